What follows belongs to an exercise in optimizing a design on an open flow for small area; a production flow would make more cautious choices.
The RTL was checked by simulation tests, not by an equivalence proof against the original design.
Runs are listed by start time; runs that overlapped did not see each other's results, and the first one shown may already differ from the original design.
The series may have gaps, and a smaller design here may also do less where the tests do not look.
Power is estimated from default activity; no workload was simulated.

**flow/run.sh**
```bash
#!/bin/bash
# synth_recipe.tcl (not shown) runs the flow's synth.tcl, then flattens the netlist and writes it again
# the make line also repeats each setting of config.mk as NAME=value (left out here)
make -C /OpenROAD-flow-scripts/flow DESIGN_CONFIG=/design/flow/config.mk WORK_HOME=/design/flow/orfs CLKGATE_MAP_FILE= SYNTH_SCRIPT=/design/flow/synth_recipe.tcl finish
```
**flow/constraint.sdc**
```tcl
create_clock -name core_clock -period 4.0 [get_ports {clk}]
set_input_delay 0.8000 -clock core_clock [delete_from_list [all_inputs] [get_ports {clk}]]
set_output_delay 0.8000 -clock core_clock [all_outputs]
set_load 0.01 [all_outputs]
```
**flow/config.mk**
```make
export PLATFORM = sky130hd
export DESIGN_NAME = axis_lane_packer
export DESIGN_NICKNAME = axis_lane_packer
export VERILOG_FILES = /design/flow/design.v
export SDC_FILE = /design/flow/constraint.sdc
export NUM_CORES = 4
export LEC_CHECK = 0
export CAP_MARGIN = 20
export CORE_MARGIN = 2
export CORE_UTILIZATION = 40
export SLEW_MARGIN = 20
```
**flow/design.v**
```verilog
package axis_lane_packer_pkg;
  localparam int LANE_WIDTH    = 16;
  localparam int DEF_IN_WIDTH  = 64;
  localparam int DEF_OUT_WIDTH = 256;
  localparam int MAX_LANES     = 64;
  typedef logic [MAX_LANES-1:0] lane_mask_t;
  function automatic lane_mask_t keep_mask(input int unsigned nbeats,
                                           input int unsigned lanes_per_beat);
    lane_mask_t mask;
    mask = '0;
    for (int unsigned i = 0; i < MAX_LANES; i++) begin
      if (i < nbeats * lanes_per_beat) mask[i] = 1'b1;
    end
    keep_mask = mask;
  endfunction
endpackage
module axis_pack_slot #(
  parameter int DATA_WIDTH = axis_lane_packer_pkg::DEF_OUT_WIDTH,
  parameter int KEEP_WIDTH = axis_lane_packer_pkg::DEF_OUT_WIDTH / axis_lane_packer_pkg::LANE_WIDTH
) (
  input  logic                  clk,
  input  logic                  rst,
  input  logic                  load,
  input  logic                  unload,
  input  logic [DATA_WIDTH-1:0] load_data,
  input  logic                  load_last,
  input  logic [KEEP_WIDTH-1:0] load_keep,
  output logic                  valid,
  output logic [DATA_WIDTH-1:0] data,
  output logic                  last,
  output logic [KEEP_WIDTH-1:0] keep
);
  always_ff @(posedge clk) begin
    if (rst) begin
      valid <= 1'b0;
      data  <= '0;
      last  <= 1'b0;
      keep  <= '0;
    end else if (load) begin
      valid <= 1'b1;
      data  <= load_data;
      last  <= load_last;
      keep  <= load_keep;
    end else if (unload) begin
      valid <= 1'b0;
    end
  end
endmodule
module axis_lane_packer #(
  parameter int IN_WIDTH  = axis_lane_packer_pkg::DEF_IN_WIDTH,
  parameter int OUT_WIDTH = axis_lane_packer_pkg::DEF_OUT_WIDTH
) (
  input  logic                             clk,
  input  logic                             rst,
  input  logic                             activate,
  input  logic                             s_valid,
  input  logic                             s_last,
  input  logic [IN_WIDTH-1:0]              s_data,
  output logic                             s_ready,
  output logic                             m_valid,
  output logic                             m_last,
  output logic [OUT_WIDTH-1:0]             m_data,
  output logic [OUT_WIDTH/axis_lane_packer_pkg::LANE_WIDTH-1:0]  m_keep,
  input  logic                             m_ready,
  output logic [31:0]                      words_out
);
  localparam int RATIO          = OUT_WIDTH / IN_WIDTH;
  localparam int LANES          = OUT_WIDTH / axis_lane_packer_pkg::LANE_WIDTH;
  localparam int LANES_PER_BEAT = IN_WIDTH / axis_lane_packer_pkg::LANE_WIDTH;
  localparam int IDX_W          = (RATIO > 1) ? $clog2(RATIO) : 1;
  localparam logic [IDX_W-1:0] LAST_IDX = IDX_W'(RATIO - 1);
  logic                 clear;
  logic [IDX_W-1:0]     beat_idx_reg;
  logic [OUT_WIDTH-1:0] pack_reg;
  logic                 s_fire;
  logic                 final_beat;
  logic                 out_free;
  logic                 m_fire;
  logic                 pend_full;
  logic                 pend_load;
  logic                 pend_drain;
  logic                 out_load;
  logic [OUT_WIDTH-1:0] word_data;
  logic [LANES-1:0]     word_keep;
  logic [OUT_WIDTH-1:0] pend_data;
  logic [LANES-1:0]     pend_keep;
  logic                 pend_last;
  logic [OUT_WIDTH-1:0] out_src_data;
  logic [LANES-1:0]     out_src_keep;
  logic                 out_src_last;
  assign clear = rst | ~activate;
  assign s_ready    = activate & ~rst & ~pend_full;
  assign s_fire     = s_valid & s_ready;
  assign final_beat = s_fire & (s_last | (beat_idx_reg == LAST_IDX));
  assign out_free = ~m_valid | m_ready;
  assign m_fire   = m_valid & m_ready;
  assign pend_load  = final_beat & ~out_free;
  assign pend_drain = pend_full & out_free;
  assign out_load   = out_free & (pend_full | final_beat);
  for (genvar gi = 0; gi < RATIO; gi++) begin : g_word
    assign word_data[gi*IN_WIDTH +: IN_WIDTH] =
        (IDX_W'(gi) == beat_idx_reg) ? s_data :
        (IDX_W'(gi) <  beat_idx_reg) ? pack_reg[gi*IN_WIDTH +: IN_WIDTH] :
                                       '0;
  end
  assign word_keep = LANES'(axis_lane_packer_pkg::keep_mask(32'(beat_idx_reg) + 32'd1, LANES_PER_BEAT));
  always_ff @(posedge clk) begin
    if (clear) begin
      beat_idx_reg <= '0;
      pack_reg     <= '0;
    end else if (s_fire) begin
      if (final_beat) begin
        beat_idx_reg <= '0;
        pack_reg     <= '0;
      end else begin
        beat_idx_reg <= beat_idx_reg + 1'b1;
        pack_reg[beat_idx_reg*IN_WIDTH +: IN_WIDTH] <= s_data;
      end
    end
  end
  axis_pack_slot #(
    .DATA_WIDTH (OUT_WIDTH),
    .KEEP_WIDTH (LANES)
  ) u_pend (
    .clk       (clk),
    .rst       (clear),
    .load      (pend_load),
    .unload    (pend_drain),
    .load_data (word_data),
    .load_last (s_last),
    .load_keep (word_keep),
    .valid     (pend_full),
    .data      (pend_data),
    .last      (pend_last),
    .keep      (pend_keep)
  );
  assign out_src_data = pend_full ? pend_data : word_data;
  assign out_src_keep = pend_full ? pend_keep : word_keep;
  assign out_src_last = pend_full ? pend_last : s_last;
  axis_pack_slot #(
    .DATA_WIDTH (OUT_WIDTH),
    .KEEP_WIDTH (LANES)
  ) u_out (
    .clk       (clk),
    .rst       (clear),
    .load      (out_load),
    .unload    (m_fire),
    .load_data (out_src_data),
    .load_last (out_src_last),
    .load_keep (out_src_keep),
    .valid     (m_valid),
    .data      (m_data),
    .last      (m_last),
    .keep      (m_keep)
  );
  always_ff @(posedge clk) begin
    if (clear) begin
      words_out <= '0;
    end else if (m_fire) begin
      words_out <= words_out + 32'd1;
    end
  end
endmodule
```
==> qor_table.md, run 1 <==
| Result | This run |
| --- | --- |
| Number of clock sinks | 750 |
| Top fanout value on the critical path | 4 |
| Share of flip-flops with an asynchronous set or reset | 0% |
| Placer congestion estimate | 0.795 |
| Total global routing overflow | 0 |
| DRT antenna net count | 0 |
| # nets final | 4,131 |
| Cell Int Power | 12.2 mW |
| Critical path required time | 3200 ps |
| Maximum achievable frequency | 298 MHz |
| Maximum number of pins on one net before global-route repair | 211 |
| Ports | 377 |
| Post-synthesis instance area | 0.0320 mm² |
| Yosys warning total | 2 |
| Endpoint kind of the worst setup timing path | output port |
| Share of the yosys chip area belonging to registers | 46.9% |
| Post-CTS Repair Setup Buffers | 0 |
| Result of the run | finished clean |
| Pins Over Slew Limit | 0 |
| Maximum root-to-sink buffer count | 3 |
| Clock latency of the later-clocked register in the worst-skew pair | 630 ps |
| Antenna diode count | 0 |
| Width of the die | 287 µm |
| Depth of the CTS H-tree | 3 |
| Final critical path time including I/O delays and setup | 3360 ps |
| Row count | 103 |
| IO buf count | 376 |
| Detailed router's first-iteration violation count | 2,211 |
| Share of total power in sequential cells | 47.2% |
| Area post-placement | 0.0361 mm² |
| Number of cells produced by synthesis | 4,022 |
| Slew at the pin with the worst max-slew slack | 1030 ps |
| Final total negative setup slack | 0 ps |
| Wire length of the first global-routing pass | 163,000 µm |
| Leading cell types by count after synthesis | 750 x sky130_fd_sc_hd__dfxtp_1, 481 x sky130_fd_sc_hd__nor2_1, 468 x sky130_fd_sc_hd__nand2_1 |
| Yosys reg bits | 750 |
| Number of buffers added by the clock tree synthesis step | 82 |
| Post-synthesis to final-layout area growth | 21.0% |
| Biggest area contributors in the synthesized netlist | sky130_fd_sc_hd__dfxtp_1 47%, sky130_fd_sc_hd__a21oi_1 6.6%, sky130_fd_sc_hd__o21ai_0 6.1% |
| Clk_skew | 24.7 ps |
| Floorplan die area | 0.0824 mm² |
| Critical path launch point type | primary input |
| Via count normalized by instance count | 5.61 |
| Setup repair after global routing missed its margin | false |
| CTS root buffer | sky130_fd_sc_hd__clkbuf_16 |
| Average footprint of a synthesized cell | 7.97 µm² |
| DR DRC count | 0 |
| Hold Crit Class | reg -> reg |
| Combinational share of power | 4.3% |
| Setup Crit Path Kind | in -> out |
| GRT Total Usage | 24.9% |
| Core occupancy in the finished layout | 49.0% |
| Share of total power in the clock network | 48.5% |
| Cell taking the most area after synthesis | sky130_fd_sc_hd__dfxtp_1 |
| Final-report setup violation count | 0 |
| Areal power density over the cells | 410 mW/mm² |
| Overall power after layout | 15.9 mW |
| Sum of net half-perimeters after detailed placement | 63,200 µm |
| Clock tree from TritonCTS | built |
| Switching power of the nets | 3.67 mW |
| CTS clk-pin slew, worst paths | 60 ps |
| Pre-Repair DR Iteration Count | 7 |
| Vias in the first global route | 26.6k |
| Share of layout cells above drive strength 1 | 5.18% |
| Initial core utilization | 40.5% |
| Cell with the most instances after synthesis | sky130_fd_sc_hd__dfxtp_1 |
| Worst Path Arrival | 2560 ps |
| Max IR drop VDD | 0.000294 V |
| Yosys cell types | 46 |
| Final design area excluding fillers | 0.0388 mm² |
| Number of maximum-capacitance constraint violations | 0 |
| Detailed-route wire length per cell | 20.6 µm |
| Most frequently used flop master after synthesis | sky130_fd_sc_hd__dfxtp_1 |
| Static leakage | 12.3 nW |
| DR vias | 29.0k |
| Post-cts sizing count | 0 |
| Net switching fraction of the power | 23.1% |
| Endpoints failing hold | 0 |
| Core footprint | 0.0791 mm² |
| Period Utilization, post-route | 83.9% |
| Area share of the largest cell type after synthesis | 46.9% |
| Hold-fix buffers, CTS | 0 |
| Worst-case headroom to the max-slew limit | 31.3% |
| Drt total wl | 106,000 µm |
| Die boundary height | 287 µm |
| Number of flops mapped to enable cells by yosys | 0 |
| Antenna violations before repair | 3 |
## cells by family after synthesis
group | count (synthesis) | synth area share, %
multiplexers | 66 | 2.06
AO/OA/AOI/OAI | 1287 | 24.8
buffers and inverters | 489 | 6.35
AND/OR/NAND/NOR | 1413 | 19.4
adder cells (fa/ha/maj) | 7 | 0.273
flip-flops | 750 | 46.9
XOR/XNOR | 10 | 0.273
## through the flow
step | hold WS [ps] | std cells | setup WS [ps]
floorplan | 436 | 4022 | 1120
global placement | 442 | 5020 | 558
detailed placement | 446 | 5020 | 526
CTS | 455 | 5162 | 659
global route | 472 | 5162 | 595
finish | 453 | 5162 | 644
## routing by layer
metal	part of all wire (%)	vias up	GRT usage [%]	wire length (µm)
met5	0.020	-	0	21
met4	3.4	4	8.95	3660
met3	4.5	173	3.30	4740
met2	49	715	42.6	52100
met1	43	13900	32.0	45700
li1	-	14200	-	-
## power groups by stage
stage | Clock, mW | Combinational, mW | Sequential [mW]
after global routing | 8.16 | 0.725 | 7.50
after floorplan | 0 | 0.367 | 7.68
after CTS | 7.85 | 0.687 | 7.51
final | 7.70 | 0.682 | 7.51
after global placement | 0 | 0.685 | 7.67
after detailed placement | 0 | 0.685 | 7.67
## critical path, stage by stage
cell and delay (ps):
sky130_fd_sc_hd__clkdlybuf4s50_1 470, sky130_fd_sc_hd__nand2b_4 210, sky130_fd_sc_hd__nor2_1 430, sky130_fd_sc_hd__clkdlybuf4s50_1 640
## cell usage in the layout (no fill, tap or decap), types with 9 or more instances in the layout
master / Yosys / routed
sky130_fd_sc_hd__dfxtp_1: 750 / 748
sky130_fd_sc_hd__clkinv_2: 0 / 16
sky130_fd_sc_hd__o21ai_0: 391 / 391
sky130_fd_sc_hd__nand2b_1: 131 / 129
sky130_fd_sc_hd__or4_1: 16 / 16
sky130_fd_sc_hd__nand3_1: 142 / 141
sky130_fd_sc_hd__clkdlybuf4s50_1: 0 / 376
sky130_fd_sc_hd__buf_12: 0 / 28
sky130_fd_sc_hd__a211oi_1: 132 / 132
sky130_fd_sc_hd__o2111ai_1: 128 / 128
sky130_fd_sc_hd__nand2_1: 468 / 468
sky130_fd_sc_hd__nor3_1: 133 / 132
sky130_fd_sc_hd__nor2_1: 481 / 480
sky130_fd_sc_hd__nand4_1: 9 / 9
sky130_fd_sc_hd__o31ai_1: 16 / 16
sky130_fd_sc_hd__a21oi_1: 421 / 420
sky130_fd_sc_hd__buf_4: 13 / 27
sky130_fd_sc_hd__clkbuf_16: 0 / 85
sky130_fd_sc_hd__a22o_1: 110 / 110
sky130_fd_sc_hd__clkbuf_8: 0 / 19
sky130_fd_sc_hd__a22oi_1: 82 / 82
sky130_fd_sc_hd__clkbuf_1: 356 / 11
sky130_fd_sc_hd__mux2i_1: 66 / 66
sky130_fd_sc_hd__or3_1: 9 / 9
## worst paths after layout
| kind | from | end | slack [ps] | depth (start not counted) |
|---|---|---|---|---|
| setup / recovery | rst | s_ready | 640 | 4 |
| hold / removal | u_pend.data[208] | u_pend.data[208] | 450 | 2 |
| setup reg to reg | beat_idx_reg[1] | pack_reg[87] | 800 | 6 |
| hold reg to reg | u_pend.data[208] | u_pend.data[208] | 450 | 2 |
## area by class of cell
class                      count  area, µm²
clock inverter                27        279
multi-input combinational   2783      15200
sequential                   750      15000
tap                         1050       1310
timing repair buffer         431       4530
clock buffer                 115       2430
inverter                       6       22.5
fill                        7667      40400
==> run 2: changes to the inputs <==
==> flow/design.v (replaced) <==
package axis_lane_packer_pkg;
  localparam int LANE_WIDTH    = 16;
  localparam int DEF_IN_WIDTH  = 64;
  localparam int DEF_OUT_WIDTH = 256;
endpackage
module axis_pack_slot #(
  parameter int WIDTH = axis_lane_packer_pkg::DEF_IN_WIDTH
) (
  input  logic             clk,
  input  logic             wr,         
  input  logic             load,       
  input  logic             hold,       
  input  logic [WIDTH-1:0] s_data,
  output logic [WIDTH-1:0] m_data
);
  logic [WIDTH-1:0] pack_q;
  logic [WIDTH-1:0] pack_d;
  assign pack_d = wr ? s_data : pack_q;
  always_ff @(posedge clk) begin
    pack_q <= pack_d;
    m_data <= ({WIDTH{load}} & pack_d) | ({WIDTH{hold}} & m_data);
  end
endmodule
module axis_lane_packer #(
  parameter int IN_WIDTH  = axis_lane_packer_pkg::DEF_IN_WIDTH,
  parameter int OUT_WIDTH = axis_lane_packer_pkg::DEF_OUT_WIDTH
) (
  input  logic                             clk,
  input  logic                             rst,
  input  logic                             activate,
  input  logic                             s_valid,
  input  logic                             s_last,
  input  logic [IN_WIDTH-1:0]              s_data,
  output logic                             s_ready,
  output logic                             m_valid,
  output logic                             m_last,
  output logic [OUT_WIDTH-1:0]             m_data,
  output logic [OUT_WIDTH/axis_lane_packer_pkg::LANE_WIDTH-1:0]  m_keep,
  input  logic                             m_ready,
  output logic [31:0]                      words_out
);
  localparam int RATIO          = OUT_WIDTH / IN_WIDTH;
  localparam int LANES_PER_BEAT = IN_WIDTH / axis_lane_packer_pkg::LANE_WIDTH;
  localparam int IDX_W          = (RATIO > 1) ? $clog2(RATIO) : 1;
  localparam logic [IDX_W-1:0] LAST_IDX = IDX_W'(RATIO - 1);
  logic             clear;
  logic [IDX_W-1:0] idx_reg;     
  logic             pend_full;
  logic             pend_last;
  logic [IDX_W-1:0] out_idx;     
  logic             s_fire;
  logic             final_beat;
  logic             out_free;
  logic             m_fire;
  logic             out_load;
  assign clear = rst | ~activate;
  assign s_ready    = activate & ~rst & ~pend_full;
  assign s_fire     = s_valid & s_ready;
  assign final_beat = s_fire & (s_last | (idx_reg == LAST_IDX));
  assign out_free = ~m_valid | m_ready;
  assign m_fire   = m_valid & m_ready;
  assign out_load = out_free & (pend_full | final_beat);
  for (genvar gi = 0; gi < RATIO; gi++) begin : g_beat
    axis_pack_slot #(.WIDTH(IN_WIDTH)) u_slot (
      .clk    (clk),
      .wr     (s_fire & (idx_reg == IDX_W'(gi))),
      .load   (out_load & (IDX_W'(gi) <= idx_reg)),
      .hold   (~out_load),
      .s_data (s_data),
      .m_data (m_data[gi*IN_WIDTH +: IN_WIDTH])
    );
    for (genvar li = 0; li < LANES_PER_BEAT; li++) begin : g_keep
      assign m_keep[gi*LANES_PER_BEAT + li] = (out_idx >= IDX_W'(gi));
    end
  end
  always_ff @(posedge clk) begin
    if (clear) begin
      idx_reg   <= '0;
      pend_full <= 1'b0;
      m_valid   <= 1'b0;
    end else begin
      if (out_load) begin
        idx_reg   <= '0;
        pend_full <= 1'b0;
        m_valid   <= 1'b1;
      end else begin
        if (final_beat) pend_full <= 1'b1;
        else if (s_fire) idx_reg <= idx_reg + 1'b1;
        if (m_fire) m_valid <= 1'b0;
      end
    end
  end
  always_ff @(posedge clk) begin
    if (final_beat) pend_last <= s_last;
    if (out_load) begin
      out_idx <= idx_reg;
      m_last  <= pend_full ? pend_last : s_last;
    end
  end
  always_ff @(posedge clk) begin
    if (clear) begin
      words_out <= '0;
    end else if (m_fire) begin
      words_out <= words_out + 32'd1;
    end
  end
endmodule
==> flow/flow/run.sh (new file) <==
#!/bin/bash
# Standard layout, with each port buffered by the smallest buffer cell.
set -euo pipefail
bash standard.sh finish "BUFFER_PORTS_ARGS=-buffer_cell sky130_fd_sc_hd__buf_1" > standard.log 2>&1
==> flow/standard.sh (new file) <==
#!/bin/bash
# synth_recipe.tcl (not shown) runs the flow's synth.tcl, then flattens the netlist and writes it again
# the make line also repeats each setting of config.mk as NAME=value (left out here)
make -C /OpenROAD-flow-scripts/flow DESIGN_CONFIG=/design/flow/config.mk WORK_HOME=/design/flow/orfs CLKGATE_MAP_FILE= SYNTH_SCRIPT=/design/flow/synth_recipe.tcl "${@:-finish}"
--- a/flow/config.mk
+++ b/flow/config.mk
@@ -8,4 +8,4 @@
 export CAP_MARGIN = 20
 export CORE_MARGIN = 2
-export CORE_UTILIZATION = 40
+export CORE_UTILIZATION = 55
 export SLEW_MARGIN = 20
removed: flow/run.sh
==> run 2 against run 1 <==
  * Still clean
  * Global-route usage decreased by 0.72 points
  * Register-to-register slack improved by 610 ps
  * Sequential power decreased by 22%
  * Critical path depth increased by 1
  * Flip-flop and latch count decreased by 198
  * Cell count decreased by 56%
  * Non-clock buffer count decreased by 39
  * Hold slack improved by 9.1 ps
  * Die area decreased by 56%
  * Critical path type is now reg -> reg
==> qor_table.md, run 2 <==
| Result | This run | Delta |
| --- | --- | --- |
| Result of the run | finished clean | unchanged |
| Clk_skew | 10.0 ps | was 24.7 ps |
| Setup Crit Path Kind | reg -> reg | was in -> out |
| R2r endpoint | g_beat[3].u_slot.m_data[3] | was pack_reg[87] |
| Antenna violations before repair | 1 | was 3 |
| Leading cell types in the layout, fill and taps excluded | 484 x sky130_fd_sc_hd__dfxtp_1, 372 x sky130_fd_sc_hd__buf_1, 236 x sky130_fd_sc_hd__mux2_2 | was 748 x sky130_fd_sc_hd__dfxtp_1, 480 x sky130_fd_sc_hd__nor2_1, 468 x sky130_fd_sc_hd__nand2_1 |
| Worst Path Arrival | 3050 ps | was 2560 ps |
| Row count | 67 | was 103 |
| DR DRC count | 0 | unchanged |
| Leading cell types by count after synthesis | 484 x sky130_fd_sc_hd__dfxtp_1, 236 x sky130_fd_sc_hd__mux2_2, 129 x sky130_fd_sc_hd__o21a_1 | was 750 x sky130_fd_sc_hd__dfxtp_1, 481 x sky130_fd_sc_hd__nor2_1, 468 x sky130_fd_sc_hd__nand2_1 |
| Core footprint | 0.0337 mm² | was 0.0791 mm² |
| IO buf count | 372 | was 376 |
| Share of the yosys chip area belonging to registers | 61.9% | was 46.9% |
| Smallest hold slack | 462 ps | was 453 ps |
| Final design area excluding fillers | 0.0223 mm² | was 0.0388 mm² |
| Hold-fix buffers, CTS | 0 | unchanged |
| Depth of the CTS H-tree | 2 | was 3 |
| Initial core utilization | 56.2% | was 40.5% |
| Placer congestion estimate | 0.742 | was 0.795 |
| # nets final | 1,830 | was 4,131 |
| Detailed router's first-iteration violation count | 478 | was 2,211 |
| Share of flip-flops with an asynchronous set or reset | 0% | unchanged |
| Final total negative setup slack | 0 ps | unchanged |
| Clock tree from TritonCTS | built | unchanged |
| Cell with the most instances after synthesis | sky130_fd_sc_hd__dfxtp_1 | unchanged |
| Pre-Repair DR Iteration Count | 4 | was 7 |
| Most frequently used flop master after synthesis | sky130_fd_sc_hd__dfxtp_1 | unchanged |
| Setup repair after global routing missed its margin | false | unchanged |
| Biggest area contributors in the synthesized netlist | sky130_fd_sc_hd__dfxtp_1 51%, sky130_fd_sc_hd__mux2_2 14%, sky130_fd_sc_hd__edfxtp_1 11% | was sky130_fd_sc_hd__dfxtp_1 47%, sky130_fd_sc_hd__a21oi_1 6.6%, sky130_fd_sc_hd__o21ai_0 6.1% |
| Area post-placement | 0.0206 mm² | was 0.0361 mm² |
| FILL cells | 2,674 | was 7,667 |
| Final-report setup violation count | 0 | unchanged |
| Critical path launch point type | flip-flop | was primary input |
| Endpoint of the most critical setup path | g_beat[3].u_slot.m_data[3] | was s_ready |
| Detailed-route wire length per cell | 19.9 µm | was 20.6 µm |
| Number of flops mapped to enable cells by yosys | 68 | was 0 |
| Die boundary height | 190 µm | was 287 µm |
| Average footprint of a synthesized cell | 13.3 µm² | was 7.97 µm² |
| Period Utilization, post-route | 64.8% | was 83.9% |
| Maximum number of pins on one net before global-route repair | 76 | was 211 |
| Top fanout value on the critical path | 64 | was 4 |
| Maximum achievable frequency | 386 MHz | was 298 MHz |
| Total global routing overflow | 0 | unchanged |
| Number of maximum-capacitance constraint violations | 0 | unchanged |
| Final critical path time including I/O delays and setup | 2590 ps | was 3360 ps |
| Max IR drop VDD | 0.000376 V | was 0.000294 V |
| Post-synthesis to final-layout area growth | 17.9% | was 21.0% |
| Minimum setup slack after placement | 955 ps | was 526 ps |
| Sum of net half-perimeters after detailed placement | 28,100 µm | was 63,200 µm |
| Cell taking the most area after synthesis | sky130_fd_sc_hd__dfxtp_1 | unchanged |
| DRT antenna net count | 0 | unchanged |
| Wire length of the first global-routing pass | 68,600 µm | was 163,000 µm |
| Yosys reg bits | 552 | was 750 |
| Clock latency of the later-clocked register in the worst-skew pair | 560 ps | was 630 ps |
| Post-synthesis instance area | 0.0189 mm² | was 0.0320 mm² |
| Width of the die | 190 µm | was 287 µm |
| Floorplan die area | 0.0359 mm² | was 0.0824 mm² |
| Post-CTS Repair Setup Buffers | 0 | unchanged |
| Maximum root-to-sink buffer count | 3 | unchanged |
| Yosys cell types | 47 | was 46 |
| Areal power density over the cells | 499 mW/mm² | was 410 mW/mm² |
| CTS root buffer | sky130_fd_sc_hd__clkbuf_16 | unchanged |
| Vias in the first global route | 12.1k | was 26.6k |
| Endpoints failing hold | 0 | unchanged |
| Register-to-register setup slack | 1410 ps | was 800 ps |
| Number of clock sinks | 552 | was 750 |
| Critical path required time | 4450 ps | was 3200 ps |
| Worst-case headroom to the max-slew limit | 29.8% | was 31.3% |
| Number of buffers added by the clock tree synthesis step | 54 | was 82 |
| Post-cts sizing count | 0 | unchanged |
| Ports | 377 | unchanged |
| Number of cells after detailed placement | 2,146 | was 5,020 |
| Post-route setup slack | 1410 ps | was 644 ps |
| Core occupancy in the finished layout | 66.3% | was 49.0% |
| R2R Path Start | pend_full | was beat_idx_reg[1] |
| Number of cells produced by synthesis | 1,420 | was 4,022 |
| Static leakage | 8.75 nW | was 12.3 nW |
| Overall power after layout | 11.1 mW | was 15.9 mW |
| Share of layout cells above drive strength 1 | 26.2% | was 5.18% |
| Logic depth of the worst register-to-register path | 5 | was 6 |
| Leading cell type in the layout, fill and taps excluded | sky130_fd_sc_hd__dfxtp_1 | unchanged |
| Endpoint kind of the worst setup timing path | flip-flop | was output port |
| Yosys warning total | 2 | unchanged |
| Hold Crit Class | reg -> reg | unchanged |
| First element of the critical path | pend_full | was rst |
| Number of standard cells in the final layout excluding fillers | 2,246 | was 5,162 |
| DR vias | 12.4k | was 29.0k |
| Drt total wl | 44,600 µm | was 106,000 µm |
| CTS clk-pin slew, worst paths | 60 ps | about the same |
| Pins Over Slew Limit | 0 | unchanged |
| Area share of the largest cell type after synthesis | 51.1% | was 46.9% |
| GRT Total Usage | 24.2% | was 24.9% |
| Via count normalized by instance count | 5.53 | was 5.61 |
| Slew at the pin with the worst max-slew slack | 1050 ps | was 1030 ps |
[run 2: cell count changes after synthesis, sizes merged, moves of 127 or more]
cell	previous run	this run
a211oi	132	0
a31o	1	128
nor3	134	4
nor2	481	17
dfxtp	750	484
o21ai	393	4
o21a	1	129
mux2	0	257
clkbuf	406	56
nand3	142	15
nand2	468	21
a21oi	421	18
o2111ai	128	0
[run 2: final cells by class]
cell class	count	area (µm²)	share of cell area (%)
multi-input combinational	746	6680	29.9
tap	448	561	2.51
sequential	552	11700	52.5
inverter	8	35.0	0.157
timing repair buffer	392	1620	7.26
clock inverter	17	143	0.638
antenna	1	2.50	0.0112
clock buffer	82	1570	7.02
[run 2: critical path, stage by stage (launching register included)]
cell                       delay, ps
sky130_fd_sc_hd__dfxtp_1         460
sky130_fd_sc_hd__and4bb_1        390
sky130_fd_sc_hd__nand2_4         130
sky130_fd_sc_hd__buf_4           760
sky130_fd_sc_hd__mux2_2          440
sky130_fd_sc_hd__a31o_2          250
[run 2: worst min-delay path by stage]
stage / startpoint / endpoint / slack (ps) / cells after the start
final: g_beat[1].u_slot.pack_q[16] / g_beat[1].u_slot.pack_q[16] / 460 / 1
after floorplan: g_beat[2].u_slot.pack_q[53] / g_beat[2].u_slot.pack_q[53] / 440 / 1
after detailed placement: g_beat[1].u_slot.pack_q[16] / g_beat[1].u_slot.pack_q[16] / 450 / 1
after global placement: g_beat[2].u_slot.pack_q[59] / g_beat[2].u_slot.pack_q[59] / 450 / 1
after global routing: g_beat[1].u_slot.pack_q[42] / g_beat[1].u_slot.pack_q[42] / 480 / 1
after CTS: g_beat[1].u_slot.pack_q[16] / g_beat[1].u_slot.pack_q[16] / 470 / 1
[run 2: metal layers]
metal	routed length [µm]	GRT usage (%)	up-vias	part of all wire [%]
met5	0	0	-	0
met4	1020	7.04	0	2.3
met3	3230	6.97	64	7.2
met2	21000	40.0	318	47
met1	19400	30.9	6141	44
li1	-	-	5905	-
[run 2: kinds of logic after synthesis]
group,count (synthesis),synth area share (%)
compound gates,357,15.2
xor+xnor,11,0.509
fa+ha+maj,6,0.396
buf+inv,125,3.09
flops,552,61.9
mux,261,15.5
other cells,1,0.0198
simple gates,107,3.37
[run 2: power breakdown]
part	leakage (nW)	switching [mW]	total [mW]	internal, mW
clock	0.838	2.03	4.86	2.82
sequential	4.54	0.0446	5.89	5.84
combinational	3.37	0.221	0.395	0.174
==> run 3: changes to the inputs <==
--- a/flow/design.v
+++ b/flow/design.v
@@ -9,4 +9,5 @@
   input  logic             clk,
   input  logic             wr,         
+  input  logic             keep,       
   input  logic             load,       
   input  logic             hold,       
@@ -16,5 +17,5 @@
   logic [WIDTH-1:0] pack_q;
   logic [WIDTH-1:0] pack_d;
-  assign pack_d = wr ? s_data : pack_q;
+  assign pack_d = ({WIDTH{wr}} & s_data) | ({WIDTH{keep}} & pack_q);
   always_ff @(posedge clk) begin
     pack_q <= pack_d;
@@ -65,4 +66,5 @@
       .clk    (clk),
       .wr     (s_fire & (idx_reg == IDX_W'(gi))),
+      .keep   (~s_fire | (idx_reg != IDX_W'(gi))),
       .load   (out_load & (IDX_W'(gi) <= idx_reg)),
       .hold   (~out_load),
==> flow/flow/run.sh (replaced) <==
#!/bin/bash
# Standard layout, with each port buffered by the smallest buffer cell and a clock tree
# built from small clock buffers without dummy loads.
set -euo pipefail
bash standard.sh finish \
  "BUFFER_PORTS_ARGS=-buffer_cell sky130_fd_sc_hd__buf_1" \
  "CTS_ARGS=-sink_clustering_enable -repair_clock_nets -dont_use_dummy_load -buf_list sky130_fd_sc_hd__clkbuf_4 sky130_fd_sc_hd__clkbuf_8 -root_buf sky130_fd_sc_hd__clkbuf_8" \
  > standard.log 2>&1
--- a/flow/config.mk
+++ b/flow/config.mk
@@ -9,3 +9,6 @@
 export CORE_MARGIN = 2
 export CORE_UTILIZATION = 55
+export CTS_BUF_LIST = sky130_fd_sc_hd__clkbuf_4 sky130_fd_sc_hd__clkbuf_8
 export SLEW_MARGIN = 20
+export SYNTH_HIERARCHICAL = 1
+export SYNTH_MINIMUM_KEEP_SIZE = 0
==> run 3 against run 2 <==
  * The flow now stops in clock tree synthesis (4_1_cts)
  * Synthesized cell count decreased by 2.5%
  * Synthesized area decreased by 7.3%
==> qor_table.md, run 3 <==
| Result | This run | Delta |
| --- | --- | --- |
| Result of the run | aborted with a tool error | was finished clean |
| Stage reached | clock tree synthesis (4_1_cts) |  |
| First error in the log | [ERROR STA-0564] clock_tree_synthesis positional arguments not supported. |  |
| Area post-placement | 0.0189 mm² | was 0.0206 mm² |
| Area share of the largest cell type after synthesis | 62.5% | was 51.1% |
| Yosys warning total | 8 | was 2 |
| Share of the yosys chip area belonging to registers | 63.2% | was 61.9% |
| Average footprint of a synthesized cell | 12.7 µm² | was 13.3 µm² |
| Most frequently used flop master after synthesis | sky130_fd_sc_hd__dfxtp_1 | unchanged |
| Number of flops mapped to enable cells by yosys | 4 | was 68 |
| IO buf count | 372 | unchanged |
| Die boundary height | 183 µm | was 190 µm |
| Row count | 65 | was 67 |
| Number of cells produced by synthesis | 1,384 | was 1,420 |
| Cell with the most instances after synthesis | sky130_fd_sc_hd__dfxtp_1 | unchanged |
| Minimum setup slack after placement | 1090 ps | was 955 ps |
| Sum of net half-perimeters after detailed placement | 29,500 µm | was 28,100 µm |
| Width of the die | 183 µm | was 190 µm |
| Yosys reg bits | 552 | unchanged |
| Number of cells after detailed placement | 2,053 | was 2,146 |
| Initial core utilization | 55.8% | was 56.2% |
| Post-synthesis instance area | 0.0176 mm² | was 0.0189 mm² |
| Share of flip-flops with an asynchronous set or reset | 0% | unchanged |
| Biggest area contributors in the synthesized netlist | sky130_fd_sc_hd__dfxtp_1 62%, sky130_fd_sc_hd__a22o_1 26%, sky130_fd_sc_hd__buf_6 2.4% | was sky130_fd_sc_hd__dfxtp_1 51%, sky130_fd_sc_hd__mux2_2 14%, sky130_fd_sc_hd__edfxtp_1 11% |
| Leading cell types by count after synthesis | 548 x sky130_fd_sc_hd__dfxtp_1, 512 x sky130_fd_sc_hd__a22o_1, 39 x sky130_fd_sc_hd__clkbuf_1 | was 484 x sky130_fd_sc_hd__dfxtp_1, 236 x sky130_fd_sc_hd__mux2_2, 129 x sky130_fd_sc_hd__o21a_1 |
| Ports | 377 | unchanged |
| Cell taking the most area after synthesis | sky130_fd_sc_hd__dfxtp_1 | unchanged |
| Yosys cell types | 40 | was 47 |
| Placer congestion estimate | 0.810 | was 0.742 |
## run 3: logic make-up after synthesis
group	count (synthesis)	share of synthesized area, %
DFF	552	63.2
and+or+nand+nor	104	3.41
adders and majority gates	6	0.428
buffers and inverters	149	5.26
xor gates and xnor gates	10	0.499
AOI/OAI and AO/OA	559	27.0
other	1	0.0214
muxes	3	0.178
## run 3: how the worst max path moves through the flow
| stage | start | endpoint | slack, ps | depth (start not counted) |
|---|---|---|---|---|
| floorplan | activate | g_beat[1].u_slot.m_data[10] | 1670 | 8 |
| global placement | activate | g_beat[2].u_slot.m_data[9] | 1150 | 7 |
| detailed placement | activate | g_beat[2].u_slot.m_data[2] | 1090 | 7 |
## run 3: per-stage QoR
stage	total power, mW	utilization [%]
floorplan	6.49	-
detailed placement	6.80	60.0
global placement	6.78	60.0
## run 3: power by group through the flow
| stage | clock network [mW] | logic, mW | registers (mW) |
|---|---|---|---|
| 2_1_floorplan | 0 | 0.363 | 6.13 |
| 3_3_place_gp | 0 | 0.714 | 6.07 |
| 3_5_place_dp | 0 | 0.726 | 6.07 |
==> run 4: changes to the inputs <==
==> flow/flow/run.sh (replaced) <==
#!/bin/bash
# Standard layout, with each port buffered by the smallest buffer cell and a clock tree
# built from small clock buffers, in clusters of at most 10 registers, without dummy loads.
set -euo pipefail
bash standard.sh finish \
  "BUFFER_PORTS_ARGS=-buffer_cell sky130_fd_sc_hd__buf_1" \
  "CTS_ARGS=-sink_clustering_enable -repair_clock_nets -dont_use_dummy_load -buf_list {sky130_fd_sc_hd__clkbuf_4} -root_buf sky130_fd_sc_hd__clkbuf_8 -sink_clustering_size 10 -sink_clustering_max_diameter 40" \
  > standard.log 2>&1
--- a/flow/config.mk
+++ b/flow/config.mk
@@ -9,5 +9,4 @@
 export CORE_MARGIN = 2
 export CORE_UTILIZATION = 55
-export CTS_BUF_LIST = sky130_fd_sc_hd__clkbuf_4 sky130_fd_sc_hd__clkbuf_8
 export SLEW_MARGIN = 20
 export SYNTH_HIERARCHICAL = 1
==> run 4 against run 3 <==
  * Now clean on timing, DRC and antenna
  * Synthesized area did not move
  * Synthesized cell count did not move
==> qor_table.md, run 4 <==
| Result | This run | Delta |
| --- | --- | --- |
| Result of the run | finished clean | was aborted with a tool error |
| Maximum achievable frequency | 382 MHz |  |
| DR vias | 12.7k |  |
| Setup repair after global routing missed its margin | false |  |
| Core footprint | 0.0315 mm² |  |
| Period Utilization, post-route | 65.4% |  |
| Pins Over Slew Limit | 0 |  |
| Initial core utilization | 55.8% | unchanged |
| Width of the die | 183 µm | unchanged |
| Leading cell types by count after synthesis | 548 x sky130_fd_sc_hd__dfxtp_1, 512 x sky130_fd_sc_hd__a22o_1, 39 x sky130_fd_sc_hd__clkbuf_1 | unchanged |
| Share of flip-flops with an asynchronous set or reset | 0% | unchanged |
| Antenna diode count | 0 |  |
| Antenna violations before repair | 1 |  |
| Leading cell types in the layout, fill and taps excluded | 548 x sky130_fd_sc_hd__dfxtp_1, 512 x sky130_fd_sc_hd__a22o_1, 372 x sky130_fd_sc_hd__buf_1 |  |
| Row count | 65 | unchanged |
| Area taken by flip-flops and latches | 0.0111 mm² |  |
| IO buf count | 372 | unchanged |
| Max IR drop VDD | 0.000266 V |  |
| CTS root buffer | sky130_fd_sc_hd__clkbuf_8 |  |
| Wire length of the first global-routing pass | 70,400 µm |  |
| Yosys warning total | 8 | unchanged |
| Floorplan die area | 0.0334 mm² |  |
| Vias in the first global route | 11.8k |  |
| Sum of net half-perimeters after detailed placement | 29,500 µm | unchanged |
| Share of total power in the clock network | 28.0% |  |
| Total global routing overflow | 0 |  |
| Leading cell type in the layout, fill and taps excluded | sky130_fd_sc_hd__dfxtp_1 |  |
| GRT Total Usage | 26.8% |  |
| Detailed-route wire length per cell | 22.0 µm |  |
| Share of layout cells above drive strength 1 | 6.74% |  |
| Clock latency of the later-clocked register in the worst-skew pair | 590 ps |  |
| Register-to-register setup slack | 1380 ps |  |
| Endpoints failing hold | 0 |  |
| DRT antenna net count | 0 |  |
| Detailed router's first-iteration violation count | 704 |  |
| Maximum root-to-sink buffer count | 3 |  |
| Area share of the largest cell type after synthesis | 62.5% | unchanged |
| Maximum number of pins on one net before global-route repair | 126 |  |
| Biggest area contributors in the synthesized netlist | sky130_fd_sc_hd__dfxtp_1 62%, sky130_fd_sc_hd__a22o_1 26%, sky130_fd_sc_hd__buf_6 2.4% | unchanged |
| Critical path required time | 4510 ps |  |
| FILL cells | 2,686 |  |
| Post-cts sizing count | 0 |  |
| Post-CTS Repair Setup Buffers | 0 |  |
| Top fanout value on the critical path | 125 |  |
| Die boundary height | 183 µm | unchanged |
| Setup Crit Path Kind | reg -> reg |  |
| Cell taking the most area after synthesis | sky130_fd_sc_hd__dfxtp_1 | unchanged |
| Cell with the most instances after synthesis | sky130_fd_sc_hd__dfxtp_1 | unchanged |
| Number of flops mapped to enable cells by yosys | 4 | unchanged |
| Average footprint of a synthesized cell | 12.7 µm² | unchanged |
| Slew at the pin with the worst max-slew slack | 865 ps |  |
| Via count normalized by instance count | 5.99 |  |
| Number of clock sinks | 552 |  |
| Critical path launch point type | flip-flop |  |
| Switching power of the nets | 2.23 mW |  |
| Number of cells produced by synthesis | 1,384 | unchanged |
| Final critical path time including I/O delays and setup | 2620 ps |  |
| Depth of the CTS H-tree | 3 |  |
| Smallest hold slack | 477 ps |  |
| Worst Path Arrival | 3130 ps |  |
| Clk_skew | 65.5 ps |  |
| Pre-Repair DR Iteration Count | 4 |  |
| Areal power density over the cells | 477 mW/mm² |  |
| Worst-case headroom to the max-slew limit | 42.3% |  |
| DR DRC count | 0 |  |
| Endpoint kind of the worst setup timing path | flip-flop |  |
| Yosys reg bits | 552 | unchanged |
| Share of the yosys chip area belonging to registers | 63.2% | unchanged |
| Final-report setup violation count | 0 |  |
| Share of total power in sequential cells | 64.2% |  |
| Placer congestion estimate | 0.810 | unchanged |
| Post-synthesis to final-layout area growth | 10.8% |  |
| # nets final | 1,798 |  |
| Most frequently used flop master after synthesis | sky130_fd_sc_hd__dfxtp_1 | unchanged |
| Final total negative setup slack | 0 ps |  |
| Net switching fraction of the power | 24.0% |  |
| CTS clk-pin slew, worst paths | 100 ps |  |
| Number of maximum-capacitance constraint violations | 0 |  |
| Area of combinational cells with multiple inputs | 0.00558 mm² |  |
| Ports | 377 | unchanged |
| Clock tree from TritonCTS | built |  |
| Number of buffers added by the clock tree synthesis step | 69 |  |
| Static leakage | 7.50 nW |  |
| Yosys cell types | 40 | unchanged |
| Hold-fix buffers, CTS | 0 |  |
| Combinational share of power | 7.8% |  |
| Cell Int Power | 7.04 mW |  |
| Hold Crit Class | reg -> reg |  |
| Post-synthesis instance area | 0.0176 mm² | unchanged |
| Drt total wl | 46,600 µm |  |
-- run 4: power groups by stage --
stage	registers, mW	clock network (mW)	logic (mW)
2_1_floorplan	6.13	0	0.363
3_3_place_gp	6.07	0	0.714
3_5_place_dp	6.07	0	0.726
4_1_cts	5.95	2.67	0.728
5_1_grt	5.98	2.89	0.786
6_report	5.95	2.59	0.727
-- run 4: worst max-delay path, stage by stage (launching register included) --
cell and delay (ps):
sky130_fd_sc_hd__dfxtp_1 380, sky130_fd_sc_hd__ha_1 270, sky130_fd_sc_hd__o21a_1 210, sky130_fd_sc_hd__a21oi_1 330
sky130_fd_sc_hd__nor2b_4 140, sky130_fd_sc_hd__inv_8 530, sky130_fd_sc_hd__buf_4 430, sky130_fd_sc_hd__a22o_1 190
-- run 4: path summary, 6_finish.rpt --
path,to,depth (start not counted),startpoint
max reg2reg,g_beat[0].u_slot.m_data[43],7,idx_reg[1]
max,g_beat[0].u_slot.m_data[43],7,idx_reg[1]
min,g_beat[1].u_slot.pack_q[59],1,g_beat[1].u_slot.pack_q[59]
min reg2reg,g_beat[1].u_slot.pack_q[59],1,g_beat[1].u_slot.pack_q[59]
-- run 4: area by class of cell --
| type | count | share of cell area [%] |
|---|---|---|
| inverters | 14 | 0.309 |
| flip-flops and latches | 552 | 57.0 |
| multi-input cells | 686 | 28.7 |
| clock buffers | 69 | 2.95 |
| well taps | 402 | 2.59 |
| repair buffers | 399 | 8.42 |
-- run 4: logic make-up (layout without fill, tap and decap cells) --
group / count (synthesis) / after routing / share of synthesized area, %
AO/OA/AOI/OAI: 559 / 559 / 27.0
flip-flops: 552 / 552 / 63.2
buffers and inverters: 149 / 482 / 5.26
AND/OR/NAND/NOR: 104 / 104 / 3.41
XOR/XNOR: 10 / 10 / 0.499
adder cells (fa/ha/maj): 6 / 6 / 0.428
multiplexers: 3 / 3 / 0.178
other: 1 / 4 / 0.0214
-- run 4: stage by stage --
stage / cell area (µm²) / power (mW) / util, % / std cells / worst slack [ps]
after floorplan: 17600 / 6.49 / - / 1387 / 1670
after global placement: 18900 / 6.78 / 60.0 / 2053 / 1150
after detailed placement: 18900 / 6.80 / 60.0 / 2053 / 1090
after CTS: 19400 / 9.35 / 61.8 / 2122 / 1380
after global routing: 19400 / 9.66 / 61.8 / 2122 / 1190
final: 19400 / 9.27 / 61.8 / 2122 / 1380
-- run 4: metal layers --
layer	share of wire [%]	GRT usage, %	up-vias
met5	0.028	0	-
met4	2.6	8.87	2
met3	7.8	7.16	81
met2	44	40.8	445
met1	45	37.0	6253
li1	-	-	5933
==> run 5: changes to the inputs <==
--- a/flow/config.mk
+++ b/flow/config.mk
@@ -8,5 +8,5 @@
 export CAP_MARGIN = 20
 export CORE_MARGIN = 2
-export CORE_UTILIZATION = 55
+export CORE_UTILIZATION = 70
 export SLEW_MARGIN = 20
 export SYNTH_HIERARCHICAL = 1
==> run 5 against run 4 <==
  * Still clean on timing, DRC and antenna
  * Design area decreased by 0.72%
  * First-iteration DRC count increased by 49%
  * Via count increased by 2.7%
  * Worst setup slack got worse by 120 ps
  * Non-clock buffer count decreased by 4
  * Critical endpoint is now g_beat[1].u_slot.m_data[55]
  * Largest cell class unchanged
  * Largest power group unchanged
==> qor_table.md, run 5 <==
| Result | This run | Delta |
| --- | --- | --- |
| Critical path required time | 4500 ps | was 4510 ps |
| Maximum achievable frequency | 365 MHz | was 382 MHz |
| Number of maximum-capacitance constraint violations | 0 | unchanged |
| Clock tree from TritonCTS | built | unchanged |
| Area post-placement | 0.0187 mm² | was 0.0189 mm² |
| Min-delay src | g_beat[2].u_slot.pack_q[29] | was g_beat[1].u_slot.pack_q[59] |
| Average footprint of a synthesized cell | 12.7 µm² | unchanged |
| CTS clk-pin slew, worst paths | 100 ps | about the same |
| Post-cts sizing count | 0 | unchanged |
| Sum of net half-perimeters after detailed placement | 29,400 µm | was 29,500 µm |
| Endpoint kind of the worst setup timing path | flip-flop | unchanged |
| Cell with the most instances after synthesis | sky130_fd_sc_hd__dfxtp_1 | unchanged |
| Clock latency of the later-clocked register in the worst-skew pair | 590 ps | about the same |
| Wire length of the first global-routing pass | 70,300 µm | was 70,400 µm |
| Hold Crit Class | reg -> reg | unchanged |
| Cell taking the most area after synthesis | sky130_fd_sc_hd__dfxtp_1 | unchanged |
| Most frequently used flop master after synthesis | sky130_fd_sc_hd__dfxtp_1 | unchanged |
| Ports | 377 | unchanged |
| Share of the yosys chip area belonging to registers | 63.2% | unchanged |
| Endpoints failing hold | 0 | unchanged |
| Pre-Repair DR Iteration Count | 7 | was 4 |
| Yosys cell types | 40 | unchanged |
| Number of buffers added by the clock tree synthesis step | 67 | was 69 |
| Setup repair after global routing missed its margin | false | unchanged |
| Via count normalized by instance count | 6.41 | was 5.99 |
| Areal power density over the cells | 479 mW/mm² | was 477 mW/mm² |
| Biggest area contributors in the synthesized netlist | sky130_fd_sc_hd__dfxtp_1 62%, sky130_fd_sc_hd__a22o_1 26%, sky130_fd_sc_hd__buf_6 2.4% | unchanged |
| Slew at the pin with the worst max-slew slack | 827 ps | was 865 ps |
| End point of the worst hold path | g_beat[2].u_slot.pack_q[29] | was g_beat[1].u_slot.pack_q[59] |
| Leading cell type in the layout, fill and taps excluded | sky130_fd_sc_hd__dfxtp_1 | unchanged |
| Detailed router's first-iteration violation count | 1,047 | was 704 |
| Number of cells produced by synthesis | 1,384 | unchanged |
| IO buf count | 372 | unchanged |
| Period Utilization, post-route | 68.5% | was 65.4% |
| Final-report setup violation count | 0 | unchanged |
| Critical path launch point type | flip-flop | unchanged |
| Maximum number of pins on one net before global-route repair | 130 | was 126 |
| Worst-case headroom to the max-slew limit | 44.9% | was 42.3% |
| DR DRC count | 0 | unchanged |
| Top fanout value on the critical path | 64 | was 125 |
| Register-to-register setup slack | 1260 ps | was 1380 ps |
| Width of the die | 162 µm | was 183 µm |
| Initial core utilization | 71.8% | was 55.8% |
| Leading cell types in the layout, fill and taps excluded | 548 x sky130_fd_sc_hd__dfxtp_1, 512 x sky130_fd_sc_hd__a22o_1, 372 x sky130_fd_sc_hd__buf_1 | unchanged |
| Post-CTS Repair Setup Buffers | 0 | unchanged |
| Detailed-route wire length per cell | 22.4 µm | was 22.0 µm |
| Number of clock sinks | 552 | unchanged |
| CTS root buffer | sky130_fd_sc_hd__clkbuf_8 | unchanged |
| Row count | 57 | was 65 |
| Floorplan die area | 0.0264 mm² | was 0.0334 mm² |
| Final design area excluding fillers | 0.0193 mm² | was 0.0194 mm² |
| Final total negative setup slack | 0 ps | unchanged |
| Core footprint | 0.0245 mm² | was 0.0315 mm² |
| DRT antenna net count | 0 | unchanged |
| Share of flip-flops with an asynchronous set or reset | 0% | unchanged |
| Depth of the CTS H-tree | 3 | unchanged |
| R2R Path Start | idx_reg[1] | unchanged |
| Maximum root-to-sink buffer count | 3 | unchanged |
| Result of the run | finished clean | unchanged |
| Worst Hold Path Cells | 1 | unchanged |
| Post-synthesis to final-layout area growth | 9.96% | was 10.8% |
| R2r endpoint | g_beat[1].u_slot.m_data[55] | was g_beat[0].u_slot.m_data[43] |
| Max IR drop VDD | 0.000296 V | was 0.000266 V |
| Clk_skew | 51.5 ps | was 65.5 ps |
| Final critical path time including I/O delays and setup | 2740 ps | was 2620 ps |
| Antenna violations before repair | 1 | unchanged |
| Share of layout cells above drive strength 1 | 6.42% | was 6.74% |
| Static leakage | 7.47 nW | was 7.50 nW |
| Die boundary height | 162 µm | was 183 µm |
| Yosys reg bits | 552 | unchanged |
| Setup Crit Path Kind | reg -> reg | unchanged |
| Drt total wl | 45,600 µm | was 46,600 µm |
| Yosys warning total | 8 | unchanged |
| Pins Over Slew Limit | 0 | unchanged |
| Number of flops mapped to enable cells by yosys | 4 | unchanged |
| Leading cell types by count after synthesis | 548 x sky130_fd_sc_hd__dfxtp_1, 512 x sky130_fd_sc_hd__a22o_1, 39 x sky130_fd_sc_hd__clkbuf_1 | unchanged |
| Logic depth of the worst register-to-register path | 7 | unchanged |
| DR vias | 13.1k | was 12.7k |
| GRT Total Usage | 33.7% | was 26.8% |
| Area share of the largest cell type after synthesis | 62.5% | unchanged |
| Post-synthesis instance area | 0.0176 mm² | unchanged |
| Placer congestion estimate | 0.848 | was 0.810 |
| Worst Path Arrival | 3240 ps | was 3130 ps |
| Overall power after layout | 9.24 mW | was 9.27 mW |
| Core occupancy in the finished layout | 78.9% | was 61.8% |
| Hold-fix buffers, CTS | 0 | unchanged |
| Vias in the first global route | 12.6k | was 11.8k |
| # nets final | 1,792 | was 1,798 |
| Total global routing overflow | 0 | unchanged |
-- run 5: cell count changes in the layout (fill, tap and decap cells not counted) --
cell,change
sky130_fd_sc_hd__diode_2,+1
sky130_fd_sc_hd__buf_4,-4
sky130_fd_sc_hd__clkbuf_4,-2
-- run 5: critical path: stages, from the launching register on --
cell                      delay [ps]
sky130_fd_sc_hd__dfxtp_1         460
sky130_fd_sc_hd__ha_1            280
sky130_fd_sc_hd__o21a_1          140
sky130_fd_sc_hd__a21oi_1         130
sky130_fd_sc_hd__nor2b_4         510
sky130_fd_sc_hd__nor2b_4         240
sky130_fd_sc_hd__buf_4           640
sky130_fd_sc_hd__a22o_1          240
-- run 5: logic make-up (layout without fill, tap and decap cells) --
| kind of cell | count (synthesis) | count (layout) | share of synthesized area (%) |
|---|---|---|---|
| multiplexers | 3 | 3 | 0.178 |
| other | 1 | 5 | 0.0214 |
| buffers and inverters | 149 | 476 | 5.26 |
| adder cells (fa/ha/maj) | 6 | 6 | 0.428 |
| XOR/XNOR | 10 | 10 | 0.499 |
| AND/OR/NAND/NOR | 104 | 104 | 3.41 |
| AO/OA/AOI/OAI | 559 | 559 | 27.0 |
| flip-flops | 552 | 552 | 63.2 |
-- run 5: worst max path at each step --
stage / from / endpoint / slack [ps] / depth (start not counted)
2_1_floorplan: activate / g_beat[1].u_slot.m_data[10] / 1670 / 8
3_3_place_gp: activate / g_beat[3].u_slot.m_data[21] / 810 / 8
3_5_place_dp: activate / g_beat[3].u_slot.m_data[28] / 810 / 8
4_1_cts: idx_reg[1] / g_beat[1].u_slot.m_data[55] / 1260 / 7
5_1_grt: idx_reg[1] / g_beat[1].u_slot.m_data[55] / 1080 / 7
6_report: idx_reg[1] / g_beat[1].u_slot.m_data[55] / 1260 / 7
-- run 5: layout make-up --
type,count,area [µm²]
Antenna cell,1,2.50
Clock buffer,67,559
Fill cell,1651,5150
Inverter,14,60.1
Multi-Input combinational cell,686,5580
Sequential cell,552,11100
Tap cell,324,405
Timing Repair Buffer,395,1610
-- run 5: stage by stage --
step / hold WS, ps / worst slack, ps / std cells
final: 478 / 1260 / 2039
after global routing: 489 / 1080 / 2039
after CTS: 479 / 1260 / 2038
after detailed placement: 453 / 810 / 1971
after global placement: 452 / 811 / 1971
after floorplan: 440 / 1670 / 1387
-- run 5: where the power goes --
group	total (mW)	leakage, nW	switching, mW	internal [mW]
clock network	2.55	0.332	1.67	0.881
registers	5.96	4.49	0.137	5.82
logic	0.730	2.64	0.413	0.317
total	9.24	7.47	2.22	7.02
-- run 5: routing by layer --
layer / vias up / GRT usage (%) / share of wire (%) / wire length, µm
met5: - / 0 / 0 / 0
met4: 0 / 15.2 / 4.0 / 1800
met3: 115 / 8.33 / 8.9 / 4050
met2: 648 / 53.1 / 46 / 21000
met1: 6393 / 44.3 / 41 / 18700
li1: 5907 / - / - / -
==> run 6: changes to the inputs <==
--- a/flow/design.v
+++ b/flow/design.v
@@ -21,4 +21,18 @@
     pack_q <= pack_d;
     m_data <= ({WIDTH{load}} & pack_d) | ({WIDTH{hold}} & m_data);
+  end
+endmodule
+module axis_count_bit (
+  input  logic clk,
+  input  logic inc,      
+  input  logic hold,     
+  input  logic a_in,     
+  output logic a_out,    
+  output logic q
+);
+  logic sum;
+  assign {a_out, sum} = {1'b0, q} + {1'b0, a_in};
+  always_ff @(posedge clk) begin
+    q <= (inc & sum) | (hold & q);
   end
 endmodule
@@ -100,9 +114,29 @@
     end
   end
-  always_ff @(posedge clk) begin
-    if (clear) begin
-      words_out <= '0;
-    end else if (m_fire) begin
-      words_out <= words_out + 32'd1;
+  logic [32:0] cnt_carry;
+  logic [3:0]  cnt_ones;
+  logic        cnt_inc;
+  logic        cnt_hold;
+  assign cnt_inc  = m_fire & ~clear;
+  assign cnt_hold = ~m_fire & ~clear;
+  for (genvar gk = 0; gk < 4; gk++) begin : g_cnt_grp
+    assign cnt_ones[gk] = &words_out[8*gk +: 8];
+    for (genvar gb = 0; gb < 8; gb++) begin : g_cnt_bit
+      logic a_in;
+      if (gb != 0) begin : g_chain
+        assign a_in = cnt_carry[8*gk+gb];
+      end else if (gk == 0) begin : g_lsb
+        assign a_in = 1'b1;
+      end else begin : g_grp_in
+        assign a_in = &cnt_ones[gk-1:0];
+      end
+      axis_count_bit u_bit (
+        .clk   (clk),
+        .inc   (cnt_inc),
+        .hold  (cnt_hold),
+        .a_in  (a_in),
+        .a_out (cnt_carry[8*gk+gb+1]),
+        .q     (words_out[8*gk+gb])
+      );
     end
   end
==> run 6 against run 5 <==
  * Flip-flop and latch count stayed put
  * Total power is 0.74% lower
  * Non-clock buffer count is 3 lower
  * Cell count shrank 3.2%
  * Sequential share of layout area is 0.19 points higher
  * Worst setup slack worse by 16 ps
  * Largest cell class unchanged
==> qor_table.md, run 6 <==
| Result | This run | Delta |
| --- | --- | --- |
| Detailed-route wire length per cell | 22.5 µm | was 22.4 µm |
| Core occupancy in the finished layout | 78.9% | about the same |
| Via count normalized by instance count | 6.29 | was 6.41 |
| Drt total wl | 44,300 µm | was 45,600 µm |
| Depth of the CTS H-tree | 3 | unchanged |
| Setup Crit Path Kind | reg -> reg | unchanged |
| Smallest hold slack | 476 ps | was 478 ps |
| Final-report setup violation count | 0 | unchanged |
| Sum of met2 wire segment lengths after detailed routing | 19,700 µm | was 21,000 µm |
| Number of cells produced by synthesis | 1,313 | was 1,384 |
| Maximum achievable frequency | 363 MHz | was 365 MHz |
| Area taken by flip-flops and latches | 0.0111 mm² | unchanged |
| Pins Over Slew Limit | 0 | unchanged |
| Adder and majority gate portion of the synthesized area | 2.65% | was 0.428% |
| Worst-path cell chain | nand4_1 -> nor4_1 -> and2_1 -> ha_1 -> ha_1 -> ha_1 -> ha_1 -> ha_1 -> ha_1 -> ha_1 -> ha_1 -> a22o_1 | was ha_1 -> o21a_1 -> a21oi_1 -> nor2b_4 -> nor2b_4 -> buf_4 -> a22o_1 |
| Core footprint | 0.0244 mm² | was 0.0245 mm² |
| Max IR drop VDD | 0.000339 V | was 0.000296 V |
| Post-route setup slack | 1250 ps | was 1260 ps |
| Yosys reg bits | 552 | unchanged |
| Metal3 WL | 3920 µm | was 4050 µm |
| End point of the worst hold path | g_beat[1].u_slot.pack_q[62] | was g_beat[2].u_slot.pack_q[29] |
| Result of the run | finished clean | unchanged |
| Slew at the pin with the worst max-slew slack | 1110 ps | was 827 ps |
| Final critical path time including I/O delays and setup | 2750 ps | was 2740 ps |
| Ports | 377 | unchanged |
| Yosys cell types | 34 | was 40 |
| Combinational share of power | 7.7% | was 7.9% |
| Maximum number of pins on one net before global-route repair | 96 | was 130 |
| Yosys warning total | 9 | was 8 |
| Number of cells after detailed placement | 1,907 | was 1,971 |
| R2r endpoint | g_cnt_grp[3].g_cnt_bit[7].u_bit.q | was g_beat[1].u_slot.m_data[55] |
| Width of the die | 162 µm | about the same |
| Floorplan die area | 0.0262 mm² | was 0.0264 mm² |
| Maximum root-to-sink buffer count | 3 | unchanged |
| Post-synthesis to final-layout area growth | 10.2% | was 9.96% |
| Share of the yosys chip area belonging to registers | 63.5% | was 63.2% |
| Min-delay src | g_beat[1].u_slot.pack_q[62] | was g_beat[2].u_slot.pack_q[29] |
| Leading cell type in the layout, fill and taps excluded | sky130_fd_sc_hd__dfxtp_1 | unchanged |
| Overall power after layout | 9.17 mW | was 9.24 mW |
| Number of maximum-capacitance constraint violations | 0 | unchanged |
| Cell with the most instances on the worst path | sky130_fd_sc_hd__ha_1 | was sky130_fd_sc_hd__nor2b_4 |
| Leading cell types by count after synthesis | 548 x sky130_fd_sc_hd__dfxtp_1, 544 x sky130_fd_sc_hd__a22o_1, 37 x sky130_fd_sc_hd__ha_1 | was 548 x sky130_fd_sc_hd__dfxtp_1, 512 x sky130_fd_sc_hd__a22o_1, 39 x sky130_fd_sc_hd__clkbuf_1 |
| Clock latency of the later-clocked register in the worst-skew pair | 580 ps | was 590 ps |
| CTS clk-pin slew, worst paths | 110 ps | was 100 ps |
| Post-CTS Repair Setup Buffers | 0 | unchanged |
| Biggest area contributors in the synthesized netlist | sky130_fd_sc_hd__dfxtp_1 63%, sky130_fd_sc_hd__a22o_1 27%, sky130_fd_sc_hd__ha_1 2.7% | was sky130_fd_sc_hd__dfxtp_1 62%, sky130_fd_sc_hd__a22o_1 26%, sky130_fd_sc_hd__buf_6 2.4% |
| Period Utilization, post-route | 68.9% | was 68.5% |
| DRT antenna net count | 0 | unchanged |
| Total global routing overflow | 0 | unchanged |
| Pre-Repair DR Iteration Count | 5 | was 7 |
| Static leakage | 7.78 nW | was 7.47 nW |
| Number of clock sinks | 552 | unchanged |
| Endpoints failing hold | 0 | unchanged |
| Share of the synthesized area in compound gates (AO/OA/AOI/OAI) | 27.7% | was 27.0% |
| Number of flops mapped to enable cells by yosys | 4 | unchanged |
| CTS root buffer | sky130_fd_sc_hd__clkbuf_8 | unchanged |
| Antenna violations before repair | 1 | unchanged |
| Worst Hold Path Cells | 1 | unchanged |
| Placer congestion estimate | 0.844 | was 0.848 |
| Row count | 57 | unchanged |
| Detailed router's first-iteration violation count | 1,075 | was 1,047 |
| Dominant combinational cell family by area after synthesis | compound AO/OA/AOI/OAI gates | unchanged |
| Xor/xnor share of the synthesized area | 0% | was 0.499% |
| Worst Path Arrival | 3240 ps | about the same |
| Sum of net half-perimeters after detailed placement | 27,900 µm | was 29,400 µm |
| Vias in the first global route | 12.2k | was 12.6k |
| Endpoint kind of the worst setup timing path | flip-flop | unchanged |
| Number of standard cells in the final layout excluding fillers | 1,974 | was 2,039 |
| # nets final | 1,758 | was 1,792 |
| Number of buffers added by the clock tree synthesis step | 66 | was 67 |
| Slowest library cell on the worst path | sky130_fd_sc_hd__nor4_1 | was sky130_fd_sc_hd__buf_4 |
| Cell taking the most area after synthesis | sky130_fd_sc_hd__dfxtp_1 | unchanged |
| Hold Crit Class | reg -> reg | unchanged |
| Cell with the most instances after synthesis | sky130_fd_sc_hd__dfxtp_1 | unchanged |
| Share of total power in sequential cells | 64.8% | was 64.5% |
| Share of layout cells above drive strength 1 | 6.49% | was 6.42% |
| Initial core utilization | 71.6% | was 71.8% |
| Minimum setup slack after placement | 1200 ps | was 810 ps |
| Post-synthesis instance area | 0.0175 mm² | was 0.0176 mm² |
| Leading cell types in the layout, fill and taps excluded | 548 x sky130_fd_sc_hd__dfxtp_1, 544 x sky130_fd_sc_hd__a22o_1, 372 x sky130_fd_sc_hd__buf_1 | was 548 x sky130_fd_sc_hd__dfxtp_1, 512 x sky130_fd_sc_hd__a22o_1, 372 x sky130_fd_sc_hd__buf_1 |
| Register-to-register setup slack | 1250 ps | was 1260 ps |
| DR DRC count | 0 | unchanged |
| Clk_skew | 55.6 ps | was 51.5 ps |
| R2R Path Start | g_cnt_grp[0].g_cnt_bit[7].u_bit.q | was idx_reg[1] |
| Logic depth of the worst register-to-register path | 12 | was 7 |
| Area share of the largest cell type after synthesis | 62.8% | was 62.5% |
| FILL cells | 1,594 | was 1,651 |
| Area post-placement | 0.0187 mm² | about the same |
| Final design area excluding fillers | 0.0192 mm² | was 0.0193 mm² |
| Setup repair after global routing missed its margin | false | unchanged |
| Wire length on met1 | 18,700 µm | about the same |
| DR vias | 12.4k | was 13.1k |
| Net switching fraction of the power | 23.9% | was 24.0% |
| DR top layer | met4 | unchanged |
| Share of synthesized cell area in and, or, nand and nor gates | 1.21% | was 3.41% |
| IO buf count | 372 | unchanged |
| Post-cts sizing count | 0 | unchanged |
| Share of total power in the clock network | 27.5% | was 27.6% |
| Area of combinational cells with multiple inputs | 0.00557 mm² | was 0.00558 mm² |
| Critical path required time | 4480 ps | was 4500 ps |
| Worst-case headroom to the max-slew limit | 25.7% | was 44.9% |
| Top fanout value on the critical path | 4 | was 64 |
| Share of flip-flops with an asynchronous set or reset | 0% | unchanged |
| GRT Total Usage | 32.9% | was 33.7% |
| Worst path max stage delay | 480 ps | was 640 ps |
| Areal power density over the cells | 477 mW/mm² | was 479 mW/mm² |
| Mux contribution to synthesized area | 0.0645% | was 0.178% |
| Clock tree from TritonCTS | built | unchanged |
| Critical path launch point type | flip-flop | unchanged |
| Hold-fix buffers, CTS | 0 | unchanged |
| Wire length of the first global-routing pass | 68,400 µm | was 70,300 µm |
| Cell Int Power | 6.98 mW | was 7.02 mW |
| Final total negative setup slack | 0 ps | unchanged |
| Die boundary height | 162 µm | about the same |
| Switching power of the nets | 2.19 mW | was 2.22 mW |
| Most frequently used flop master after synthesis | sky130_fd_sc_hd__dfxtp_1 | unchanged |
| Average footprint of a synthesized cell | 13.3 µm² | was 12.7 µm² |
-- run 6: cell count changes after synthesis, moves of 11 or more --
| cell | change |
|---|---|
| sky130_fd_sc_hd__a22o_1 | +32 |
| sky130_fd_sc_hd__ha_1 | +31 |
| sky130_fd_sc_hd__a21oi_1 | -21 |
| sky130_fd_sc_hd__nand2_1 | -13 |
| sky130_fd_sc_hd__nand3_1 | -12 |
| sky130_fd_sc_hd__o21ai_0 | -12 |
| sky130_fd_sc_hd__or3_1 | -11 |
-- run 6: Yosys stat by module (local to each module, per instance), a selection --
module / flip-flops and latches / area [µm²]
axis_count_bit: 1 / 41.3
axis_lane_packer: 8 / 678
-- run 6: cell families after synthesis --
family / count (synthesis)
other: 1
flip-flops: 552
adder cells (fa/ha/maj): 37
buffers and inverters: 132
multiplexers: 1
AND/OR/NAND/NOR: 37
AO/OA/AOI/OAI: 553
-- run 6: worst max path at each step --
stage	startpoint	endpoint	slack, ps
floorplan	rst	g_cnt_grp[0].g_cnt_bit[0].u_bit.q	1460
global placement	s_last	g_beat[2].u_slot.m_data[30]	1230
detailed placement	s_last	g_beat[3].u_slot.m_data[12]	1200
CTS	g_cnt_grp[0].g_cnt_bit[0].u_bit.q	g_cnt_grp[3].g_cnt_bit[7].u_bit.q	1240
global route	g_cnt_grp[0].g_cnt_bit[6].u_bit.q	g_cnt_grp[3].g_cnt_bit[7].u_bit.q	1090
finish	g_cnt_grp[0].g_cnt_bit[7].u_bit.q	g_cnt_grp[3].g_cnt_bit[7].u_bit.q	1250
-- run 6: layer usage --
metal | GRT usage (%) | vias up
met2 | 49.7 | 571
met3 | 8.30 | 114
met5 | 0 | -
met1 | 44.6 | 6033
li1 | - | 5690
met4 | 15.6 | 0
-- run 6: layout make-up --
cell class	count	share of cell area, %
Antenna cell	1	0.0130
Timing Repair Buffer	392	8.30
Sequential cell	552	57.6
Inverter	6	0.117
Multi-Input combinational cell	633	29.0
Tap cell	324	2.11
Clock buffer	66	2.87
-- run 6: power by group through the flow --
stage,combinational (mW),clock (mW),sequential [mW]
after floorplan,0.350,0,6.11
after global placement,0.685,0,6.05
after detailed placement,0.702,0,6.06
after CTS,0.707,2.55,5.94
after global routing,0.762,2.77,5.97
final,0.708,2.52,5.94
-- run 6: critical path, delay by kind of cell, from the launching register on --
family,cells,cell delay [ps]
simple gates,3,810
fa+ha+maj,8,1290
flops,1,400
compound gates,1,170
==> run 7: changes to the inputs <==
--- a/flow/design.v
+++ b/flow/design.v
@@ -25,6 +25,5 @@
 module axis_count_bit (
   input  logic clk,
-  input  logic inc,      
-  input  logic hold,     
+  input  logic keep,     
   input  logic a_in,     
   output logic a_out,    
@@ -34,5 +33,5 @@
   assign {a_out, sum} = {1'b0, q} + {1'b0, a_in};
   always_ff @(posedge clk) begin
-    q <= (inc & sum) | (hold & q);
+    q <= keep & sum;
   end
 endmodule
@@ -116,8 +115,6 @@
   logic [32:0] cnt_carry;
   logic [3:0]  cnt_ones;
-  logic        cnt_inc;
-  logic        cnt_hold;
-  assign cnt_inc  = m_fire & ~clear;
-  assign cnt_hold = ~m_fire & ~clear;
+  logic        cnt_keep;
+  assign cnt_keep = ~clear;
   for (genvar gk = 0; gk < 4; gk++) begin : g_cnt_grp
     assign cnt_ones[gk] = &words_out[8*gk +: 8];
@@ -127,12 +124,11 @@
         assign a_in = cnt_carry[8*gk+gb];
       end else if (gk == 0) begin : g_lsb
-        assign a_in = 1'b1;
+        assign a_in = m_fire;
       end else begin : g_grp_in
-        assign a_in = &cnt_ones[gk-1:0];
+        assign a_in = m_fire & (&cnt_ones[gk-1:0]);
       end
       axis_count_bit u_bit (
         .clk   (clk),
-        .inc   (cnt_inc),
-        .hold  (cnt_hold),
+        .keep  (cnt_keep),
         .a_in  (a_in),
         .a_out (cnt_carry[8*gk+gb+1]),
==> run 7 against run 6 <==
  * Wire length is 1.5% lower
  * Global-route usage is 0.075 points lower
  * Maximum frequency shrank 7.1%
  * First-iteration DRC count is 3.3% lower
  * Synthesized area shrank 0.48%
  * Largest power group unchanged
==> qor_table.md, run 7 <==
| Result | This run | Delta |
| --- | --- | --- |
| IO buf count | 372 | unchanged |
| Combinational share of power | 7.7% | about the same |
| Biggest area contributors in the synthesized netlist | sky130_fd_sc_hd__dfxtp_1 63%, sky130_fd_sc_hd__a22o_1 26%, sky130_fd_sc_hd__ha_1 2.7% | was sky130_fd_sc_hd__dfxtp_1 63%, sky130_fd_sc_hd__a22o_1 27%, sky130_fd_sc_hd__ha_1 2.7% |
| Number of maximum-capacitance constraint violations | 0 | unchanged |
| Net switching fraction of the power | 23.8% | was 23.9% |
| First element of the critical path | g_cnt_grp[0].g_cnt_bit[2].u_bit.q | was g_cnt_grp[0].g_cnt_bit[7].u_bit.q |
| Row count | 57 | unchanged |
| Minimum setup slack after placement | 561 ps | was 1200 ps |
| R2r endpoint | g_cnt_grp[3].g_cnt_bit[7].u_bit.q | unchanged |
| Slew at the pin with the worst max-slew slack | 858 ps | was 1110 ps |
| Static leakage | 7.80 nW | was 7.78 nW |
| Clk_skew | 51.3 ps | was 55.6 ps |
| Setup Crit Path Kind | reg -> reg | unchanged |
| Post-route setup slack | 1030 ps | was 1250 ps |
| R2R Path Start | g_cnt_grp[0].g_cnt_bit[2].u_bit.q | was g_cnt_grp[0].g_cnt_bit[7].u_bit.q |
| Wire length of the first global-routing pass | 67,400 µm | was 68,400 µm |
| Placer congestion estimate | 0.814 | was 0.844 |
| Via count normalized by instance count | 6.25 | was 6.29 |
| Cell taking the most area after synthesis | sky130_fd_sc_hd__dfxtp_1 | unchanged |
| Share of the yosys chip area belonging to registers | 63.8% | was 63.5% |
| Antenna violations before repair | 2 | was 1 |
| Cell with the most instances after synthesis | sky130_fd_sc_hd__dfxtp_1 | unchanged |
| Pins Over Slew Limit | 0 | unchanged |
| DR vias | 12.4k | about the same |
| Yosys cell types | 34 | unchanged |
| Leading cell types by count after synthesis | 548 x sky130_fd_sc_hd__dfxtp_1, 512 x sky130_fd_sc_hd__a22o_1, 37 x sky130_fd_sc_hd__ha_1 | was 548 x sky130_fd_sc_hd__dfxtp_1, 544 x sky130_fd_sc_hd__a22o_1, 37 x sky130_fd_sc_hd__ha_1 |
| Ports | 377 | unchanged |
| Maximum root-to-sink buffer count | 3 | unchanged |
| Final critical path time including I/O delays and setup | 2970 ps | was 2750 ps |
| Clock tree from TritonCTS | built | unchanged |
| Post-synthesis instance area | 0.0174 mm² | was 0.0175 mm² |
| Post-synthesis to final-layout area growth | 10.5% | was 10.2% |
| Area share of the largest cell type after synthesis | 63.1% | was 62.8% |
| Floorplan die area | 0.0261 mm² | was 0.0262 mm² |
| Pre-Repair DR Iteration Count | 5 | unchanged |
| Detailed router's first-iteration violation count | 1,039 | was 1,075 |
| Area post-placement | 0.0186 mm² | was 0.0187 mm² |
| Maximum achievable frequency | 337 MHz | was 363 MHz |
| Switching power of the nets | 2.19 mW | about the same |
| Logic depth of the worst register-to-register path | 12 | unchanged |
| Endpoint of the most critical setup path | g_cnt_grp[3].g_cnt_bit[7].u_bit.q | unchanged |
| Hold-fix buffers, CTS | 0 | unchanged |
| Depth of the CTS H-tree | 3 | unchanged |
| Areal power density over the cells | 478 mW/mm² | was 477 mW/mm² |
| Worst Path Arrival | 3390 ps | was 3240 ps |
| Number of cells produced by synthesis | 1,314 | was 1,313 |
| Max IR drop VDD | 0.000332 V | was 0.000339 V |
| Leading cell types in the layout, fill and taps excluded | 548 x sky130_fd_sc_hd__dfxtp_1, 512 x sky130_fd_sc_hd__a22o_1, 372 x sky130_fd_sc_hd__buf_1 | was 548 x sky130_fd_sc_hd__dfxtp_1, 544 x sky130_fd_sc_hd__a22o_1, 372 x sky130_fd_sc_hd__buf_1 |
| Endpoints failing hold | 0 | unchanged |
| # nets final | 1,760 | was 1,758 |
| Result of the run | finished clean | unchanged |
| Register-to-register setup slack | 1030 ps | was 1250 ps |
| Detailed-route wire length per cell | 22.1 µm | was 22.5 µm |
| Hold Crit Class | reg -> reg | unchanged |
| Yosys reg bits | 552 | unchanged |
| Critical path launch point type | flip-flop | unchanged |
| Yosys warning total | 9 | unchanged |
| Most frequently used flop master after synthesis | sky130_fd_sc_hd__dfxtp_1 | unchanged |
| Total global routing overflow | 0 | unchanged |
| Top fanout value on the critical path | 3 | was 4 |
| Number of buffers added by the clock tree synthesis step | 66 | unchanged |
| Number of flops mapped to enable cells by yosys | 4 | unchanged |
| Critical path required time | 4420 ps | was 4480 ps |
| Endpoint kind of the worst setup timing path | flip-flop | unchanged |
| Final-report setup violation count | 0 | unchanged |
| Share of layout cells above drive strength 1 | 6.42% | was 6.49% |
| Share of total power in sequential cells | 64.7% | was 64.8% |
| Vias in the first global route | 12.0k | was 12.2k |
| Post-CTS Repair Setup Buffers | 0 | unchanged |
| Clock latency of the later-clocked register in the worst-skew pair | 580 ps | about the same |
| Final total negative setup slack | 0 ps | unchanged |
| Die boundary height | 162 µm | about the same |
| Width of the die | 162 µm | about the same |
| Worst-case headroom to the max-slew limit | 42.8% | was 25.7% |
| Final design area excluding fillers | 0.0192 mm² | about the same |
| Cell Int Power | 6.98 mW | about the same |
| Sum of net half-perimeters after detailed placement | 28,000 µm | was 27,900 µm |
| Period Utilization, post-route | 74.2% | was 68.9% |
| Share of flip-flops with an asynchronous set or reset | 0% | unchanged |
| Setup repair after global routing missed its margin | false | unchanged |
| Initial core utilization | 71.4% | was 71.6% |
| FILL cells | 1,637 | was 1,594 |
| Smallest hold slack | 478 ps | was 476 ps |
| Leading cell type in the layout, fill and taps excluded | sky130_fd_sc_hd__dfxtp_1 | unchanged |
| GRT Total Usage | 32.8% | was 32.9% |
| CTS root buffer | sky130_fd_sc_hd__clkbuf_8 | unchanged |
| Drt total wl | 43,700 µm | was 44,300 µm |
| Average footprint of a synthesized cell | 13.2 µm² | was 13.3 µm² |
| Share of total power in the clock network | 27.5% | about the same |
| DRT antenna net count | 0 | unchanged |
| Number of clock sinks | 552 | unchanged |
| DR DRC count | 0 | unchanged |
| Maximum number of pins on one net before global-route repair | 82 | was 96 |
| CTS clk-pin slew, worst paths | 100 ps | was 110 ps |
| Post-cts sizing count | 0 | unchanged |
| Core footprint | 0.0243 mm² | was 0.0244 mm² |
## run 7: cell count changes after synthesis, moves of 2 or more
cell,previous run,this run
sky130_fd_sc_hd__nor2_1,8,6
sky130_fd_sc_hd__nor2b_1,2,0
sky130_fd_sc_hd__and2_1,2,33
sky130_fd_sc_hd__a22o_1,544,512
sky130_fd_sc_hd__inv_1,6,8
## run 7: how the worst min path moves through the flow
stage                                startpoint                          end  depth (start not counted)  slack, ps
CTS                 g_beat[2].u_slot.pack_q[63]  g_beat[2].u_slot.pack_q[63]                          1        480
detailed placement  g_beat[3].u_slot.pack_q[60]  g_beat[3].u_slot.pack_q[60]                          1        450
global placement    g_beat[1].u_slot.pack_q[16]  g_beat[1].u_slot.pack_q[16]                          1        450
floorplan           g_beat[0].u_slot.pack_q[61]  g_beat[0].u_slot.pack_q[61]                          1        440
finish              g_beat[1].u_slot.pack_q[62]  g_beat[1].u_slot.pack_q[62]                          1        480
global route        g_beat[2].u_slot.pack_q[63]  g_beat[2].u_slot.pack_q[63]                          1        490
## run 7: cell families (layout without fill, tap and decap cells)
| family | Yosys count | in the layout | synth area share, % |
|---|---|---|---|
| compound gates | 521 | 521 | 26.1 |
| fa+ha+maj | 37 | 37 | 2.66 |
| buf+inv | 135 | 469 | 4.95 |
| flops | 552 | 552 | 63.8 |
| mux | 1 | 1 | 0.0648 |
| other cells | 1 | 6 | 0.0216 |
| simple gates | 67 | 67 | 2.36 |
## run 7: power groups by stage
stage	registers [mW]	clock network (mW)	logic (mW)
final	5.93	2.52	0.710
after global routing	5.96	2.79	0.758
after CTS	5.93	2.56	0.710
after detailed placement	6.06	0	0.706
after global placement	6.04	0	0.687
after floorplan	6.11	0	0.346
## run 7: metal layers
metal	share of wire (%)	global-route usage (%)
met2	45	50.4
met4	4.3	15.7
met1	42	43.6
met5	0	0
met3	8.8	8.42
## run 7: per-stage QoR
step | utilization (%) | std cells | power, mW
finish | 78.9 | 1977 | 9.17
global placement | 76.6 | 1909 | 6.73
global route | 78.9 | 1977 | 9.51
CTS | 78.9 | 1975 | 9.21
floorplan | - | 1317 | 6.45
detailed placement | 76.6 | 1909 | 6.76
## run 7: layout make-up
class                   count  area, µm²  share of cell area, %
inverters                   9       33.8                  0.176
repair buffers            394       1640                   8.53
clock buffers              66        552                   2.87
well taps                 324        405                   2.11
multi-input cells         630       5470                   28.5
flip-flops and latches    552      11100                   57.8
diodes                      2       5.00                 0.0261
## run 7: worst max-delay path, cell delays in order, from the launching register on
cell	delay [ps]
sky130_fd_sc_hd__dfxtp_1	370
sky130_fd_sc_hd__nand4_1	200
sky130_fd_sc_hd__or4_4	540
sky130_fd_sc_hd__nor4_2	280
sky130_fd_sc_hd__ha_1	180
sky130_fd_sc_hd__ha_1	150
sky130_fd_sc_hd__ha_1	150
sky130_fd_sc_hd__ha_1	150
sky130_fd_sc_hd__ha_1	150
sky130_fd_sc_hd__ha_1	150
sky130_fd_sc_hd__ha_1	150
sky130_fd_sc_hd__ha_1	220
sky130_fd_sc_hd__and2_1	150
## run 7: per-module statistics from Yosys (local to each module, per instance), a selection
module / cells / flops+latches
axis_count_bit: 3 / 1
axis_lane_packer: 82 / 8
==> run 8: changes to the inputs <==
--- a/flow/config.mk
+++ b/flow/config.mk
@@ -6,8 +6,8 @@
 export NUM_CORES = 4
 export LEC_CHECK = 0
-export CAP_MARGIN = 20
+export CAP_MARGIN = 5
 export CORE_MARGIN = 2
 export CORE_UTILIZATION = 70
-export SLEW_MARGIN = 20
+export SLEW_MARGIN = 5
 export SYNTH_HIERARCHICAL = 1
 export SYNTH_MINIMUM_KEEP_SIZE = 0
==> run 8 against run 7 <==
  * Sequential power about the same
  * Total power unchanged
  * Design area unchanged
  * Sequential share of layout area unchanged
  * Register-to-register slack about the same
  * Highest routed layer unchanged
  * Worst setup slack unchanged
  * Clock power about the same
  * Largest cell class unchanged
==> qor_table.md, run 8 <==
| Result | This run | Delta |
| --- | --- | --- |
| Top fanout value on the critical path | 3 | unchanged |
| Die boundary height | 162 µm | unchanged |
| Row count | 57 | unchanged |
| Total global routing overflow | 0 | unchanged |
| Number of clock sinks | 552 | unchanged |
| Period Utilization, post-route | 74.2% | unchanged |
| Core footprint | 0.0243 mm² | unchanged |
| Xor/xnor share of the synthesized area | 0% | unchanged |
| Biggest area contributors in the synthesized netlist | sky130_fd_sc_hd__dfxtp_1 63%, sky130_fd_sc_hd__a22o_1 26%, sky130_fd_sc_hd__ha_1 2.7% | unchanged |
| Number of cells produced by synthesis | 1,314 | unchanged |
| Share of the yosys chip area belonging to registers | 63.8% | unchanged |
| CTS clk-pin slew, worst paths | 100 ps | about the same |
| Cell with the most instances after synthesis | sky130_fd_sc_hd__dfxtp_1 | unchanged |
| Worst-case headroom to the max-slew limit | 42.8% | unchanged |
| Depth of the CTS H-tree | 3 | unchanged |
| Endpoints failing hold | 0 | unchanged |
| Setup repair after global routing missed its margin | false | unchanged |
| Overall power after layout | 9.17 mW | unchanged |
| Final critical path time including I/O delays and setup | 2970 ps | unchanged |
| Maximum achievable frequency | 337 MHz | unchanged |
| CTS root buffer | sky130_fd_sc_hd__clkbuf_8 | unchanged |
| GRT Total Usage | 32.8% | unchanged |
| Vias in the first global route | 12.0k | unchanged |
| Average footprint of a synthesized cell | 13.2 µm² | unchanged |
| Worst Path Arrival | 3390 ps | about the same |
| Via count normalized by instance count | 6.25 | unchanged |
| Area taken by flip-flops and latches | 0.0111 mm² | unchanged |
| Antenna violations before repair | 2 | unchanged |
| DR vias | 12.4k | unchanged |
| Detailed-route wire length per cell | 22.1 µm | unchanged |
| IO buf count | 372 | unchanged |
| Placer congestion estimate | 0.814 | unchanged |
| Most frequently used flop master after synthesis | sky130_fd_sc_hd__dfxtp_1 | unchanged |
| Pins Over Slew Limit | 0 | unchanged |
| Critical path launch point type | flip-flop | unchanged |
| Share of the synthesized area in compound gates (AO/OA/AOI/OAI) | 26.1% | unchanged |
| Static leakage | 7.80 nW | unchanged |
| Slew at the pin with the worst max-slew slack | 858 ps | unchanged |
| Leading cell type in the layout, fill and taps excluded | sky130_fd_sc_hd__dfxtp_1 | unchanged |
| Post-synthesis instance area | 0.0174 mm² | unchanged |
| Smallest hold slack | 478 ps | unchanged |
| # nets final | 1,760 | unchanged |
| Detailed router's first-iteration violation count | 1,039 | unchanged |
| Dominant combinational cell family by area after synthesis | compound AO/OA/AOI/OAI gates | unchanged |
| First element of the critical path | g_cnt_grp[0].g_cnt_bit[2].u_bit.q | unchanged |
| Drt total wl | 43,700 µm | unchanged |
| Critical path required time | 4420 ps | about the same |
| Clock tree from TritonCTS | built | unchanged |
| Max IR drop VDD | 0.000332 V | unchanged |
| Number of flops mapped to enable cells by yosys | 4 | unchanged |
| DR DRC count | 0 | unchanged |
| Post-cts sizing count | 0 | unchanged |
| Yosys cell types | 34 | unchanged |
| Pre-Repair DR Iteration Count | 5 | unchanged |
| Share of layout cells above drive strength 1 | 6.42% | unchanged |
| Share of synthesized cell area in and, or, nand and nor gates | 2.36% | unchanged |
| Maximum number of pins on one net before global-route repair | 82 | unchanged |
| Maximum root-to-sink buffer count | 3 | unchanged |
| Clock latency of the later-clocked register in the worst-skew pair | 580 ps | about the same |
| Final total negative setup slack | 0 ps | unchanged |
| R2R Path Start | g_cnt_grp[0].g_cnt_bit[2].u_bit.q | unchanged |
| Leading cell types by count after synthesis | 548 x sky130_fd_sc_hd__dfxtp_1, 512 x sky130_fd_sc_hd__a22o_1, 37 x sky130_fd_sc_hd__ha_1 | unchanged |
| Areal power density over the cells | 478 mW/mm² | unchanged |
| Result of the run | finished clean | unchanged |
| Floorplan die area | 0.0261 mm² | unchanged |
| Final-report setup violation count | 0 | unchanged |
| Adder and majority gate portion of the synthesized area | 2.66% | unchanged |
| Hold Crit Class | reg -> reg | unchanged |
| Leading cell types in the layout, fill and taps excluded | 548 x sky130_fd_sc_hd__dfxtp_1, 512 x sky130_fd_sc_hd__a22o_1, 372 x sky130_fd_sc_hd__buf_1 | unchanged |
| Wire length of the first global-routing pass | 67,400 µm | unchanged |
| Cell taking the most area after synthesis | sky130_fd_sc_hd__dfxtp_1 | unchanged |
| Area share of the largest cell type after synthesis | 63.1% | unchanged |
| Min-delay src | g_beat[1].u_slot.pack_q[62] | unchanged |
| Mux contribution to synthesized area | 0.0648% | unchanged |
| FILL cells | 1,637 | unchanged |
| Share of flip-flops with an asynchronous set or reset | 0% | unchanged |
| DRT antenna net count | 0 | unchanged |
| Ports | 377 | unchanged |
| Post-synthesis to final-layout area growth | 10.5% | unchanged |
| Yosys reg bits | 552 | unchanged |
| Initial core utilization | 71.4% | unchanged |
| Setup Crit Path Kind | reg -> reg | unchanged |
| Sum of net half-perimeters after detailed placement | 28,000 µm | unchanged |
| Area of combinational cells with multiple inputs | 0.00547 mm² | unchanged |
| Yosys warning total | 9 | unchanged |
| Hold-fix buffers, CTS | 0 | unchanged |
| Width of the die | 162 µm | unchanged |
| Number of buffers added by the clock tree synthesis step | 66 | unchanged |
| Endpoint kind of the worst setup timing path | flip-flop | unchanged |
| Number of maximum-capacitance constraint violations | 0 | unchanged |
| Clk_skew | 51.3 ps | unchanged |
| Post-CTS Repair Setup Buffers | 0 | unchanged |
==> run 8: power by group <==
part	total, mW	switching, mW	internal [mW]
sequential	5.93	0.132	5.80
combinational	0.710	0.402	0.309
clock	2.52	1.65	0.870
==> run 8: cell type report <==
cell class,count,share of cell area [%]
flip-flops and latches,552,57.8
inverters,9,0.176
well taps,324,2.11
repair buffers,394,8.53
clock buffers,66,2.87
diodes,2,0.0261
multi-input cells,630,28.5
==> run 8: worst paths after layout <==
path | end | slack [ps] | cells past startpoint
worst min-delay path | g_beat[1].u_slot.pack_q[62] | 480 | 1
worst max register to register | g_cnt_grp[3].g_cnt_bit[7].u_bit.q | 1030 | 12
worst min register to register | g_beat[1].u_slot.pack_q[62] | 480 | 1
worst max-delay path | g_cnt_grp[3].g_cnt_bit[7].u_bit.q | 1030 | 12
==> run 8: worst max-delay path, stage by stage (launching register included) <==
cell and delay [ps]:
sky130_fd_sc_hd__dfxtp_1 370, sky130_fd_sc_hd__nand4_1 200, sky130_fd_sc_hd__or4_4 540, sky130_fd_sc_hd__nor4_2 280, sky130_fd_sc_hd__ha_1 180, sky130_fd_sc_hd__ha_1 150, sky130_fd_sc_hd__ha_1 150, sky130_fd_sc_hd__ha_1 150
sky130_fd_sc_hd__ha_1 150, sky130_fd_sc_hd__ha_1 150, sky130_fd_sc_hd__ha_1 150, sky130_fd_sc_hd__ha_1 220, sky130_fd_sc_hd__and2_1 150
==> run 8: stage by stage <==
stage | utilization, % | area (µm²) | cells | setup slack, ps
floorplan | - | 17400 | 1317 | 855
global placement | 76.6 | 18600 | 1909 | 654
detailed placement | 76.6 | 18600 | 1909 | 561
CTS | 78.9 | 19200 | 1975 | 1010
global route | 78.9 | 19200 | 1977 | 848
finish | 78.9 | 19200 | 1977 | 1030
==> run 8: cells by family after synthesis <==
kind of cell | count (synthesis)
flops | 552
fa+ha+maj | 37
simple gates | 67
mux | 1
other cells | 1
compound gates | 521
buf+inv | 135
==> run 8: modules after synthesis (local to each module, per instance), excerpt <==
module | copies in the design | area, µm² | cells inside | flops+latches
axis_count_bit | 32 | 38.8 | 3 | 1
axis_lane_packer | 1 | 674 | 82 | 8
==> run 8: layer usage <==
metal  vias up  global-route usage [%]  part of all wire [%]
met3       115                    8.42                   8.8
met5         -                       0                     0
met4         0                    15.7                   4.3
met1      5986                    43.6                    42
met2       599                    50.4                    45
li1       5652                       -                     -
==> run 9: changes to the inputs <==
==> flow/flow/run.sh (replaced) <==
#!/bin/bash
# Standard layout, with each port buffered by the smallest buffer cell and a clock tree
# built from small clock buffers, in clusters of at most 12 registers, without dummy loads.
set -euo pipefail
bash standard.sh finish \
  "BUFFER_PORTS_ARGS=-buffer_cell sky130_fd_sc_hd__buf_1" \
  "CTS_ARGS=-sink_clustering_enable -repair_clock_nets -dont_use_dummy_load -buf_list {sky130_fd_sc_hd__clkbuf_4} -root_buf sky130_fd_sc_hd__clkbuf_8 -sink_clustering_size 12 -sink_clustering_max_diameter 45" \
  > standard.log 2>&1
--- a/flow/config.mk
+++ b/flow/config.mk
@@ -6,8 +6,8 @@
 export NUM_CORES = 4
 export LEC_CHECK = 0
-export CAP_MARGIN = 5
+export CAP_MARGIN = 20
 export CORE_MARGIN = 2
 export CORE_UTILIZATION = 70
-export SLEW_MARGIN = 5
+export SLEW_MARGIN = 20
 export SYNTH_HIERARCHICAL = 1
 export SYNTH_MINIMUM_KEEP_SIZE = 0
==> run 9 against run 8 <==
  * Still clean on timing, DRC and antenna
  * Critical path depth unchanged
  * Maximum frequency up 1.3%
  * Synthesized area unchanged
  * Register-to-register slack better by 40 ps
  * Flip-flop and latch count unchanged
  * Clock skew down 1.2 ps
  * Core utilization down 0.50 points
  * Clock power down 9.9%
  * Largest cell class unchanged
==> qor_table.md, run 9 <==
| Result | This run | Delta |
| --- | --- | --- |
| Antenna violations before repair | 2 | unchanged |
| Post-synthesis instance area | 0.0174 mm² | unchanged |
| Maximum root-to-sink buffer count | 3 | unchanged |
| Placer congestion estimate | 0.814 | unchanged |
| Clock tree from TritonCTS | built | unchanged |
| Number of buffers added by the clock tree synthesis step | 53 | was 66 |
| Via count normalized by instance count | 6.26 | was 6.25 |
| Hold-fix buffers, CTS | 0 | unchanged |
| Leading cell types by count after synthesis | 548 x sky130_fd_sc_hd__dfxtp_1, 512 x sky130_fd_sc_hd__a22o_1, 37 x sky130_fd_sc_hd__ha_1 | unchanged |
| Depth of the CTS H-tree | 2 | was 3 |
| Top fanout value on the critical path | 3 | unchanged |
| Drt total wl | 43,500 µm | was 43,700 µm |
| Number of clock sinks | 552 | unchanged |
| Biggest area contributors in the synthesized netlist | sky130_fd_sc_hd__dfxtp_1 63%, sky130_fd_sc_hd__a22o_1 26%, sky130_fd_sc_hd__ha_1 2.7% | unchanged |
| Die boundary height | 162 µm | unchanged |
| Area post-placement | 0.0186 mm² | unchanged |
| Ports | 377 | unchanged |
| Initial core utilization | 71.4% | unchanged |
| Logic depth of the worst register-to-register path | 12 | unchanged |
| Share of flip-flops with an asynchronous set or reset | 0% | unchanged |
| DRT antenna net count | 0 | unchanged |
| Clk_skew | 50.1 ps | was 51.3 ps |
| Share of layout cells above drive strength 1 | 5.68% | was 6.42% |
| Period Utilization, post-route | 73.2% | was 74.2% |
| GRT Total Usage | 32.4% | was 32.8% |
| Cell with the most instances after synthesis | sky130_fd_sc_hd__dfxtp_1 | unchanged |
| CTS clk-pin slew, worst paths | 120 ps | was 100 ps |
| Detailed router's first-iteration violation count | 982 | was 1,039 |
| Final critical path time including I/O delays and setup | 2930 ps | was 2970 ps |
| Number of maximum-capacitance constraint violations | 0 | unchanged |
| Worst Path Arrival | 3410 ps | was 3390 ps |
| CTS root buffer | sky130_fd_sc_hd__clkbuf_8 | unchanged |
| Floorplan die area | 0.0261 mm² | unchanged |
| Wire length of the first global-routing pass | 66,800 µm | was 67,400 µm |
| Share of the synthesized area in compound gates (AO/OA/AOI/OAI) | 26.1% | unchanged |
| Xor/xnor share of the synthesized area | 0% | unchanged |
| Static leakage | 7.73 nW | was 7.80 nW |
| Area of combinational cells with multiple inputs | 0.00547 mm² | unchanged |
| FILL cells | 1,655 | was 1,637 |
| DR DRC count | 0 | unchanged |
| Yosys reg bits | 552 | unchanged |
| Area taken by flip-flops and latches | 0.0111 mm² | unchanged |
| Dominant combinational cell family by area after synthesis | compound AO/OA/AOI/OAI gates | unchanged |
| Final-report setup violation count | 0 | unchanged |
| Max IR drop VDD | 0.000345 V | was 0.000332 V |
| Critical path launch point type | flip-flop | unchanged |
| Pre-Repair DR Iteration Count | 5 | unchanged |
| Total global routing overflow | 0 | unchanged |
| Endpoint kind of the worst setup timing path | flip-flop | unchanged |
| Yosys cell types | 34 | unchanged |
| Slew at the pin with the worst max-slew slack | 861 ps | was 858 ps |
| Worst-case headroom to the max-slew limit | 42.6% | was 42.8% |
| Result of the run | finished clean | unchanged |
| Smallest hold slack | 480 ps | was 478 ps |
| Number of cells produced by synthesis | 1,314 | unchanged |
| Setup Crit Path Kind | reg -> reg | unchanged |
| Final design area excluding fillers | 0.0191 mm² | was 0.0192 mm² |
| Adder and majority gate portion of the synthesized area | 2.66% | unchanged |
| Worst Hold Path Cells | 1 | unchanged |
| Most frequently used flop master after synthesis | sky130_fd_sc_hd__dfxtp_1 | unchanged |
| Endpoints failing hold | 0 | unchanged |
| Number of flops mapped to enable cells by yosys | 4 | unchanged |
| IO buf count | 372 | unchanged |
| Cell taking the most area after synthesis | sky130_fd_sc_hd__dfxtp_1 | unchanged |
| Core occupancy in the finished layout | 78.4% | was 78.9% |
| Maximum number of pins on one net before global-route repair | 82 | unchanged |
| Hold Crit Class | reg -> reg | unchanged |
| Areal power density over the cells | 468 mW/mm² | was 478 mW/mm² |
| Width of the die | 162 µm | unchanged |
| Area share of the largest cell type after synthesis | 63.1% | unchanged |
| Leading cell types in the layout, fill and taps excluded | 548 x sky130_fd_sc_hd__dfxtp_1, 512 x sky130_fd_sc_hd__a22o_1, 372 x sky130_fd_sc_hd__buf_1 | unchanged |
| Detailed-route wire length per cell | 22.1 µm | about the same |
| Mux contribution to synthesized area | 0.0648% | unchanged |
| Share of the yosys chip area belonging to registers | 63.8% | unchanged |
| Leading cell type in the layout, fill and taps excluded | sky130_fd_sc_hd__dfxtp_1 | unchanged |
| Share of synthesized cell area in and, or, nand and nor gates | 2.36% | unchanged |
| Core footprint | 0.0243 mm² | unchanged |
| Post-cts sizing count | 0 | unchanged |
| # nets final | 1,747 | was 1,760 |
| Maximum achievable frequency | 342 MHz | was 337 MHz |
| Row count | 57 | unchanged |
| DR vias | 12.3k | was 12.4k |
| Vias in the first global route | 11.8k | was 12.0k |
| Critical path required time | 4480 ps | was 4420 ps |
| Setup repair after global routing missed its margin | false | unchanged |
| Post-synthesis to final-layout area growth | 9.76% | was 10.5% |
| Average footprint of a synthesized cell | 13.2 µm² | unchanged |
| Final total negative setup slack | 0 ps | unchanged |
| Pins Over Slew Limit | 0 | unchanged |
| Yosys warning total | 9 | unchanged |
| Post-CTS Repair Setup Buffers | 0 | unchanged |
| Sum of net half-perimeters after detailed placement | 28,000 µm | unchanged |
| Clock latency of the later-clocked register in the worst-skew pair | 580 ps | about the same |
-- run 9: cell counts after synthesis --
Identical to the previous run, type by type.
-- run 9: kinds of logic (layout without fill, tap and decap cells) --
kind of cell,count (synthesis),after routing
AOI/OAI and AO/OA,521,521
other,1,6
and+or+nand+nor,67,67
DFF,552,552
adders and majority gates,37,37
muxes,1,1
buffers and inverters,135,456
-- run 9: cell type report --
cell class                 count  share of cell area, %
clock buffer                  53                   2.25
antenna                        2                 0.0262
tap                          324                   2.13
multi-input combinational    630                   28.7
sequential                   552                   58.2
timing repair buffer         394                   8.58
inverter                       9                  0.177
-- run 9: worst max-delay path, cell delays in order, from the launching register on --
cell                      delay, ps
sky130_fd_sc_hd__dfxtp_1        370
sky130_fd_sc_hd__nand4_1        210
sky130_fd_sc_hd__or4_4          540
sky130_fd_sc_hd__nor4_2         290
sky130_fd_sc_hd__ha_1           190
sky130_fd_sc_hd__ha_1           150
sky130_fd_sc_hd__ha_1           150
sky130_fd_sc_hd__ha_1           150
sky130_fd_sc_hd__ha_1           150
sky130_fd_sc_hd__ha_1           150
sky130_fd_sc_hd__ha_1           150
sky130_fd_sc_hd__ha_1           220
sky130_fd_sc_hd__and2_1         150
-- run 9: report_power, final --
part           internal [mW]  switching (mW)
clock                  0.675            1.60
sequential              5.80           0.132
combinational          0.309           0.403
-- run 9: final timing paths --
kind / start / to / slack, ps
setup / recovery: g_cnt_grp[0].g_cnt_bit[2].u_bit.q / g_cnt_grp[3].g_cnt_bit[7].u_bit.q / 1070
setup reg to reg: g_cnt_grp[0].g_cnt_bit[2].u_bit.q / g_cnt_grp[3].g_cnt_bit[7].u_bit.q / 1070
hold reg to reg: g_beat[1].u_slot.pack_q[55] / g_beat[1].u_slot.pack_q[55] / 480
hold / removal: g_beat[1].u_slot.pack_q[55] / g_beat[1].u_slot.pack_q[55] / 480
-- run 9: per-stage QoR --
stage	setup WS, ps	power [mW]	cells
6_report	1070	8.92	1964
5_1_grt	900	9.24	1964
4_1_cts	1060	8.95	1962
3_5_place_dp	561	6.76	1909
3_3_place_gp	654	6.73	1909
2_1_floorplan	855	6.45	1317
-- run 9: per-module statistics from Yosys, one instance, submodules excluded, excerpt --
| module | copies in the design | flip-flops and latches | cells inside | cell area, µm² |
|---|---|---|---|---|
| axis_lane_packer | 1 | 8 | 82 | 674 |
| axis_count_bit | 32 | 1 | 3 | 38.8 |
-- run 9: routing by layer --
| layer | global-route usage [%] | wire [µm] |
|---|---|---|
| met3 | 7.32 | 3660 |
| met1 | 43.3 | 18300 |
| met2 | 50.8 | 19700 |
| met4 | 14.2 | 1750 |
| met5 | 0 | 0 |
==> run 10: changes to the inputs <==
--- a/flow/design.v
+++ b/flow/design.v
@@ -78,8 +78,8 @@
     axis_pack_slot #(.WIDTH(IN_WIDTH)) u_slot (
       .clk    (clk),
-      .wr     (s_fire & (idx_reg == IDX_W'(gi))),
-      .keep   (~s_fire | (idx_reg != IDX_W'(gi))),
-      .load   (out_load & (IDX_W'(gi) <= idx_reg)),
-      .hold   (~out_load),
+      .wr     (~pend_full & (idx_reg == IDX_W'(gi))),
+      .keep   (pend_full | (idx_reg != IDX_W'(gi))),
+      .load   (out_free & (IDX_W'(gi) <= idx_reg)),
+      .hold   (~out_free),
       .s_data (s_data),
       .m_data (m_data[gi*IN_WIDTH +: IN_WIDTH])
@@ -107,6 +107,6 @@
   end
   always_ff @(posedge clk) begin
-    if (final_beat) pend_last <= s_last;
-    if (out_load) begin
+    if (~pend_full) pend_last <= s_last;
+    if (out_free) begin
       out_idx <= idx_reg;
       m_last  <= pend_full ? pend_last : s_last;
==> flow/flow/run.sh (replaced) <==
#!/bin/bash
# Standard layout, with each port buffered by the smallest buffer cell and a clock tree
# built from small clock buffers, in clusters of at most 10 registers, without dummy loads.
set -euo pipefail
bash standard.sh finish \
  "BUFFER_PORTS_ARGS=-buffer_cell sky130_fd_sc_hd__buf_1" \
  "CTS_ARGS=-sink_clustering_enable -repair_clock_nets -dont_use_dummy_load -buf_list {sky130_fd_sc_hd__clkbuf_4} -root_buf sky130_fd_sc_hd__clkbuf_8 -sink_clustering_size 10 -sink_clustering_max_diameter 40" \
  > standard.log 2>&1
==> run 10 against run 9 <==
  * Still clean
  * Register-to-register slack better by 260 ps
  * Sequential share of layout area down 0.071 points
  * Synthesized area about the same
  * Clock skew up 3.9 ps
  * Design area about the same
  * Count of clock-buffer cells in the layout up 13
  * First-iteration DRC count down 8.7%
==> qor_table.md, run 10 <==
| Result | This run | Delta |
| --- | --- | --- |
| Minimum setup slack after placement | 763 ps | was 561 ps |
| Number of buffers added by the clock tree synthesis step | 66 | was 53 |
| Number of clock sinks | 552 | unchanged |
| Leading cell type in the layout, fill and taps excluded | sky130_fd_sc_hd__dfxtp_1 | unchanged |
| Min-delay src | g_beat[0].u_slot.pack_q[35] | was g_beat[1].u_slot.pack_q[55] |
| Die boundary height | 162 µm | about the same |
| DRT antenna net count | 0 | unchanged |
| Final-report setup violation count | 0 | unchanged |
| Wire length on met1 | 18,500 µm | was 18,300 µm |
| DR vias | 12.3k | about the same |
| Yosys warning total | 9 | unchanged |
| Average footprint of a synthesized cell | 13.3 µm² | was 13.2 µm² |
| Number of cells after detailed placement | 1,895 | was 1,909 |
| Max IR drop VDD | 0.000277 V | was 0.000345 V |
| Worst-case headroom to the max-slew limit | 27.9% | was 42.6% |
| Result of the run | finished clean | unchanged |
| Hold Crit Class | reg -> reg | unchanged |
| R2R Path Start | g_cnt_grp[0].g_cnt_bit[6].u_bit.q | was g_cnt_grp[0].g_cnt_bit[2].u_bit.q |
| Sum of net half-perimeters after detailed placement | 27,900 µm | was 28,000 µm |
| Total global routing overflow | 0 | unchanged |
| Detailed router's first-iteration violation count | 897 | was 982 |
| Final total negative setup slack | 0 ps | unchanged |
| Net switching fraction of the power | 23.3% | was 23.9% |
| Period Utilization, post-route | 66.8% | was 73.2% |
| Post-cts sizing count | 0 | unchanged |
| Vias in the first global route | 12.1k | was 11.8k |
| Maximum achievable frequency | 374 MHz | was 342 MHz |
| Setup Crit Path Kind | reg -> reg | unchanged |
| Placer congestion estimate | 0.864 | was 0.814 |
| CTS clk-pin slew, worst paths | 100 ps | was 120 ps |
| Slew at the pin with the worst max-slew slack | 1080 ps | was 861 ps |
| IO buf count | 372 | unchanged |
| Row count | 57 | unchanged |
| Area share of the largest cell type after synthesis | 63.3% | was 63.1% |
| Biggest area contributors in the synthesized netlist | sky130_fd_sc_hd__dfxtp_1 63%, sky130_fd_sc_hd__a22o_1 26%, sky130_fd_sc_hd__ha_1 2.7% | unchanged |
| Clock latency of the later-clocked register in the worst-skew pair | 560 ps | was 580 ps |
| Logic depth of the worst register-to-register path | 12 | unchanged |
| Share of total power in the clock network | 27.6% | was 25.5% |
| FILL cells | 1,604 | was 1,655 |
| Pins Over Slew Limit | 0 | unchanged |
| Floorplan die area | 0.0261 mm² | about the same |
| Share of total power in sequential cells | 65.3% | was 66.5% |
| Core footprint | 0.0243 mm² | unchanged |
| DR DRC count | 0 | unchanged |
| Wire length of the first global-routing pass | 68,000 µm | was 66,800 µm |
| Critical path required time | 4460 ps | was 4480 ps |
| Areal power density over the cells | 478 mW/mm² | was 468 mW/mm² |
| Area of combinational cells with multiple inputs | 0.00546 mm² | was 0.00547 mm² |
| Post-synthesis instance area | 0.0174 mm² | about the same |
| Leading cell types in the layout, fill and taps excluded | 549 x sky130_fd_sc_hd__dfxtp_1, 512 x sky130_fd_sc_hd__a22o_1, 372 x sky130_fd_sc_hd__buf_1 | was 548 x sky130_fd_sc_hd__dfxtp_1, 512 x sky130_fd_sc_hd__a22o_1, 372 x sky130_fd_sc_hd__buf_1 |
| Pre-Repair DR Iteration Count | 5 | unchanged |
| Top fanout value on the critical path | 3 | unchanged |
| Via count normalized by instance count | 6.26 | about the same |
| Width of the die | 162 µm | about the same |
| Detailed-route wire length per cell | 22.5 µm | was 22.1 µm |
| Yosys reg bits | 552 | unchanged |
| Register-to-register setup slack | 1330 ps | was 1070 ps |
| GRT Total Usage | 32.9% | was 32.4% |
| Depth of the CTS H-tree | 3 | was 2 |
| Cell with the most instances on the worst path | sky130_fd_sc_hd__ha_1 | unchanged |
| Switching power of the nets | 2.13 mW | about the same |
| Initial core utilization | 71.4% | about the same |
| Post-synthesis to final-layout area growth | 9.86% | was 9.76% |
| Maximum root-to-sink buffer count | 3 | unchanged |
| Setup repair after global routing missed its margin | false | unchanged |
| Number of cells produced by synthesis | 1,309 | was 1,314 |
| Area taken by flip-flops and latches | 0.0111 mm² | about the same |
| Yosys cell types | 32 | was 34 |
| Sum of met2 wire segment lengths after detailed routing | 20,400 µm | was 19,700 µm |
| Number of standard cells in the final layout excluding fillers | 1,963 | was 1,964 |
| Antenna violations before repair | 1 | was 2 |
| Endpoint kind of the worst setup timing path | flip-flop | unchanged |
| Most frequently used flop master after synthesis | sky130_fd_sc_hd__dfxtp_1 | unchanged |
| R2r endpoint | g_cnt_grp[2].g_cnt_bit[7].u_bit.q | was g_cnt_grp[3].g_cnt_bit[7].u_bit.q |
| Final critical path time including I/O delays and setup | 2670 ps | was 2930 ps |
| Static leakage | 7.94 nW | was 7.73 nW |
| Worst-path cell chain | and4_1 -> nand2_1 -> nor4_1 -> ha_1 -> ha_1 -> ha_1 -> ha_1 -> ha_1 -> ha_1 -> ha_1 -> ha_1 -> and2_1 | was nand4_1 -> or4_4 -> nor4_2 -> ha_1 -> ha_1 -> ha_1 -> ha_1 -> ha_1 -> ha_1 -> ha_1 -> ha_1 -> and2_1 |
| Clk_skew | 54.0 ps | was 50.1 ps |
| End point of the worst hold path | g_beat[0].u_slot.pack_q[35] | was g_beat[1].u_slot.pack_q[55] |
| Worst path max stage delay | 350 ps | was 540 ps |
| Metal3 WL | 3490 µm | was 3660 µm |
| Number of flops mapped to enable cells by yosys | 3 | was 4 |
| Leading cell types by count after synthesis | 549 x sky130_fd_sc_hd__dfxtp_1, 512 x sky130_fd_sc_hd__a22o_1, 37 x sky130_fd_sc_hd__buf_6, 37 x sky130_fd_sc_hd__ha_1, 35 x sky130_fd_sc_hd__and2_1 | was 548 x sky130_fd_sc_hd__dfxtp_1, 512 x sky130_fd_sc_hd__a22o_1, 37 x sky130_fd_sc_hd__ha_1 |
| Post-CTS Repair Setup Buffers | 0 | unchanged |
| Ports | 377 | unchanged |
| # nets final | 1,746 | was 1,747 |
| Cell with the most instances after synthesis | sky130_fd_sc_hd__dfxtp_1 | unchanged |
| Combinational share of power | 7.1% | was 8.0% |
| Slowest library cell on the worst path | sky130_fd_sc_hd__dfxtp_1 | was sky130_fd_sc_hd__or4_4 |
| Critical path launch point type | flip-flop | unchanged |
| Clock tree from TritonCTS | built | unchanged |
| Cell Int Power | 6.99 mW | was 6.79 mW |
| Endpoints failing hold | 0 | unchanged |
| Worst Hold Path Cells | 1 | unchanged |
| Drt total wl | 44,100 µm | was 43,500 µm |
| Cell taking the most area after synthesis | sky130_fd_sc_hd__dfxtp_1 | unchanged |
| Share of layout cells above drive strength 1 | 5.93% | was 5.68% |
| Share of the yosys chip area belonging to registers | 63.8% | about the same |
| Number of maximum-capacitance constraint violations | 0 | unchanged |
| Worst Path Arrival | 3130 ps | was 3410 ps |
| DR top layer | met5 | was met4 |
| Share of flip-flops with an asynchronous set or reset | 0% | unchanged |
| Maximum number of pins on one net before global-route repair | 158 | was 82 |
| Post-route setup slack | 1330 ps | was 1070 ps |
| CTS root buffer | sky130_fd_sc_hd__clkbuf_8 | unchanged |
| Hold-fix buffers, CTS | 0 | unchanged |
run 10: worst max path at each step:
stage	startpoint	to	slack (ps)	cells after the start
6_report	g_cnt_grp[0].g_cnt_bit[6].u_bit.q	g_cnt_grp[2].g_cnt_bit[7].u_bit.q	1330	12
5_1_grt	g_cnt_grp[0].g_cnt_bit[6].u_bit.q	g_cnt_grp[2].g_cnt_bit[7].u_bit.q	1120	12
4_1_cts	g_cnt_grp[0].g_cnt_bit[6].u_bit.q	g_cnt_grp[2].g_cnt_bit[7].u_bit.q	1290	12
3_5_place_dp	m_ready	g_cnt_grp[2].g_cnt_bit[7].u_bit.q	760	13
3_3_place_gp	m_ready	g_cnt_grp[3].g_cnt_bit[7].u_bit.q	830	13
2_1_floorplan	m_ready	g_cnt_grp[2].g_cnt_bit[7].u_bit.q	1060	12
run 10: cell type report:
class	instances	area share (%)
Antenna cell	2	0.0262
Clock buffer	66	2.89
Inverter	8	0.157
Multi-Input combinational cell	624	28.6
Sequential cell	552	58.1
Tap cell	324	2.13
Timing Repair Buffer	387	8.11
run 10: logic make-up (layout without fill, tap and decap cells):
group                    count (synthesis)  after routing  share of synthesized area [%]
AO/OA/AOI/OAI                          518            518                           26.1
adder cells (fa/ha/maj)                 37             37                           2.67
buffers and inverters                  136            461                           5.02
flip-flops                             552            552                           63.8
multiplexers                             2              2                          0.130
other                                    1              6                         0.0216
AND/OR/NAND/NOR                         63             63                           2.30
run 10: worst max-delay path: cells and delay by family (launching register included):
kind | cells | cell delay [ps]
flip-flops | 1 | 350
adder cells (fa/ha/maj) | 8 | 1690
AND/OR/NAND/NOR | 4 | 540
run 10: routing by layer:
layer  up-vias  global-route usage [%]
met5         -                       0
met4         2                    13.9
met3       113                    7.86
met2       557                    52.7
met1      6020                    42.9
li1       5600                       -
run 10: power groups by stage:
stage	Clock [mW]	Sequential (mW)	Combinational [mW]
6_report	2.51	5.96	0.649
4_1_cts	2.55	5.96	0.643
3_5_place_dp	0	6.08	0.639
3_3_place_gp	0	6.07	0.615
2_1_floorplan	0	6.09	0.398
5_1_grt	2.78	5.99	0.700
run 10: through the flow:
step / power, mW / cell area (µm²) / util (%) / hold WS (ps)
floorplan: 6.49 / 17400 / - / 440
global placement: 6.68 / 18500 / 76.2 / 452
detailed placement: 6.72 / 18500 / 76.2 / 453
CTS: 9.15 / 19100 / 78.4 / 480
global route: 9.47 / 19100 / 78.4 / 489
finish: 9.12 / 19100 / 78.4 / 477
run 10: modules after synthesis, one instance, submodules excluded, excerpt:
module / cells / copies in the design / cell area, µm² / flip-flops and latches
axis_count_bit: 3 / 32 / 38.8 / 1
axis_lane_packer: 77 / 1 / 664 / 8
==> run 11: changes to the inputs <==
==> flow/flow/run.sh (replaced) <==
#!/bin/bash
# Standard layout, with each port buffered by the smallest buffer cell and a clock tree
# built from small clock buffers, in clusters of at most 10 registers, without dummy loads.
# After global routing, gates off the critical paths are downsized (power recovery).
set -euo pipefail
bash standard.sh finish \
  "BUFFER_PORTS_ARGS=-buffer_cell sky130_fd_sc_hd__buf_1" \
  "RECOVER_POWER=100" \
  "CTS_ARGS=-sink_clustering_enable -repair_clock_nets -dont_use_dummy_load -buf_list {sky130_fd_sc_hd__clkbuf_4} -root_buf sky130_fd_sc_hd__clkbuf_8 -sink_clustering_size 10 -sink_clustering_max_diameter 40" \
  > standard.log 2>&1
==> run 11 against run 10 <==
  * The layout now fails its checks (max-capacitance violations, max-slew violations)
  * Combinational power hardly changed
  * Critical path depth is 9 lower
  * Flip-flop and latch count stayed put
  * Clock power hardly changed
  * First-iteration DRC count is 1.1% higher
  * Core utilization is 0.13 points lower
  * Global-route usage stayed put
  * Synthesized area stayed put
  * Die area stayed put
  * Synthesized cell count stayed put
  * Design area is 0.17% lower
  * Maximum frequency is 13% lower
  * Largest power group unchanged
==> qor_table.md, run 11 <==
| Result | This run | Delta |
| --- | --- | --- |
| Hold-fix buffers, CTS | 0 | unchanged |
| DR vias | 12.4k | was 12.3k |
| Post-synthesis instance area | 0.0174 mm² | unchanged |
| Share of the yosys chip area belonging to registers | 63.8% | unchanged |
| Maximum achievable frequency | 327 MHz | was 374 MHz |
| Worst-path cell chain | nor2b_1 -> clkbuf_4 -> a22o_1 | was and4_1 -> nand2_1 -> nor4_1 -> ha_1 -> ha_1 -> ha_1 -> ha_1 -> ha_1 -> ha_1 -> ha_1 -> ha_1 -> and2_1 |
| Slowest library cell on the worst path | sky130_fd_sc_hd__clkbuf_4 | was sky130_fd_sc_hd__dfxtp_1 |
| Maximum number of pins on one net before global-route repair | 158 | unchanged |
| DRT antenna net count | 0 | unchanged |
| First element of the critical path | m_valid | was g_cnt_grp[0].g_cnt_bit[6].u_bit.q |
| Static leakage | 7.92 nW | was 7.94 nW |
| Depth of the CTS H-tree | 3 | unchanged |
| Share of flip-flops with an asynchronous set or reset | 0% | unchanged |
| Detailed-route wire length per cell | 22.5 µm | about the same |
| Worst Path Arrival | 3540 ps | was 3130 ps |
| Hold Crit Class | reg -> reg | unchanged |
| Core footprint | 0.0243 mm² | unchanged |
| Placer congestion estimate | 0.864 | unchanged |
| Worst path max stage delay | 1510 ps | was 350 ps |
| R2r endpoint | g_beat[0].u_slot.m_data[27] | was g_cnt_grp[2].g_cnt_bit[7].u_bit.q |
| Slew at the pin with the worst max-slew slack | 1830 ps | was 1080 ps |
| Final-report setup violation count | 0 | unchanged |
| Max IR drop VDD | 0.000278 V | was 0.000277 V |
| Yosys cell types | 32 | unchanged |
| Cell taking the most area after synthesis | sky130_fd_sc_hd__dfxtp_1 | unchanged |
| Logic depth of the worst register-to-register path | 3 | was 12 |
| Worst-case headroom to the max-slew limit | -22.0% | was 27.9% |
| Leading cell type in the layout, fill and taps excluded | sky130_fd_sc_hd__dfxtp_1 | unchanged |
| Leading cell types in the layout, fill and taps excluded | 549 x sky130_fd_sc_hd__dfxtp_1, 512 x sky130_fd_sc_hd__a22o_1, 370 x sky130_fd_sc_hd__buf_1 | was 549 x sky130_fd_sc_hd__dfxtp_1, 512 x sky130_fd_sc_hd__a22o_1, 372 x sky130_fd_sc_hd__buf_1 |
| Endpoint of the most critical setup path | g_beat[0].u_slot.m_data[27] | was g_cnt_grp[2].g_cnt_bit[7].u_bit.q |
| Top fanout value on the critical path | 157 | was 3 |
| Number of flops mapped to enable cells by yosys | 3 | unchanged |
| Via count normalized by instance count | 6.29 | was 6.26 |
| GRT Total Usage | 32.9% | unchanged |
| Biggest area contributors in the synthesized netlist | sky130_fd_sc_hd__dfxtp_1 63%, sky130_fd_sc_hd__a22o_1 26%, sky130_fd_sc_hd__ha_1 2.7% | unchanged |
| R2R Path Start | m_valid | was g_cnt_grp[0].g_cnt_bit[6].u_bit.q |
| Cell with the most instances after synthesis | sky130_fd_sc_hd__dfxtp_1 | unchanged |
| Ports | 377 | unchanged |
| Layout check faults | max-capacitance violations, max-slew violations |  |
| Post-synthesis to final-layout area growth | 9.67% | was 9.86% |
| Endpoints failing hold | 0 | unchanged |
| Pre-Repair DR Iteration Count | 5 | unchanged |
| Pins Over Slew Limit | 488 | was 0 |
| Smallest hold slack | 478 ps | was 477 ps |
| Vias in the first global route | 12.1k | unchanged |
| Number of maximum-capacitance constraint violations | 6 | was 0 |
| Setup repair after global routing missed its margin | false | unchanged |
| Initial core utilization | 71.4% | unchanged |
| Final design area excluding fillers | 0.0190 mm² | was 0.0191 mm² |
| Number of cells produced by synthesis | 1,309 | unchanged |
| Final total negative setup slack | 0 ps | unchanged |
| Endpoint kind of the worst setup timing path | flip-flop | unchanged |
| Post-cts sizing count | 0 | unchanged |
| Clock latency of the later-clocked register in the worst-skew pair | 560 ps | about the same |
| Result of the run | failed layout checks | was finished clean |
| Register-to-register setup slack | 940 ps | was 1330 ps |
| Number of clock sinks | 552 | unchanged |
| Die boundary height | 162 µm | unchanged |
| Drt total wl | 44,200 µm | was 44,100 µm |
| Maximum root-to-sink buffer count | 3 | unchanged |
| Yosys reg bits | 552 | unchanged |
| Share of layout cells above drive strength 1 | 5.80% | was 5.93% |
| Yosys warning total | 9 | unchanged |
| Critical path required time | 4490 ps | was 4460 ps |
| Wire length of the first global-routing pass | 68,000 µm | unchanged |
| Clock tree from TritonCTS | built | unchanged |
| Critical path launch point type | flip-flop | unchanged |
| Leading cell types by count after synthesis | 549 x sky130_fd_sc_hd__dfxtp_1, 512 x sky130_fd_sc_hd__a22o_1, 37 x sky130_fd_sc_hd__buf_6, 37 x sky130_fd_sc_hd__ha_1, 35 x sky130_fd_sc_hd__and2_1 | unchanged |
| Antenna violations before repair | 1 | unchanged |
| IO buf count | 372 | unchanged |
| Width of the die | 162 µm | unchanged |
| Number of buffers added by the clock tree synthesis step | 66 | unchanged |
| # nets final | 1,746 | unchanged |
| Floorplan die area | 0.0261 mm² | unchanged |
| DR DRC count | 0 | unchanged |
| Area share of the largest cell type after synthesis | 63.3% | unchanged |
| Areal power density over the cells | 479 mW/mm² | was 478 mW/mm² |
| Average footprint of a synthesized cell | 13.3 µm² | unchanged |
| Final critical path time including I/O delays and setup | 3060 ps | was 2670 ps |
| Clk_skew | 53.5 ps | was 54.0 ps |
| CTS clk-pin slew, worst paths | 100 ps | about the same |
| Total global routing overflow | 0 | unchanged |
| Area post-placement | 0.0185 mm² | unchanged |
| Core occupancy in the finished layout | 78.3% | was 78.4% |
| Post-CTS Repair Setup Buffers | 0 | unchanged |
| Row count | 57 | unchanged |
| Setup Crit Path Kind | reg -> reg | unchanged |
| Period Utilization, post-route | 76.4% | was 66.8% |
| Sum of net half-perimeters after detailed placement | 27,900 µm | unchanged |
| Most frequently used flop master after synthesis | sky130_fd_sc_hd__dfxtp_1 | unchanged |
| Detailed router's first-iteration violation count | 907 | was 897 |
| CTS root buffer | sky130_fd_sc_hd__clkbuf_8 | unchanged |
[run 11: changes by cell type in the layout (fill, tap and decap cells not counted), moves of 2 or more]
cell                       change
sky130_fd_sc_hd__and2_1       -10
sky130_fd_sc_hd__clkbuf_2      +5
sky130_fd_sc_hd__buf_4         -5
sky130_fd_sc_hd__clkbuf_1      +2
sky130_fd_sc_hd__buf_1         -2
sky130_fd_sc_hd__and2_0       +10
[run 11: through the flow]
stage | cells | setup WS, ps | total power, mW
floorplan | 1312 | 1060 | 6.49
global placement | 1895 | 828 | 6.68
detailed placement | 1895 | 763 | 6.72
CTS | 1961 | 1290 | 9.15
global route | 1961 | 729 | 9.47
finish | 1963 | 944 | 9.12
[run 11: how the worst min path moves through the flow]
stage | start | end | depth (start not counted)
floorplan | g_beat[0].u_slot.pack_q[61] | g_beat[0].u_slot.pack_q[61] | 1
global placement | g_beat[1].u_slot.pack_q[15] | g_beat[1].u_slot.pack_q[15] | 1
detailed placement | g_beat[1].u_slot.pack_q[8] | g_beat[1].u_slot.pack_q[8] | 1
CTS | g_beat[1].u_slot.pack_q[38] | g_beat[1].u_slot.pack_q[38] | 1
global route | g_beat[0].u_slot.pack_q[63] | g_beat[0].u_slot.pack_q[63] | 1
finish | g_beat[0].u_slot.pack_q[35] | g_beat[0].u_slot.pack_q[35] | 1
[run 11: cells by family after synthesis]
family,synth area share (%)
other,0.0216
buffers and inverters,5.02
muxes,0.130
adders and majority gates,2.67
and+or+nand+nor,2.30
DFF,63.8
AOI/OAI and AO/OA,26.1
[run 11: critical path: cells and delay by family, from the launching register on]
family,cells,cell delay (ps)
flops,1,360
buf+inv,1,1510
simple gates,1,680
compound gates,1,340
[run 11: routing by layer]
layer  part of all wire [%]  GRT usage, %  wire length (µm)  up-vias
met4                    3.7          13.9              1650        2
met5                  0.029             0                13        -
met3                    8.0          7.86              3530      115
met2                     46          52.7             20400      551
li1                       -             -                 -     5608
met1                     42          42.9             18500     6081
[run 11: cell type report]
type,instances,area [µm²]
flip-flops and latches,552,11100
multi-input cells,624,5450
fillers,1610,5280
repair buffers,387,1520
clock buffers,66,552
well taps,324,405
inverters,8,30.0
diodes,2,5.00
[run 11: modules after synthesis, one instance, submodules excluded, excerpt]
module | copies in the design | flops+latches | cells | area, µm²
axis_lane_packer | 1 | 8 | 77 | 664
axis_count_bit | 32 | 1 | 3 | 38.8
[run 11: power breakdown]
group          switching, mW  leakage (nW)  internal, mW
Clock                   1.65         0.327         0.869
Combinational          0.364          3.06         0.284
Sequential             0.119          4.53          5.84
==> run 12: changes to the inputs <==
==> flow/flow/run.sh (replaced) <==
#!/bin/bash
# Standard layout, with each port buffered by the smallest buffer cell and a clock tree
# built from small clock buffers, in clusters of at most 12 registers, without dummy loads.
set -euo pipefail
bash standard.sh finish \
  "BUFFER_PORTS_ARGS=-buffer_cell sky130_fd_sc_hd__buf_1" \
  "CTS_ARGS=-sink_clustering_enable -repair_clock_nets -dont_use_dummy_load -buf_list {sky130_fd_sc_hd__clkbuf_4} -root_buf sky130_fd_sc_hd__clkbuf_8 -sink_clustering_size 12 -sink_clustering_max_diameter 35" \
  > standard.log 2>&1
==> run 12 against run 11 <==
  * The run now finishes clean
  * Hold slack got worse by 7.2 ps
  * Clock power is 6% lower
  * Design area fell by 0.14%
  * Cell count is 0.20% lower
  * Wire length fell by 0.70%
  * Register-to-register slack improved by 400 ps
  * Sequential power barely moved
  * Die area stayed put
  * Count of clock-buffer cells in the layout decreased by 5
  * Critical path type is now in -> reg
  * Total power fell by 1.7%
  * Maximum frequency up 15%
  * Worst setup slack gained 390 ps
==> qor_table.md, run 12 <==
| Result | This run | Delta |
| --- | --- | --- |
| Clock tree from TritonCTS | built | unchanged |
| Final total negative setup slack | 0 ps | unchanged |
| Most frequently used flop master after synthesis | sky130_fd_sc_hd__dfxtp_1 | unchanged |
| Pins Over Slew Limit | 0 | was 488 |
| Share of total power in sequential cells | 66.4% | was 65.3% |
| Placer congestion estimate | 0.864 | unchanged |
| Result of the run | finished clean | was failed layout checks |
| DR vias | 12.3k | was 12.4k |
| Endpoints failing hold | 0 | unchanged |
| Core footprint | 0.0243 mm² | unchanged |
| Clk_skew | 65.1 ps | was 53.5 ps |
| Areal power density over the cells | 472 mW/mm² | was 479 mW/mm² |
| # nets final | 1,741 | was 1,746 |
| Net switching fraction of the power | 23.2% | was 23.4% |
| Detailed-route wire length per cell | 22.4 µm | was 22.5 µm |
| Leading cell type in the layout, fill and taps excluded | sky130_fd_sc_hd__dfxtp_1 | unchanged |
| Number of flops mapped to enable cells by yosys | 3 | unchanged |
| Setup Crit Path Kind | in -> reg | was reg -> reg |
| DR DRC count | 0 | unchanged |
| Number of maximum-capacitance constraint violations | 0 | was 6 |
| Area of combinational cells with multiple inputs | 0.00546 mm² | was 0.00545 mm² |
| Number of cells produced by synthesis | 1,309 | unchanged |
| Leading cell types by count after synthesis | 549 x sky130_fd_sc_hd__dfxtp_1, 512 x sky130_fd_sc_hd__a22o_1, 37 x sky130_fd_sc_hd__buf_6, 37 x sky130_fd_sc_hd__ha_1, 35 x sky130_fd_sc_hd__and2_1 | unchanged |
| Floorplan die area | 0.0261 mm² | unchanged |
| Core occupancy in the finished layout | 78.2% | was 78.3% |
| Endpoint kind of the worst setup timing path | flip-flop | unchanged |
| Maximum number of pins on one net before global-route repair | 158 | unchanged |
| Clock latency of the later-clocked register in the worst-skew pair | 610 ps | was 560 ps |
| Post-synthesis to final-layout area growth | 9.51% | was 9.67% |
| Hold Crit Class | reg -> reg | unchanged |
| Number of buffers added by the clock tree synthesis step | 61 | was 66 |
| Worst Path Arrival | 3110 ps | was 3540 ps |
| Combinational share of power | 7.2% | was 7.1% |
| Share of total power in the clock network | 26.3% | was 27.6% |
| Drt total wl | 43,800 µm | was 44,200 µm |
| IO buf count | 372 | unchanged |
| Width of the die | 162 µm | unchanged |
| Maximum achievable frequency | 375 MHz | was 327 MHz |
| Max IR drop VDD | 0.000296 V | was 0.000278 V |
| Cell taking the most area after synthesis | sky130_fd_sc_hd__dfxtp_1 | unchanged |
| Final-report setup violation count | 0 | unchanged |
| Total global routing overflow | 0 | unchanged |
| Worst-case headroom to the max-slew limit | 26.5% | was -22.0% |
| Row count | 57 | unchanged |
| Post-cts sizing count | 0 | unchanged |
| Yosys cell types | 32 | unchanged |
| Depth of the CTS H-tree | 2 | was 3 |
| Wire length of the first global-routing pass | 67,500 µm | was 68,000 µm |
| Share of flip-flops with an asynchronous set or reset | 0% | unchanged |
| Via count normalized by instance count | 6.28 | was 6.29 |
| Average footprint of a synthesized cell | 13.3 µm² | unchanged |
| Area taken by flip-flops and latches | 0.0111 mm² | unchanged |
| Sum of net half-perimeters after detailed placement | 27,900 µm | unchanged |
| Detailed router's first-iteration violation count | 991 | was 907 |
| Pre-Repair DR Iteration Count | 7 | was 5 |
| Static leakage | 7.90 nW | was 7.92 nW |
| Cell with the most instances after synthesis | sky130_fd_sc_hd__dfxtp_1 | unchanged |
| Vias in the first global route | 12.0k | was 12.1k |
| Critical path required time | 4450 ps | was 4490 ps |
| CTS clk-pin slew, worst paths | 70 ps | was 100 ps |
| Hold-fix buffers, CTS | 0 | unchanged |
| Share of the yosys chip area belonging to registers | 63.8% | unchanged |
| Biggest area contributors in the synthesized netlist | sky130_fd_sc_hd__dfxtp_1 63%, sky130_fd_sc_hd__a22o_1 26%, sky130_fd_sc_hd__ha_1 2.7% | unchanged |
| Yosys warning total | 9 | unchanged |
| Slew at the pin with the worst max-slew slack | 1100 ps | was 1830 ps |
| Setup repair after global routing missed its margin | false | unchanged |
| Final critical path time including I/O delays and setup | 2670 ps | was 3060 ps |
| DRT antenna net count | 0 | unchanged |
| Yosys reg bits | 552 | unchanged |
| FILL cells | 1,609 | was 1,610 |
| Post-synthesis instance area | 0.0174 mm² | unchanged |
| Post-CTS Repair Setup Buffers | 0 | unchanged |
| GRT Total Usage | 32.5% | was 32.9% |
| Antenna violations before repair | 2 | was 1 |
| Area share of the largest cell type after synthesis | 63.3% | unchanged |
| Cell Int Power | 6.89 mW | was 6.99 mW |
| Number of clock sinks | 552 | unchanged |
| Leading cell types in the layout, fill and taps excluded | 549 x sky130_fd_sc_hd__dfxtp_1, 512 x sky130_fd_sc_hd__a22o_1, 372 x sky130_fd_sc_hd__buf_1 | was 549 x sky130_fd_sc_hd__dfxtp_1, 512 x sky130_fd_sc_hd__a22o_1, 370 x sky130_fd_sc_hd__buf_1 |
| Switching power of the nets | 2.08 mW | was 2.13 mW |
| CTS root buffer | sky130_fd_sc_hd__clkbuf_8 | unchanged |
| Initial core utilization | 71.4% | unchanged |
| Ports | 377 | unchanged |
| Share of layout cells above drive strength 1 | 5.64% | was 5.80% |
| Critical path launch point type | primary input | was flip-flop |
| Period Utilization, post-route | 66.7% | was 76.4% |
| Die boundary height | 162 µm | unchanged |
| Maximum root-to-sink buffer count | 3 | unchanged |
| Top fanout value on the critical path | 3 | was 157 |
-- run 12: layout make-up --
type	instances	area share, %
Multi-Input combinational cell	624	28.7
Tap cell	324	2.13
Sequential cell	552	58.3
Inverter	8	0.158
Timing Repair Buffer	387	8.13
Antenna cell	3	0.0395
Clock buffer	61	2.57
-- run 12: final timing paths --
kind,from,endpoint,slack (ps),cells past startpoint
worst min-delay path,g_beat[1].u_slot.pack_q[46],g_beat[1].u_slot.pack_q[46],470,1
worst max-delay path,m_ready,g_cnt_grp[3].g_cnt_bit[7].u_bit.q,1330,13
worst max register to register,g_cnt_grp[0].g_cnt_bit[5].u_bit.q,g_cnt_grp[3].g_cnt_bit[7].u_bit.q,1340,12
worst min register to register,g_beat[1].u_slot.pack_q[46],g_beat[1].u_slot.pack_q[46],470,1
-- run 12: cell families after synthesis --
| kind of cell | synth area share [%] |
|---|---|
| other | 0.0216 |
| and+or+nand+nor | 2.30 |
| DFF | 63.8 |
| buffers and inverters | 5.02 |
| AOI/OAI and AO/OA | 26.1 |
| adders and majority gates | 2.67 |
| muxes | 0.130 |
-- run 12: per-stage QoR --
stage / hold WS (ps) / power, mW / worst slack [ps] / cells / area (µm²)
after floorplan: 440 / 6.49 / 1060 / 1312 / 17400
after detailed placement: 453 / 6.72 / 763 / 1895 / 18500
after global placement: 452 / 6.68 / 828 / 1895 / 18500
after CTS: 471 / 9.01 / 1300 / 1956 / 19000
final: 471 / 8.97 / 1330 / 1959 / 19000
after global routing: 486 / 9.32 / 1180 / 1957 / 19000
-- run 12: per-layer routing --
metal | vias to the layer above | track usage, % | share of wire [%]
met5 | - | 0 | 0.030
met4 | 2 | 13.0 | 3.4
met3 | 88 | 7.29 | 8.3
met2 | 551 | 52.1 | 47
met1 | 6067 | 43.2 | 42
li1 | 5598 | - | -
-- run 12: Yosys stat by module (local to each module, per instance), excerpt --
module | area [µm²] | cells inside | times used
axis_count_bit | 38.8 | 3 | 32
axis_lane_packer | 664 | 77 | 1
-- run 12: power groups by stage --
stage | combinational, mW | sequential (mW) | clock [mW]
detailed placement | 0.639 | 6.08 | 0
CTS | 0.643 | 5.96 | 2.41
floorplan | 0.398 | 6.09 | 0
finish | 0.648 | 5.96 | 2.36
global placement | 0.615 | 6.07 | 0
global route | 0.700 | 5.99 | 2.63
-- run 12: worst max-delay path: stages --
cell and delay, ps:
sky130_fd_sc_hd__buf_1 110, sky130_fd_sc_hd__and2_1 190, sky130_fd_sc_hd__nand2_1 110, sky130_fd_sc_hd__nor4bb_1 70, sky130_fd_sc_hd__ha_1 200, sky130_fd_sc_hd__ha_1 200
sky130_fd_sc_hd__ha_1 200, sky130_fd_sc_hd__ha_1 200, sky130_fd_sc_hd__ha_1 200, sky130_fd_sc_hd__ha_1 200, sky130_fd_sc_hd__ha_1 190, sky130_fd_sc_hd__ha_1 290
sky130_fd_sc_hd__and2_1 160

afterwards: timing with drivers on the ports:
The results above use ideal ports. As a check the final layouts listed here were re-extracted and re-timed, cells and wires unchanged. Step 1, drivers: a clkbuf_16 drives clk and a buf_2 each remaining input, both assumed. Step 2, shift: input delay + t, output delay - t, t = (earliest + latest rising clock arrival at the registers) / 2. This alone moves slack from input paths to output paths. Slacks: ideal / step 1 / step 2; pairs: ideal / step 1.
| run | t, ns | setup WS [ns] | clock arrival spread, ns | worst data-port slew with drivers (ns) |
|---|---|---|---|---|
| run 1 | 0.683 | 0.644 / 0.576 / 0.490 | 0.032 / 0.032 | 0.09 |
| run 2 | 0.612 | 1.408 / 1.408 / 0.922 | 0.013 / 0.014 | 0.08 |
| run 4 | 0.606 | 1.384 / 1.384 / 1.085 | 0.074 / 0.074 | 0.07 |
| run 5 | 0.611 | 1.262 / 1.262 / 0.734 | 0.052 / 0.051 | 0.09 |
| run 6 | 0.601 | 1.246 / 1.246 / 1.170 | 0.070 / 0.071 | 0.08 |
| run 7 | 0.601 | 1.034 / 1.034 / 0.525 | 0.057 / 0.057 | 0.08 |
| run 8 | 0.601 | 1.034 / 1.034 / 0.525 | 0.057 / 0.057 | 0.08 |
| run 9 | 0.606 | 1.073 / 1.073 / 0.585 | 0.059 / 0.060 | 0.08 |
| run 10 | 0.586 | 1.330 / 1.330 / 0.783 | 0.071 / 0.070 | 0.08 |
| run 11 | 0.588 | 0.944 / 0.944 / 0.431 | 0.074 / 0.074 | 0.08 |
| run 12 | 0.614 | 1.332 / 1.336 / 0.743 | 0.078 / 0.078 | 0.09 |
For run 12, which loses most, drivers alone change the setup slack by +0.004 ns; drivers and shift together by -0.589 ns.
